Background: an optimization exercise with open tools, aiming at small area. Do not read the settings as production practice.
Function was checked by simulation only, so behaviour that the tests miss may differ from the original.
Order is by start time. A run may have started before the one above it ended, and the first run may already hold edits.
The series may have gaps, and a smaller design here may also do less where the tests do not look.
Power and IR drop assume default switching activity.

### flow/constraint.sdc
create_clock -name core_clock -period 4.5 [get_ports {gty_tx_usr_clk}]
set_input_delay 0.9000 -clock core_clock [delete_from_list [all_inputs] [get_ports {gty_tx_usr_clk}]]
set_output_delay 0.9000 -clock core_clock [all_outputs]
set_load 0.01 [all_outputs]
### flow/config.mk
export PLATFORM = sky130hd
export DESIGN_NAME = pcs
export DESIGN_NICKNAME = pcs
export VERILOG_FILES = /design/flow/design.v
export SDC_FILE = /design/flow/constraint.sdc
export NUM_CORES = 4
export LEC_CHECK = 0
export CAP_MARGIN = 20
export CORE_MARGIN = 2
export CORE_UTILIZATION = 40
export SLEW_MARGIN = 20
### flow/design.v
`timescale 1ns/1ps
`default_nettype none
package pcs_pkg;
    typedef logic [31:0] xgmii_data_t;       
    typedef logic [3:0]  xgmii_ctrl_t;       
    typedef logic [1:0]  sync_hdr_t;         
    typedef logic [7:0]  block_type_t;       
    localparam block_type_t BT_IDLE  = 8'h1E;    
    localparam block_type_t BT_START = 8'h78;    
    localparam block_type_t BT_TERM0 = 8'h87;
    localparam block_type_t BT_TERM1 = 8'h99;
    localparam block_type_t BT_TERM2 = 8'hAA;
    localparam block_type_t BT_TERM3 = 8'hB4;
    localparam block_type_t BT_TERM4 = 8'hCC;
    localparam block_type_t BT_TERM5 = 8'hD2;
    localparam block_type_t BT_TERM6 = 8'hE1;
    localparam block_type_t BT_TERM7 = 8'hFF;
    localparam logic [7:0] XGMII_IDLE  = 8'h07;
    localparam logic [7:0] XGMII_START = 8'hFB;
    localparam logic [7:0] XGMII_TERM  = 8'hFD;
    localparam logic [7:0] XGMII_ERROR = 8'hFE;
    localparam sync_hdr_t HDR_DATA = 2'b01;
    localparam sync_hdr_t HDR_CTRL = 2'b10;
    localparam logic [6:0] PCS_IDLE  = 7'h00;
    localparam logic [6:0] PCS_ERROR = 7'h1E;
    localparam logic [57:0] SCR_SEED_DEFAULT = {58{1'b1}};
    typedef struct packed {
        logic        valid;      
        logic        first;      
        sync_hdr_t   hdr;        
        xgmii_data_t data;
    } enc_half_t;
endpackage
`default_nettype wire
`timescale 1ns/1ps
`default_nettype none
import pcs_pkg::*;
module xgmii_encoder (
    input  wire         gty_tx_usr_clk,
    input  wire         i_arst_n,
    input  pcs_pkg::xgmii_data_t i_xgmii_txd,
    input  pcs_pkg::xgmii_ctrl_t i_xgmii_txc,
    input  wire         i_xgmii_valid,
    input  wire         i_rx_trdy,           
    output logic        o_xgmii_pause,
    output pcs_pkg::enc_half_t   o_tx_half,
    output logic        o_tx_encoding_err
);
    typedef enum logic {
        LOW_WORD,
        HIGH_WORD
    } word_state_e;
    word_state_e  state_q;
    pcs_pkg::xgmii_data_t  lo_txd_q;                  
    pcs_pkg::xgmii_ctrl_t  lo_txc_q;
    pcs_pkg::xgmii_data_t  hi_data_q;                 
    logic         hi_pend_q;
    logic         accept;
    logic [63:0]  pair_txd;
    logic [7:0]   pair_txc;
    logic [7:0]   term_match;                
    logic         code_ok;                   
    logic         term_hit;
    pcs_pkg::sync_hdr_t    blk_hdr;
    logic [63:0]  blk_data;
    logic         blk_err;
    function automatic logic [7:0] term_type(input int k);
        case (k)
            0:       term_type = BT_TERM0;
            1:       term_type = BT_TERM1;
            2:       term_type = BT_TERM2;
            3:       term_type = BT_TERM3;
            4:       term_type = BT_TERM4;
            5:       term_type = BT_TERM5;
            6:       term_type = BT_TERM6;
            default: term_type = BT_TERM7;
        endcase
    endfunction
    assign accept        = i_xgmii_valid && i_rx_trdy;    
    assign o_xgmii_pause = ~i_rx_trdy;
    assign pair_txd      = {i_xgmii_txd, lo_txd_q};       
    assign pair_txc      = {i_xgmii_txc, lo_txc_q};
    always_comb begin
        code_ok = (pair_txc == 8'hFF);
        for (int j = 0; j < 8; j++) begin
            if (pair_txd[8*j +: 8] != XGMII_IDLE && pair_txd[8*j +: 8] != XGMII_ERROR)
                code_ok = 1'b0;
        end
        for (int k = 0; k < 8; k++) begin
            term_match[k] = (pair_txc == 8'(8'hFF << k)) &&
                            (pair_txd[8*k +: 8] == XGMII_TERM);
            for (int j = k + 1; j < 8; j++) begin
                if (pair_txd[8*j +: 8] != XGMII_IDLE)
                    term_match[k] = 1'b0;    
            end
        end
    end
    always_comb begin
        blk_hdr  = HDR_CTRL;
        blk_data = '0;
        blk_err  = 1'b0;
        term_hit = 1'b0;
        if (pair_txc == 8'h00) begin
            blk_hdr  = HDR_DATA;             
            blk_data = pair_txd;
        end else if (pair_txc == 8'h01 && pair_txd[7:0] == XGMII_START) begin
            blk_data = {pair_txd[63:8], BT_START};
        end else if (code_ok) begin
            blk_data[7:0] = BT_IDLE;
            for (int j = 0; j < 8; j++) begin
                blk_data[7*j+8 +: 7] = (pair_txd[8*j +: 8] == XGMII_ERROR) ? PCS_ERROR
                                                                          : PCS_IDLE;
            end
        end else begin
            for (int k = 0; k < 8; k++) begin
                if (term_match[k]) begin
                    term_hit      = 1'b1;
                    blk_data[7:0] = term_type(k);
                    for (int j = 0; j < 8; j++) begin
                        if (j < k)
                            blk_data[8*j+8 +: 8] = pair_txd[8*j +: 8];   
                        else if (j > k)
                            blk_data[7*j+8 +: 7] = PCS_IDLE;
                    end
                end
            end
            if (!term_hit) begin
                blk_err       = 1'b1;        
                blk_data[7:0] = BT_IDLE;
                for (int j = 0; j < 8; j++)
                    blk_data[7*j+8 +: 7] = PCS_ERROR;
            end
        end
    end
    always_ff @(posedge gty_tx_usr_clk) begin
        if (accept && state_q == LOW_WORD) begin
            lo_txd_q <= i_xgmii_txd;
            lo_txc_q <= i_xgmii_txc;
        end
        if (accept && state_q == HIGH_WORD)
            hi_data_q <= blk_data[63:32];
    end
    always_ff @(posedge gty_tx_usr_clk or negedge i_arst_n) begin
        if (!i_arst_n) begin
            state_q           <= LOW_WORD;
            hi_pend_q         <= 1'b0;
            o_tx_half         <= '0;
            o_tx_encoding_err <= 1'b0;
        end else begin
            o_tx_encoding_err <= 1'b0;       
            if (i_rx_trdy) begin
                if (accept)
                    state_q <= (state_q == LOW_WORD) ? HIGH_WORD : LOW_WORD;
                if (accept && state_q == HIGH_WORD) begin
                    o_tx_half.valid   <= 1'b1;   
                    o_tx_half.first   <= 1'b1;
                    o_tx_half.hdr     <= blk_hdr;
                    o_tx_half.data    <= blk_data[31:0];
                    hi_pend_q         <= 1'b1;
                    o_tx_encoding_err <= blk_err;
                end else if (hi_pend_q) begin
                    o_tx_half.valid <= 1'b1;     
                    o_tx_half.first <= 1'b0;
                    o_tx_half.data  <= hi_data_q;
                    hi_pend_q       <= 1'b0;
                end else begin
                    o_tx_half.valid <= 1'b0;
                end
            end
        end
    end
endmodule
`default_nettype wire
`timescale 1ns/1ps
`default_nettype none
import pcs_pkg::*;
module scrambler #(
    parameter logic [57:0] SEED = SCR_SEED_DEFAULT
) (
    input  wire       gty_tx_usr_clk,
    input  wire       i_arst_n,
    input  pcs_pkg::enc_half_t i_rx_half,
    input  wire       i_rx_trdy,             
    output pcs_pkg::enc_half_t o_tx_half
);
    logic [57:0] scr_q;                      
    logic [57:0] scr_next;
    pcs_pkg::xgmii_data_t scr_data;
    always_comb begin
        scr_next = scr_q;
        for (int i = 0; i < 32; i++) begin
            scr_data[i] = i_rx_half.data[i] ^ scr_next[38] ^ scr_next[57];
            scr_next    = {scr_next[56:0], scr_data[i]};
        end
    end
    always_ff @(posedge gty_tx_usr_clk or negedge i_arst_n) begin
        if (!i_arst_n) begin
            scr_q     <= SEED;
            o_tx_half <= '0;
        end else if (i_rx_trdy) begin
            if (i_rx_half.valid) begin
                scr_q           <= scr_next;
                o_tx_half.valid <= 1'b1;
                o_tx_half.first <= i_rx_half.first;      
                o_tx_half.hdr   <= i_rx_half.hdr;        
                o_tx_half.data  <= scr_data;
            end else begin
                o_tx_half.valid <= 1'b0;                 
            end
        end
    end
endmodule
`default_nettype wire
`timescale 1ns/1ps
`default_nettype none
import pcs_pkg::*;
module gearbox (
    input  wire         gty_tx_usr_clk,
    input  wire         i_arst_n,
    input  pcs_pkg::enc_half_t   i_rx_half,
    output logic        o_tx_trdy,           
    output pcs_pkg::xgmii_data_t o_tx_data,           
    output logic        o_tx_valid
);
    logic [97:0] buf_q;                      
    logic [97:0] buf_rem;
    logic [97:0] buf_next;
    logic [97:0] keep_mask;
    logic [6:0]  fill_q;                     
    logic [6:0]  fill_rem;
    logic [6:0]  fill_next;
    logic [5:0]  stall_cnt_q;                
    logic        run_q;                      
    logic        accept;
    logic        emit;
    logic [33:0] in_bits;
    logic [5:0]  in_len;
    assign accept    = i_rx_half.valid && o_tx_trdy;
    assign emit      = (fill_q >= 7'd32);        
    assign o_tx_trdy = (stall_cnt_q != 6'd32);   
    always_comb begin
        in_bits   = i_rx_half.first ? {i_rx_half.data, i_rx_half.hdr}
                                    : {2'b00, i_rx_half.data};
        in_len    = i_rx_half.first ? 6'd34 : 6'd32;
        buf_rem   = emit ? (buf_q >> 32) : buf_q;
        fill_rem  = emit ? (fill_q - 7'd32) : fill_q;
        keep_mask = ~({98{1'b1}} << fill_rem);   
        buf_next  = buf_rem & keep_mask;
        fill_next = fill_rem;
        if (accept) begin
            buf_next  = buf_next | ({64'b0, in_bits} << fill_rem);   
            fill_next = fill_rem + {1'b0, in_len};
        end
    end
    always_ff @(posedge gty_tx_usr_clk) begin
        buf_q <= buf_next;
    end
    always_ff @(posedge gty_tx_usr_clk or negedge i_arst_n) begin
        if (!i_arst_n) begin
            fill_q      <= '0;
            stall_cnt_q <= '0;
            run_q       <= 1'b0;
            o_tx_valid  <= 1'b0;
            o_tx_data   <= '0;
        end else begin
            fill_q <= fill_next;
            run_q  <= run_q | accept;
            if (run_q || accept)
                stall_cnt_q <= (stall_cnt_q == 6'd32) ? 6'd0 : stall_cnt_q + 6'd1;
            o_tx_valid <= emit;
            if (emit)
                o_tx_data <= buf_q[31:0];
        end
    end
endmodule
`default_nettype wire
`timescale 1ns/1ps
`default_nettype none
import pcs_pkg::*;
module pcs #(
    parameter logic [57:0] SCR_SEED = SCR_SEED_DEFAULT
) (
    input  wire         gty_tx_usr_clk,
    input  wire         i_arst_n,
    input  pcs_pkg::xgmii_data_t i_xgmii_txd,
    input  pcs_pkg::xgmii_ctrl_t i_xgmii_txc,
    input  wire         i_xgmii_valid,
    output logic        o_xgmii_pause,       
    output pcs_pkg::xgmii_data_t o_tx_gearbox_data,
    output logic        o_tx_gearbox_valid,
    output logic        o_tx_encoding_err    
);
    pcs_pkg::enc_half_t enc_half;                     
    pcs_pkg::enc_half_t scr_half;                     
    logic      gbx_trdy;                     
    xgmii_encoder u_encoder (
        .gty_tx_usr_clk    (gty_tx_usr_clk),
        .i_arst_n          (i_arst_n),
        .i_xgmii_txd       (i_xgmii_txd),
        .i_xgmii_txc       (i_xgmii_txc),
        .i_xgmii_valid     (i_xgmii_valid),
        .i_rx_trdy         (gbx_trdy),
        .o_xgmii_pause     (o_xgmii_pause),
        .o_tx_half         (enc_half),
        .o_tx_encoding_err (o_tx_encoding_err)
    );
    scrambler #(
        .SEED (SCR_SEED)
    ) u_scrambler (
        .gty_tx_usr_clk (gty_tx_usr_clk),
        .i_arst_n       (i_arst_n),
        .i_rx_half      (enc_half),
        .i_rx_trdy      (gbx_trdy),
        .o_tx_half      (scr_half)
    );
    gearbox u_gearbox (
        .gty_tx_usr_clk (gty_tx_usr_clk),
        .i_arst_n       (i_arst_n),
        .i_rx_half      (scr_half),
        .o_tx_trdy      (gbx_trdy),
        .o_tx_data      (o_tx_gearbox_data),
        .o_tx_valid     (o_tx_gearbox_valid)
    );
endmodule
`default_nettype wire
### flow/run.sh
#!/bin/bash
# synth_recipe.tcl (not shown) runs the flow's synth.tcl, then flattens the netlist and writes it again
# the make line also repeats each setting of config.mk as NAME=value (left out here)
make -C /OpenROAD-flow-scripts/flow DESIGN_CONFIG=/design/flow/config.mk WORK_HOME=/design/flow/orfs CLKGATE_MAP_FILE= SYNTH_SCRIPT=/design/flow/synth_recipe.tcl finish
==> results of run 1 <==
-- layer usage --
metal | wire [um] | part of all wire [%]
met1 | 22790 | 42
met2 | 25860 | 48
met3 | 3335 | 6.2
met4 | 2148 | 4.0
met5 | 0 | 0
-- layout make-up --
| class | instances | area, sq um | share of cell area, % |
|---|---|---|---|
| Sequential cell | 345 | 8559 | 43.17 |
| Multi-Input combinational cell | 1289 | 8138 | 41.05 |
| Clock buffer | 57 | 1156 | 5.831 |
| Timing Repair Buffer | 113 | 1045 | 5.269 |
| Tap cell | 539 | 674.4 | 3.401 |
| Clock inverter | 14 | 187.7 | 0.9466 |
| Inverter | 17 | 63.81 | 0.3218 |
| Antenna cell | 1 | 2.502 | 0.01262 |
-- sequential cells by signal (all words and copies together), names as in the netlist --
name	cells
u_gearbox.run_q	1
u_encoder.lo_txd_q	32
u_encoder.o_tx_encoding_err	1
u_gearbox.buf_q	98
u_encoder.hi_data_q	32
u_gearbox.fill_q	6
u_encoder.state_q	1
u_encoder.o_tx_half	36
u_scrambler.o_tx_half	36
u_gearbox.o_tx_data	32
u_encoder.hi_pend_q	1
u_encoder.lo_txc_q	4
u_gearbox.stall_cnt_q	6
u_gearbox.o_tx_valid	1
u_scrambler.scr_q	58
-- report_power, final --
part           internal [mW]  switching (mW)
clock network           1.97            1.32
logic                   2.81            3.92
registers               4.40            1.09
-- Yosys cell counts, types with 9 or more instances --
| cell type | instances | area, sq um |
|---|---|---|
| a22o_1 | 14 | 122.6 |
| o31ai_1 | 10 | 75.07 |
| dfrtp_1 | 121 | 3028 |
| edfxtp_1 | 68 | 2042 |
| a221oi_1 | 10 | 87.58 |
| a31oi_1 | 17 | 106.4 |
| and2_1 | 9 | 56.30 |
| clkbuf_1 | 77 | 289.0 |
| a21oi_1 | 99 | 495.5 |
| o22ai_1 | 61 | 381.6 |
| o21ai_0 | 49 | 245.2 |
| nand2_1 | 439 | 1648 |
| and4_1 | 10 | 87.58 |
| inv_1 | 14 | 52.55 |
| a22oi_1 | 10 | 75.07 |
| mux2i_1 | 91 | 910.9 |
| nand3_1 | 24 | 120.1 |
| o221ai_1 | 27 | 236.5 |
| mux2_2 | 64 | 720.7 |
| buf_1 | 18 | 67.56 |
| nor3_1 | 13 | 65.06 |
| dfxtp_1 | 98 | 1962 |
| nand4_1 | 22 | 137.6 |
| xnor2_1 | 69 | 604.3 |
| nor2b_1 | 10 | 62.56 |
| and3_1 | 11 | 68.82 |
| dfstp_2 | 58 | 1524 |
| mux4_2 | 14 | 315.3 |
| nor2_1 | 79 | 296.5 |
| a32o_1 | 10 | 100.1 |
-- cells by family after synthesis --
| logic type | synth area share [%] |
|---|---|
| AOI/OAI and AO/OA | 14.00 |
| xor gates and xnor gates | 3.577 |
| adders and majority gates | 0.2920 |
| buffers and inverters | 2.766 |
| DFF | 49.91 |
| muxes | 11.36 |
| and+or+nand+nor | 18.09 |
-- worst paths after layout --
| kind | startpoint | endpoint | slack (ns) | cells past startpoint |
|---|---|---|---|---|
| min in group core_clock | u_gearbox.buf_q[73]$_DFF_P_ | u_gearbox.buf_q[41]$_DFF_P_ | 0.43 | 2 |
| setup / recovery | i_xgmii_txd[18] | u_encoder.hi_data_q[5]$_DFFE_PP_ | 0.93 | 8 |
| hold reg to reg | u_gearbox.buf_q[73]$_DFF_P_ | u_gearbox.buf_q[41]$_DFF_P_ | 0.43 | 2 |
| max in group asynchronous | i_arst_n | u_scrambler.scr_q[50]$_DFFE_PN1P_ | 3.06 | 2 |
| setup reg to reg | u_encoder.lo_txd_q[20]$_DFFE_PP_ | u_encoder.o_tx_half[16]$_DFFE_PN0P_ | 1.23 | 7 |
| hold / removal | i_arst_n | u_gearbox.o_tx_data[0]$_DFFE_PN0N_ | 0.40 | 1 |
-- placed cells by master (no fill, tap or decap), types with 61 or more instances in the layout --
master	netlist	layout
mux2i_1	91	91
dfxtp_1	98	98
mux2_2	64	64
nor2_1	79	77
o22ai_1	61	61
dfrtp_1	121	118
a21oi_1	99	99
clkdlybuf4s50_1	0	72
xnor2_1	69	69
edfxtp_1	68	68
nand2_1	439	438
-- per-stage QoR --
| stage | instance area, sq um | utilization, % | power, mW | hold slack [ns] |
|---|---|---|---|---|
| floorplan | 17140 | - | 9.856 | 0.4056 |
| global placement | 18480 | 43.86 | 12.10 | 0.4192 |
| detailed placement | 18480 | 43.86 | 12.20 | 0.4201 |
| CTS | 19820 | 47.05 | 15.54 | 0.4318 |
| global route | 19820 | 47.05 | 16.45 | 0.4522 |
| finish | 19830 | 47.06 | 15.51 | 0.4021 |
==> out/results.txt, run 1 <==
Final nets = 1848
Async SR Flop Fraction = 51.88%
PD cells = 782.0 mW/mm^2
CP max-delay cell = clkdlybuf4s50_1
Ys Warns = 3
status = finished clean
synth unique cells = 82
DRT Pass-1 Iters = 5
Lkg Pwr = 8.000 nW
Clk Latency, worst-skew pair = 0.58 ns
Via Count = 13810
DP HPWL = 39.54 mm
CTS tree = built
crit share post-route = 79.29%
layout filler cell count = 3993
GR peak layer = met2
CP endpoint kind = flop
die extent in y = 211.0 um
ratio of cells with drive above 1 in the final layout = 14.82%
Seq/Total Area, Yosys = 49.91%
met3 usage = 4.505%
Clock Skews = 0.01591 ns
initial drt markers = 1173
Worst-path clk slew = 0.06 ns
Worst path top cell family by delay = simple AND/OR/NAND/NOR gates
CTS resizes = 0
non-filler cells, final = 2375
Setup Viol. Count Final = 0
hold bufs inserted after CTS = 0
Port Buffers = 73
drt drc = 0
Post-Syn Area = 0.01714 sq mm
Max clock buf depth = 3
Yosys reg bits = 345
Final Wtd Congestion = 0.9862
initial antenna violation count = 1
RSZ-0062 raised after global routing = no
largest net degree at the start of global routing = 85
CTS sink cnt = 345
CP Launch Type = input port
IO Pins = 74
Buf/Inv on CP = 1
Layout area overhead = 15.66%
Final WS setup = 0.9319 ns
Synth Instances = 1755
maxcap violations = 0
Fin Setup TNS = 0 ns
Avg Vias per Cell = 5.813
# rows = 75
CTS H-tree depth = 2
met2 track demand over resource = 41.05%
CP peak stage delay = 0.66 ns
first-pass GRT wire length = 82.74 mm
ANT nets after route = 0
final slew viol count = 0
Highest Clock Rate = 280.3 MHz
maximum vdd drop = 298.7 uV
vias in the first global route = 13330
grt ovf = 0
Total GRT Usage = 24.54%
worst slew pin tran = 1.048 ns
final wirelength = 54.13 mm
worst hold path class = in2async
# placed instances = 2303
critical path peak fanout = 5
crit path time final = 3.568 ns
syn_area_per_cell = 9.767 sq um
CP arrival = 3.87 ns
Slew Limit Headroom = 30.13%
Placement Setup Slack = 0.3723 ns
Num CTS Buffers = 39
Post-synth EDFFs = 68
Post-CTS Setup Bufs = 0
critical-path cell list = clkdlybuf4s50_1 > nand4_1 > nor4b_1 > o21ai_0 > nor4b_1 > nand2_1 > o21ai_0 > a21oi_1
Routed wire per std cell = 22.79 um
Required @ worst endpoint = 4.80 ns
Die Area = 0.04453 sq mm
core area = 0.04213 sq mm
DIE WIDTH = 211.0 um
Initial Utilization = 40.68%
GR Util met1 = 31.30%
Root Buffer = clkbuf_16
top_reg_cell synth = dfrtp_1
Hold Violations, Final = 0
CP Class = in2reg
==> run 2, diff against run 1 <==
==> flow/design.v (replaced) <==
`timescale 1ns/1ps
`default_nettype none
package pcs_pkg;
    typedef logic [31:0] xgmii_data_t;       
    typedef logic [3:0]  xgmii_ctrl_t;       
    localparam logic [7:0] XGMII_IDLE  = 8'h07;
    localparam logic [7:0] XGMII_START = 8'hFB;
    localparam logic [7:0] XGMII_TERM  = 8'hFD;
    localparam logic [7:0] XGMII_ERROR = 8'hFE;
endpackage
`default_nettype wire
`timescale 1ns/1ps
`default_nettype none
import pcs_pkg::*;
module pcs (
    input  wire         gty_tx_usr_clk,
    input  wire         i_arst_n,
    input  pcs_pkg::xgmii_data_t i_xgmii_txd,
    input  pcs_pkg::xgmii_ctrl_t i_xgmii_txc,
    input  wire         i_xgmii_valid,
    output logic        o_xgmii_pause,
    output pcs_pkg::xgmii_data_t o_tx_gearbox_data,
    output logic        o_tx_gearbox_valid,
    output logic        o_tx_encoding_err
);
    logic        hi_q;           
    logic        f0_q;           
    logic        f1_q;           
    logic        f2_q;           
    logic        fresh_q;        
    logic [5:0]  stall_q;        
    logic        run_q;
    logic [5:0]  fill_q;         
    logic        trdy, accept, form, gacc, emit, jhi;
    logic [3:0]  o;              
    assign trdy   = (stall_q != 6'd32);
    assign accept = i_xgmii_valid & trdy;
    assign form   = accept & hi_q;
    assign gacc   = (f1_q | f2_q) & trdy;
    assign emit   = fill_q[5] | fill_q[4];           
    assign jhi    = fill_q[5];                       
    assign o      = fill_q[3:0];
    assign o_xgmii_pause = ~trdy;
    always_ff @(posedge gty_tx_usr_clk or negedge i_arst_n) begin
        if (!i_arst_n) begin
            hi_q               <= 1'b0;
            f0_q               <= 1'b0;
            f1_q               <= 1'b0;
            f2_q               <= 1'b0;
            fresh_q            <= 1'b1;
            stall_q            <= 6'd0;
            run_q              <= 1'b0;
            fill_q             <= 6'd0;
            o_tx_gearbox_valid <= 1'b0;
            o_tx_encoding_err  <= 1'b0;
        end else begin
            if (accept) hi_q <= ~hi_q;
            if (trdy) begin
                f0_q <= form;
                f1_q <= f0_q;
                f2_q <= f1_q;
            end
            if (form) fresh_q <= 1'b0;
            run_q <= run_q | gacc;
            if (run_q | gacc)
                stall_q <= trdy ? stall_q + 6'd1 : 6'd0;
            fill_q <= fill_q - {emit, 4'd0} + (gacc ? {1'b0, 1'b1, 3'd0, f1_q} : 6'd0);
            o_tx_gearbox_valid <= emit;
            o_tx_encoding_err  <= form & blk_err;
        end
    end
    logic [31:0] lo_d_q;
    logic [3:0]  lo_c_q;
    logic [63:0] txd;
    logic [7:0]  txc;
    logic [7:0]  l_idle, l_err, l_term;
    logic        all_data, start, code_ok, term_any, blk_err, blk_code, blk_data;
    logic [7:0]  term;           
    logic [7:0]  below;          
    logic [7:0]  ttype;
    logic [63:0] pay;            
    always_ff @(posedge gty_tx_usr_clk) begin
        if (accept & ~hi_q) begin
            lo_d_q <= i_xgmii_txd;
            lo_c_q <= i_xgmii_txc;
        end
    end
    assign txd = {i_xgmii_txd, lo_d_q};
    assign txc = {i_xgmii_txc, lo_c_q};
    always_comb begin
        for (int j = 0; j < 8; j++) begin
            l_idle[j] = (txd[8*j +: 8] == XGMII_IDLE);
            l_err[j]  = (txd[8*j +: 8] == XGMII_ERROR);
            l_term[j] = (txd[8*j +: 8] == XGMII_TERM);
        end
        all_data = (txc == 8'h00);
        start    = (txc == 8'h01) && (txd[7:0] == XGMII_START);
        code_ok  = (txc == 8'hFF) && ((l_idle | l_err) == 8'hFF);
        for (int k = 0; k < 8; k++) begin
            term[k] = (txc == 8'(8'hFF << k)) && l_term[k];
            for (int j = k + 1; j < 8; j++)
                if (!l_idle[j]) term[k] = 1'b0;
        end
        term_any = |term;
        blk_err  = ~(all_data | start | code_ok | term_any);
        blk_code = code_ok | blk_err;
        blk_data = all_data | start;
        for (int j = 0; j < 8; j++) begin
            below[j] = 1'b0;
            for (int k = j + 1; k < 8; k++)
                below[j] = below[j] | term[k];
        end
        ttype = 8'h00;
        if (term[0]) ttype = ttype | 8'h87;
        if (term[1]) ttype = ttype | 8'h99;
        if (term[2]) ttype = ttype | 8'hAA;
        if (term[3]) ttype = ttype | 8'hB4;
        if (term[4]) ttype = ttype | 8'hCC;
        if (term[5]) ttype = ttype | 8'hD2;
        if (term[6]) ttype = ttype | 8'hE1;
        if (term[7]) ttype = ttype | 8'hFF;
        pay = '0;
        pay[7:0] = (all_data ? txd[7:0] : 8'h00) | (start ? 8'h78 : 8'h00) |
                   (blk_code ? 8'h1E : 8'h00) | ttype;
        for (int i = 8; i < 64; i++)
            pay[i] = (blk_data & txd[i]) | (below[(i - 8) / 8] & txd[i - 8]);
        for (int j = 0; j < 8; j++)
            pay[7*j+9 +: 4] = pay[7*j+9 +: 4] | {4{blk_code & (blk_err | l_err[j])}};
    end
    logic [63:0] blk_q;          
    logic        hdr_q;          
    logic [63:0] prev;
    logic [63:0] scr;
    always_comb begin
        prev = blk_q | {64{fresh_q}};
        for (int i = 0; i < 64; i++)
            scr[i] = pay[i] ^ (i >= 39 ? scr[i-39] : prev[i+25])
                            ^ (i >= 58 ? scr[i-58] : prev[i+6]);
    end
    always_ff @(posedge gty_tx_usr_clk) begin
        if (form) begin
            blk_q <= scr;
            hdr_q <= all_data;
        end
    end
    logic [31:0] hi_half_q;      
    logic [31:0] rin, rot, rhi, m;
    logic [31:0] w0_q, w1_q, w2_q;
    logic [63:0] rdbl;
    logic        a0, a1;
    always_ff @(posedge gty_tx_usr_clk) begin
        if (gacc & f1_q)
            hi_half_q <= blk_q[63:32];
    end
    always_comb begin
        rin  = f1_q ? {blk_q[29:0], ~hdr_q, hdr_q} : hi_half_q;
        rdbl = {rin, rin} << {o, 1'b0};
        rot  = rdbl[63:32];
        for (int p = 0; p < 32; p++)
            m[p] = (p / 2 >= o);
        rhi  = (m & {16{blk_q[31:30]}}) | (~m & rot);
        a0   = gacc & ~jhi;
        a1   = gacc & jhi;
    end
    always_ff @(posedge gty_tx_usr_clk) begin
        for (int p = 0; p < 32; p++) begin
            w0_q[p] <= (a0 & m[p]) ? rot[p] : (emit ? w1_q[p] : w0_q[p]);
            w1_q[p] <= a0 ? rhi[p] : ((a1 & m[p]) ? rot[p] : w2_q[p]);
        end
        w2_q <= rhi;
        o_tx_gearbox_data <= w0_q;
    end
endmodule
`default_nettype wire
==> out/results.txt, run 2 <==
initial drt markers = 979
CP max-delay cell = or4_1
Post-synth EDFFs = 165
Avg Vias per Cell = 5.660
non-filler cells, final = 1918
Layout area overhead = 18.51%
# rows = 69
Die Area = 0.03779 sq mm
Routed wire per std cell = 21.62 um
most common cell in the netlist = nand2_1
top_reg_cell synth = edfxtp_1
Yosys reg bits = 281
Biggest register = blk_q
RSZ-0062 raised after global routing = no
maxcap violations = 0
synth unique cells = 77
FF-to-FF path depth = 10
initial antenna violation count = 0
Root Buffer = clkbuf_16
Hold Violations, Final = 0
critical-path cell list = clkdlybuf4s50_1 > or4_1 > or2_1 > buf_4 > nor4_4 > o21ai_1 > or4b_1 > buf_4 > nand2b_1 > nand2_1 > a221oi_1 > xnor2_1
die extent in y = 194.4 um
leading cell type in the layout, fill and taps excluded = nand2_1
DRT Pass-1 Iters = 21
CTS resizes = 0
crit share post-route = 91.32%
core area = 0.03566 sq mm
Reg-to-Reg Start = lo_d_q[21]$_DFFE_PP_
CP Class = in2reg
Seq. cell area = 0.007382 sq mm
Total GRT Usage = 21.78%
Highest Clock Rate = 243.3 MHz
Initial Utilization = 40.66%
area leader, netlist = edfxtp_1
Num CTS Buffers = 30
Seq/Total Area, Yosys = 50.89%
grt ovf = 0
Final nets = 1487
Lkg Pwr = 6.445 nW
crit path time final = 4.110 ns
Largest register FFs = 64
CP Launch Type = input port
Fin Setup TNS = 0 ns
Via Count = 10860
CP endpoint kind = flop
first-pass GRT wire length = 63.29 mm
Setup Viol. Count Final = 0
Total Power = 13.68 mW
DP Area = 0.01614 sq mm
Worst-path clk slew = 0.06 ns
largest net degree at the start of global routing = 51
cell area after layout = 0.01718 sq mm
Final Core Density = 48.19%
layout filler cell count = 3255
Max clock buf depth = 3
most frequent cells in the layout = nand2_1, edfxtp_1, nor2_1
CTS sink cnt = 281
vias in the first global route = 10430
hold bufs inserted after CTS = 0
DIE WIDTH = 194.4 um
PD cells = 796.0 mW/mm^2
Diodes inserted = 0
top post-synthesis cells by area = edfxtp_1, dfxtp_1, xnor2_1, mux4_2, nand2_1
CTS H-tree depth = 1
Post-synth top cells = nand2_1, edfxtp_1, nor2_1
worst r2r dst = blk_q[33]$_DFFE_PP_
worst hold path class = in2async
DP HPWL = 31.74 mm
Clk Latency, worst-skew pair = 0.56 ns
Required @ worst endpoint = 4.78 ns
CP most frequent cell = buf_4
Placement Setup Slack = -0.1829 ns
CTS tree = built
setup slack, reg-to-reg = 0.87 ns
status = finished clean
Synth Instances = 1318
Final WS setup = 0.3905 ns
Slew Limit Headroom = 30.43%
# placed instances = 1861
Post-CTS Setup Bufs = 0
Clock Skews = 0.01709 ns
Post-Syn Area = 0.01450 sq mm
final wirelength = 41.48 mm
Ys Warns = 1
worst slew pin tran = 1.040 ns
ratio of cells with drive above 1 in the final layout = 15.99%
area of the multi-input gates = 0.006770 sq mm
worst hold slack = 0.3068 ns
Port Buffers = 73
Final Wtd Congestion = 0.9100
critical path peak fanout = 5
Async SR Flop Fraction = 7.117%
CP peak stage delay = 0.56 ns
maximum vdd drop = 335.3 uV
ANT nets after route = 0
CP arrival = 4.39 ns
Critical Path Source = i_xgmii_txd[20]
top cell type's share of synthesized area = 34.17%
IO Pins = 74
syn_area_per_cell = 11.00 sq um
drt drc = 0
final slew viol count = 0
run 2: critical path: cells and delay by family:
kind / cells / cell delay, ns
buffers and inverters: 3 / 0.79
AND/OR/NAND/NOR: 6 / 1.86
AO/OA/AOI/OAI: 2 / 0.66
XOR/XNOR: 1 / 0.16
run 2: how the worst max path moves through the flow:
stage                          end  slack [ns]  cells after the start
3_3_place_gp   blk_q[33]$_DFFE_PP_       -0.12                     12
5_1_grt        blk_q[33]$_DFFE_PP_        0.24                     12
3_5_place_dp   blk_q[33]$_DFFE_PP_       -0.18                     12
4_1_cts        blk_q[33]$_DFFE_PP_        0.39                     12
2_1_floorplan  blk_q[62]$_DFFE_PP_        0.86                     11
6_report       blk_q[33]$_DFFE_PP_        0.39                     12
run 2: where the power goes:
group | internal [mW] | leakage, nW | switching, mW | total, mW
Clock | 1.52 | 0.507 | 1.02 | 2.55
Sequential | 4.19 | 2.61 | 0.764 | 4.95
Combinational | 2.72 | 3.33 | 3.45 | 6.18
Total | 8.44 | 6.45 | 5.24 | 13.7
run 2: final cells by class:
class / count / share of cell area, %
Clock buffer: 39 / 4.828
Clock inverter: 17 / 1.107
Inverter: 22 / 0.4806
Multi-Input combinational cell: 946 / 39.40
Sequential cell: 281 / 42.96
Tap cell: 461 / 3.357
Timing Repair Buffer: 152 / 7.864
run 2: logic make-up (layout without fill, tap and decap cells):
family          after synthesis  after routing  synth area share (%)
compound gates              258            258                 11.62
buf+inv                      91            230                 2.477
xor+xnor                    137            137                 8.992
simple gates                423            423                 13.61
mux                         113            113                 11.07
flops                       281            281                 50.89
fa+ha+maj                    15             15                 1.346
run 2: metal layers:
metal	part of all wire (%)	vias up	global-route usage, %
met5	0	-	0
li1	-	5075	-
met2	49	453	37.56
met1	42	5240	28.79
met3	6.0	87	2.794
met4	3.1	0	6.239
==> run 3, diff against run 2 <==
--- a/flow/config.mk
+++ b/flow/config.mk
@@ -6,6 +6,7 @@
 export NUM_CORES = 4
 export LEC_CHECK = 0
-export CAP_MARGIN = 20
+export CAP_MARGIN = 0
 export CORE_MARGIN = 2
 export CORE_UTILIZATION = 40
-export SLEW_MARGIN = 20
+export CTS_BUF_LIST = sky130_fd_sc_hd__clkbuf_4
+export SLEW_MARGIN = 0
==> out/results.txt, run 3 <==
syn_area_per_cell = 11.00 sq um
CP Class = in2reg
Hold Violations, Final = 0
Ys Warns = 1
Fin Setup TNS = 0 ns
synth unique cells = 77
Final nets = 1533
Port Buffers = 73
DP HPWL = 31.74 mm
DRT Pass-1 Iters = 25
simple-gate share of the synthesized area = 13.61%
Required @ worst endpoint = 4.95 ns
Num CTS Buffers = 77
worst hold slack = 0.3171 ns
Setup Viol. Count Final = 0
die extent in y = 194.4 um
Biggest register = blk_q
Avg Vias per Cell = 5.592
most common cell in the netlist = nand2_1
CTS tree = built
Worst path top cell family by delay = simple AND/OR/NAND/NOR gates
Buf/Inv on CP = 3
RSZ-0062 raised after global routing = no
Die Area = 0.03779 sq mm
critical path peak fanout = 5
core area = 0.03566 sq mm
CP Launch Type = input port
grt ovf = 0
top post-synthesis cells by area = edfxtp_1, dfxtp_1, xnor2_1, mux4_2, nand2_1
worst hold path class = reg2reg
Total GRT Usage = 22.29%
Total Power = 13.45 mW
largest net degree at the start of global routing = 51
Max clock buf depth = 3
xor and xnor area share after synthesis = 8.992%
PD cells = 784.5 mW/mm^2
leading cell type in the layout, fill and taps excluded = nand2_1
final slew viol count = 0
CTS H-tree depth = 3
layout filler cell count = 3306
Synth Instances = 1318
mux share of post-synthesis cell area = 11.07%
Reg-to-Reg Start = lo_d_q[21]$_DFFE_PP_
first-pass GRT wire length = 64.13 mm
non-filler cells, final = 2002
# rows = 69
Largest register FFs = 64
Layout area overhead = 18.28%
Post-synth EDFFs = 165
Initial Utilization = 40.66%
hold bufs inserted after CTS = 0
Clk Latency, worst-skew pair = 0.75 ns
initial antenna violation count = 2
Slew Limit Headroom = 28.44%
CP peak stage delay = 0.56 ns
Post-synth top cells = nand2_1, edfxtp_1, nor2_1
CP most frequent cell = buf_4
CP max-delay cell = or4_1
Clock Skews = 0.05231 ns
top_reg_cell synth = edfxtp_1
IO Pins = 74
Yosys reg bits = 281
Root Buffer = clkbuf_4
area leader, netlist = edfxtp_1
initial drt markers = 958
maxcap violations = 0
most frequent cells in the layout = nand2_1, edfxtp_1, nor2_1
Post-Syn Area = 0.01450 sq mm
crit share post-route = 87.45%
Seq/Total Area, Yosys = 50.89%
CP arrival = 4.39 ns
largest family of logic cells by synthesized area = simple AND/OR/NAND/NOR gates
# placed instances = 1861
CTS resizes = 0
vias in the first global route = 10790
adder-cell share of the synthesized area = 1.346%
crit path time final = 3.935 ns
top cell type's share of synthesized area = 34.17%
final wirelength = 41.99 mm
Post-CTS Setup Bufs = 0
Compound-Gate Fraction of Synth Area = 11.62%
Via Count = 11200
ratio of cells with drive above 1 in the final layout = 19.88%
CP endpoint kind = flop
Lkg Pwr = 6.520 nW
Worst-path clk slew = 0.07 ns
status = finished clean
drt drc = 0
worst slew pin tran = 1.070 ns
Async SR Flop Fraction = 7.117%
Critical Path Source = i_xgmii_txd[20]
maximum vdd drop = 234.6 uV
ANT nets after route = 0
Final Wtd Congestion = 0.9100
critical-path cell list = clkdlybuf4s50_1 > or4_1 > or2_1 > buf_4 > nor4_4 > o21ai_1 > or4b_1 > buf_4 > nand2b_1 > nand2_1 > a221oi_1 > xnor2_1
Highest Clock Rate = 254.1 MHz
DIE WIDTH = 194.4 um
hold path start = w0_q[17]$_DFFE_PP_
CTS sink cnt = 281
Routed wire per std cell = 20.97 um
==> run 3: cell count changes in the layout (fill, tap and decap cells not counted), sizes merged <==
cell and delta:
clkinv +7, clkdlybuf4s50 +1, buf -2, inv -1, bufinv -3, clkinvlp +1
clkbuf +79, diode +2
==> run 3: path summary, 6_finish.rpt <==
check | endpoint | depth (start not counted) | slack [ns]
setup / recovery | blk_q[33]$_DFFE_PP_ | 12 | 0.56
hold / removal | o_tx_gearbox_data[17]$_DFF_P_ | 0 | 0.32
setup reg to reg | blk_q[33]$_DFFE_PP_ | 10 | 0.90
hold reg to reg | o_tx_gearbox_data[17]$_DFF_P_ | 0 | 0.32
max in group asynchronous | f1_q$_DFFE_PN0N_ | 1 | 3.11
min in group asynchronous | o_tx_gearbox_valid$_DFF_PN0_ | 1 | 0.72
==> run 3: logic make-up after synthesis <==
family          Yosys count
flops                   281
xor+xnor                137
mux                     113
compound gates          258
simple gates            423
buf+inv                  91
fa+ha+maj                15
==> run 3: area by class of cell <==
class | count | area (sq um) | area share, %
clock inverter | 21 | 120.1 | 0.7004
antenna | 2 | 5.005 | 0.02918
clock buffer | 118 | 885.9 | 5.166
timing repair buffer | 151 | 1329 | 7.748
multi-input combinational | 946 | 6770 | 39.48
inverter | 22 | 82.58 | 0.4815
sequential | 281 | 7380 | 43.03
tap | 461 | 576.8 | 3.363
==> run 3: worst register-to-register path, stage by stage, from the launching register on <==
cell	delay [ns]
edfxtp_1	0.49
nor4_1	0.53
nand4_1	0.30
nor3_1	0.36
o211a_1	0.22
or4b_1	0.23
buf_4	0.21
nand2b_1	0.19
nand2_1	0.16
a221oi_1	0.50
xnor2_1	0.16
==> run 3: layer usage <==
metal	global-route usage, %	share of wire, %	vias to the layer above
met5	0	0	-
met4	8.376	2.9	0
li1	-	-	5237
met1	28.46	42	5415
met3	4.269	6.3	82
met2	37.62	49	462
==> run 3: power by group <==
group | switching (mW) | total (mW) | leakage, nW | internal, mW
clock | 1.08 | 2.33 | 0.593 | 1.25
combinational | 3.46 | 6.17 | 3.32 | 2.71
sequential | 0.759 | 4.95 | 2.61 | 4.19
total | 5.30 | 13.5 | 6.52 | 8.16
==> run 3: per-stage QoR <==
step	setup WS [ns]	utilization (%)	area, sq um
CTS	0.6310	48.08	17140
detailed placement	-0.1829	45.26	16140
global placement	-0.1244	45.26	16140
global route	0.4726	48.10	17150
floorplan	0.8568	-	14500
finish	0.5648	48.10	17150
==> run 4, diff against run 3 <==
--- a/flow/config.mk
+++ b/flow/config.mk
@@ -8,5 +8,5 @@
 export CAP_MARGIN = 0
 export CORE_MARGIN = 2
-export CORE_UTILIZATION = 40
-export CTS_BUF_LIST = sky130_fd_sc_hd__clkbuf_4
+export CORE_UTILIZATION = 65
+export CTS_BUF_LIST = sky130_fd_sc_hd__clkbuf_8
 export SLEW_MARGIN = 0
==> out/results.txt, run 4 <==
status = finished clean
Layout area overhead = 15.69%
CP most frequent cell = xnor2_1
die extent in y = 153.4 um
crit path time final = 3.941 ns
RSZ-0062 raised after global routing = no
CTS resizes = 0
worst hold path class = reg2reg
CP arrival = 4.27 ns
top post-synthesis cells by area = edfxtp_1, dfxtp_1, xnor2_1, mux4_2, nand2_1
vias in the first global route = 11210
hold depth = 0
hold bufs inserted after CTS = 0
final wirelength = 42.00 mm
worst slew pin tran = 1.085 ns
CP endpoint kind = flop
initial drt markers = 1455
CP max-delay cell = nor4_1
Post-synth EDFFs = 165
IO Pins = 74
critical-path cell list = clkdlybuf4s50_1 > nor4_1 > nand4_1 > or2_0 > o221ai_1 > or4b_1 > buf_4 > mux2i_1 > a221oi_1 > xnor2_1 > xnor2_1
maxcap violations = 0
setup slack, reg-to-reg = 0.95 ns
# rows = 54
grt ovf = 0
Final nets = 1496
CP peak stage delay = 0.55 ns
Root Buffer = clkbuf_8
Largest register FFs = 64
Post-synth top cells = nand2_1, edfxtp_1, nor2_1
Clk Latency, worst-skew pair = 0.59 ns
most common cell in the netlist = nand2_1
most frequent cells in the layout = nand2_1, edfxtp_1, nor2_1
Post-CTS Setup Bufs = 0
Worst-path clk slew = 0.06 ns
Async SR Flop Fraction = 7.117%
Hold Violations, Final = 0
Max clock buf depth = 3
Via Count = 11480
top_reg_cell synth = edfxtp_1
Setup Viol. Count Final = 0
Num CTS Buffers = 46
initial antenna violation count = 1
core area = 0.02189 sq mm
Total GRT Usage = 35.56%
hold path start = w0_q[12]$_DFFE_PP_
worst hold slack = 0.3363 ns
Final Wtd Congestion = 0.9773
Port Buffers = 73
Biggest register = blk_q
ANT nets after route = 0
Reg-to-Reg Start = lo_d_q[3]$_DFFE_PP_
PD cells = 800.0 mW/mm^2
DIE WIDTH = 153.4 um
leading cell type in the layout, fill and taps excluded = nand2_1
Synth Instances = 1318
top cell type's share of synthesized area = 34.17%
DP HPWL = 31.35 mm
Routed wire per std cell = 23.86 um
Avg Vias per Cell = 6.521
worst r2r dst = blk_q[40]$_DFFE_PP_
area leader, netlist = edfxtp_1
critical path peak fanout = 5
FF-to-FF path depth = 9
synth unique cells = 77
# placed instances = 1674
CTS H-tree depth = 2
Lkg Pwr = 6.416 nW
Clock Skews = 0.04822 ns
final slew viol count = 0
layout filler cell count = 1482
CTS sink cnt = 281
non-filler cells, final = 1760
ratio of cells with drive above 1 in the final layout = 15.82%
first-pass GRT wire length = 64.12 mm
worst hold path endpoint = o_tx_gearbox_data[12]$_DFF_P_
Seq/Total Area, Yosys = 50.89%
CP Launch Type = input port
Die Area = 0.02352 sq mm
Post-Syn Area = 0.01450 sq mm
cell area after layout = 0.01677 sq mm
Highest Clock Rate = 253.7 MHz
crit share post-route = 87.58%
Worst path top cell family by delay = simple AND/OR/NAND/NOR gates
Yosys reg bits = 281
Buf/Inv on CP = 2
Slew Limit Headroom = 27.48%
CP Class = in2reg
DRT Pass-1 Iters = 6
maximum vdd drop = 425.6 uV
Ys Warns = 1
Initial Utilization = 66.23%
CTS tree = built
largest net degree at the start of global routing = 66
syn_area_per_cell = 11.00 sq um
drt drc = 0
DP Area = 0.01588 sq mm
Required @ worst endpoint = 4.83 ns
## run 4: logic make-up after synthesis
logic type	count (synthesis)	synth area share [%]
and+or+nand+nor	423	13.61
AOI/OAI and AO/OA	258	11.62
adders and majority gates	15	1.346
DFF	281	50.89
xor gates and xnor gates	137	8.992
muxes	113	11.07
buffers and inverters	91	2.477
## run 4: routing by layer
metal / vias to the layer above / wire length (um) / global-route usage, %
li1: 5110 / - / -
met2: 702 / 20540 / 59.99
met5: - / 0 / 0
met4: 0 / 2942 / 22.80
met1: 5491 / 14970 / 42.34
met3: 174 / 3551 / 6.096
## run 4: worst max path at each step
stage / start / endpoint / slack (ns) / depth (start not counted)
finish: i_xgmii_txd[12] / blk_q[40]$_DFFE_PP_ / 0.56 / 11
global route: i_xgmii_txd[12] / blk_q[40]$_DFFE_PP_ / 0.39 / 11
CTS: i_xgmii_txd[12] / blk_q[40]$_DFFE_PP_ / 0.57 / 11
detailed placement: i_xgmii_txd[12] / blk_q[40]$_DFFE_PP_ / -0.03 / 11
global placement: i_xgmii_txd[12] / blk_q[40]$_DFFE_PP_ / 0.03 / 11
floorplan: i_xgmii_txd[20] / blk_q[62]$_DFFE_PP_ / 0.86 / 11
## run 4: report_power, final
| part | switching [mW] | internal (mW) | leakage (nW) |
|---|---|---|---|
| Sequential | 0.855 | 4.19 | 2.61 |
| Clock | 1.05 | 1.12 | 0.515 |
| Combinational | 3.53 | 2.68 | 3.29 |
| Total | 5.43 | 7.99 | 6.42 |
## run 4: final cells by class
class                   count  area [sq um]  share of cell area (%)
flip-flops and latches    281          7380                   44.00
multi-input cells         946          6770                   40.36
repair buffers            145          1296                   7.728
clock buffers              52         715.7                   4.267
well taps                 280         350.3                   2.089
clock inverters            33         176.4                   1.052
inverters                  22         82.58                  0.4923
diodes                      1         2.502                 0.01492
## run 4: through the flow
stage	total power [mW]	utilization [%]	setup TNS, ns	worst slack, ns
3_3_place_gp	10.88	72.54	0	0.03199
3_5_place_dp	11.13	72.54	-0.03193	-0.03193
2_1_floorplan	9.099	-	0	0.8568
4_1_cts	13.31	76.61	0	0.5656
5_1_grt	14.16	76.61	0	0.3887
6_report	13.42	76.62	0	0.5588
==> run 5, diff against run 4 <==
==> flow/flow/run.sh (new file) <==
#!/bin/bash
# Standard layout with two changes: the port buffers use buf_2, and the clock
# tree uses large sink clusters on clkbuf_16 without dummy loads.
set -o pipefail
export BUFFER_PORTS_ARGS="-buffer_cell sky130_fd_sc_hd__buf_2"
export CTS_ARGS="-sink_clustering_enable -repair_clock_nets -sink_clustering_size 25 -sink_clustering_max_diameter 80 -buf_list sky130_fd_sc_hd__clkbuf_16 -dont_use_dummy_load"
bash standard.sh > standard.log 2>&1
==> flow/standard.sh (new file) <==
#!/bin/bash
# synth_recipe.tcl (not shown) runs the flow's synth.tcl, then flattens the netlist and writes it again
# the make line also repeats each setting of config.mk as NAME=value (left out here)
make -C /OpenROAD-flow-scripts/flow DESIGN_CONFIG=/design/flow/config.mk WORK_HOME=/design/flow/orfs CLKGATE_MAP_FILE= SYNTH_SCRIPT=/design/flow/synth_recipe.tcl "${@:-finish}"
--- a/flow/config.mk
+++ b/flow/config.mk
@@ -9,4 +9,4 @@
 export CORE_MARGIN = 2
 export CORE_UTILIZATION = 65
-export CTS_BUF_LIST = sky130_fd_sc_hd__clkbuf_8
+export GPL_TIMING_DRIVEN = 0
 export SLEW_MARGIN = 0
removed: flow/run.sh
==> out/results.txt, run 5 <==
PD cells = 800.2 mW/mm^2
Post-Syn Area = 0.01450 sq mm
final slew viol count = 0
maxcap violations = 0
top post-synthesis cells by area = edfxtp_1, dfxtp_1, xnor2_1, mux4_2, nand2_1
CP Launch Type = input port
die extent in y = 153.4 um
CP endpoint kind = flop
first-pass GRT wire length = 62.89 mm
Worst-path clk slew = 0.10 ns
crit share post-route = 90.11%
leading cell type in the layout, fill and taps excluded = nand2_1
critical path peak fanout = 10
Clk Latency, worst-skew pair = 0.52 ns
RSZ-0062 raised after global routing = no
Die Area = 0.02352 sq mm
maximum vdd drop = 570.9 uV
DIE WIDTH = 153.4 um
hold bufs inserted after CTS = 0
Slew Limit Headroom = 27.99%
Port Buffers = 73
layout filler cell count = 1610
Seq/Total Area, Yosys = 50.89%
worst hold slack = 0.3200 ns
Avg Vias per Cell = 6.548
Required @ worst endpoint = 4.75 ns
Root Buffer = clkbuf_16
synth unique cells = 77
core area = 0.02189 sq mm
vias in the first global route = 10660
syn_area_per_cell = 11.00 sq um
Yosys reg bits = 281
CTS sink cnt = 281
Biggest register = blk_q
largest net degree at the start of global routing = 40
final wirelength = 41.76 mm
area leader, netlist = edfxtp_1
crit path time final = 4.055 ns
cell area after layout = 0.01566 sq mm
DP HPWL = 31.83 mm
Via Count = 11060
Total GRT Usage = 35.20%
FF-to-FF path depth = 9
Clock Skews = 0.03976 ns
initial antenna violation count = 0
DRT Pass-1 Iters = 6
CP Class = in2reg
CTS tree = built
Routed wire per std cell = 24.72 um
Final Wtd Congestion = 1.003
worst slew pin tran = 1.076 ns
initial drt markers = 1123
Final nets = 1465
Lkg Pwr = 5.857 nW
Max clock buf depth = 3
Post-synth top cells = nand2_1, edfxtp_1, nor2_1
Diodes inserted = 0
setup slack, reg-to-reg = 0.56 ns
CP arrival = 4.30 ns
CTS resizes = 0
Largest register FFs = 64
DP Area = 0.01526 sq mm
CTS H-tree depth = 1
Post-CTS Setup Bufs = 0
Synth Instances = 1318
most frequent cells in the layout = nand2_1, edfxtp_1, nor2_1
Initial Utilization = 66.23%
top_reg_cell synth = edfxtp_1
grt ovf = 0
# rows = 54
ANT nets after route = 0
ratio of cells with drive above 1 in the final layout = 14.05%
drt drc = 0
Ys Warns = 1
Final WS setup = 0.4448 ns
Num CTS Buffers = 16
IO Pins = 74
Setup Viol. Count Final = 0
Layout area overhead = 8.034%
Async SR Flop Fraction = 7.117%
Total Power = 12.53 mW
Highest Clock Rate = 246.6 MHz
worst hold path class = in2async
top cell type's share of synthesized area = 34.17%
status = finished clean
Post-synth EDFFs = 165
most common cell in the netlist = nand2_1
Hold Violations, Final = 0
Placement Setup Slack = -0.03980 ns
==> run 5: path summary, 6_finish.rpt <==
path	end	startpoint
worst max-delay path	blk_q[40]$_DFFE_PP_	i_xgmii_txd[20]
worst min-delay path	fill_q[5]$_DFF_PN0_	i_arst_n
worst max register to register	blk_q[40]$_DFFE_PP_	lo_d_q[12]$_DFFE_PP_
worst min register to register	o_tx_gearbox_data[20]$_DFF_P_	w0_q[20]$_DFFE_PP_
max in group asynchronous	f2_q$_DFFE_PN0N_	i_arst_n
min in group core_clock	o_tx_gearbox_data[20]$_DFF_P_	w0_q[20]$_DFFE_PP_
==> run 5: per-stage QoR <==
step	setup TNS, ns	cells	utilization, %
2_1_floorplan	0	1318	-
3_3_place_gp	0	1671	69.50
3_5_place_dp	-0.03980	1673	69.72
4_1_cts	0	1689	71.55
5_1_grt	0	1689	71.55
6_report	0	1689	71.55
==> run 5: routing by layer <==
metal | GRT usage, % | wire length (um) | vias to the layer above
met3 | 3.969 | 3206 | 127
met1 | 43.20 | 15250 | 5290
met4 | 20.31 | 2810 | 0
met5 | 0 | 0 | -
met2 | 60.59 | 20490 | 621
li1 | - | - | 5021
==> run 5: layout make-up <==
cell class | instances | area [sq um] | share of cell area, %
inverter | 22 | 82.58 | 0.5272
timing repair buffer | 75 | 405.4 | 2.588
clock buffer | 16 | 400.4 | 2.556
multi-input combinational | 946 | 6770 | 43.22
tap | 280 | 350.3 | 2.237
buffer | 69 | 276.5 | 1.765
sequential | 281 | 7378 | 47.10
==> run 5: cell families (layout without fill, tap and decap cells) <==
family / count (synthesis) / in the layout / share of synthesized area [%]
flops: 281 / 281 / 50.89
xor+xnor: 137 / 137 / 8.992
compound gates: 258 / 258 / 11.62
buf+inv: 91 / 182 / 2.477
simple gates: 423 / 423 / 13.61
mux: 113 / 113 / 11.07
fa+ha+maj: 15 / 15 / 1.346
==> run 5: worst max-delay path, stage by stage <==
cell and delay [ns]:
buf_2 0.13, or4_1 0.59, or2_1 0.27, buf_6 0.14
a222oi_1 0.56, nand4_4 0.43, mux2i_1 0.31, a221oi_1 0.59
xnor2_1 0.22, xnor2_1 0.17
==> run 5: report_power, final <==
part / internal (mW) / switching (mW) / total (mW)
logic: 2.44 / 3.77 / 6.21
registers: 4.18 / 0.697 / 4.88
clock network: 0.639 / 0.806 / 1.45
==> run 6, diff against run 5 <==
--- a/flow/design.v
+++ b/flow/design.v
@@ -9,4 +9,61 @@
     localparam logic [7:0] XGMII_ERROR = 8'hFE;
 endpackage
+`default_nettype wire
+`timescale 1ns/1ps
+`default_nettype none
+module pcs_scr_bit #(
+    parameter bit CODE = 1'b0,
+    parameter bit INV  = 1'b0
+) (
+    input  wire d0,
+    input  wire d1,
+    input  wire bd,
+    input  wire bl,
+    input  wire ce,
+    input  wire x1,
+    input  wire x2,
+    output wire y
+);
+    wire p = (bd & d0) | (bl & d1) | (CODE & ce);
+    assign y = INV ^ p ^ x1 ^ x2;
+endmodule
+module pcs_xor2 (
+    input  wire a,
+    input  wire b,
+    output wire y
+);
+    assign y = a ^ b;
+endmodule
+module pcs_scr_xor3 (
+    input  wire p,
+    input  wire x1,
+    input  wire x2,
+    output wire y
+);
+    wire t;
+    pcs_xor2 u_x1 (.a(x1), .b(x2), .y(t));
+    pcs_xor2 u_x2 (.a(p),  .b(t),  .y(y));
+endmodule
+`default_nettype wire
+`timescale 1ns/1ps
+`default_nettype none
+module pcs_mxi (
+    input  wire a,
+    input  wire b,
+    input  wire s,
+    output wire y
+);
+    assign y = ~(s ? b : a);
+endmodule
+module pcs_mxi32 (
+    input  wire [31:0] a,
+    input  wire [31:0] b,
+    input  wire [31:0] s,
+    output wire [31:0] y
+);
+    for (genvar i = 0; i < 32; i++) begin : g_bit
+        pcs_mxi u_mx (.a(a[i]), .b(b[i]), .s(s[i]), .y(y[i]));
+    end
+endmodule
 `default_nettype wire
 `timescale 1ns/1ps
@@ -79,9 +136,12 @@
     logic [7:0]  below;          
     logic [7:0]  ttype;
-    logic [63:0] pay;            
+    logic [7:0]  pay_lo;         
+    logic [7:0]  code_e;         
     always_ff @(posedge gty_tx_usr_clk) begin
         if (accept & ~hi_q) begin
             lo_d_q <= i_xgmii_txd;
             lo_c_q <= i_xgmii_txc;
+        end else if (form) begin
+            lo_d_q <= scr[63:32];
         end
     end
@@ -120,52 +180,72 @@
         if (term[6]) ttype = ttype | 8'hE1;
         if (term[7]) ttype = ttype | 8'hFF;
-        pay = '0;
-        pay[7:0] = (all_data ? txd[7:0] : 8'h00) | (start ? 8'h78 : 8'h00) |
-                   (blk_code ? 8'h1E : 8'h00) | ttype;
-        for (int i = 8; i < 64; i++)
-            pay[i] = (blk_data & txd[i]) | (below[(i - 8) / 8] & txd[i - 8]);
+        pay_lo = (all_data ? txd[7:0] : 8'h00) | (start ? 8'h78 : 8'h00) |
+                 (blk_code ? 8'h1E : 8'h00) | ttype;
         for (int j = 0; j < 8; j++)
-            pay[7*j+9 +: 4] = pay[7*j+9 +: 4] | {4{blk_code & (blk_err | l_err[j])}};
+            code_e[j] = blk_code & (blk_err | l_err[j]);
     end
     logic [63:0] blk_q;          
     logic        hdr_q;          
-    logic [63:0] prev;
+    logic [63:6] prev_n;         
     logic [63:0] scr;
-    always_comb begin
-        prev = blk_q | {64{fresh_q}};
-        for (int i = 0; i < 64; i++)
-            scr[i] = pay[i] ^ (i >= 39 ? scr[i-39] : prev[i+25])
-                            ^ (i >= 58 ? scr[i-58] : prev[i+6]);
+    assign prev_n = ~(blk_q[63:6] | {58{fresh_q}});
+    for (genvar i = 0; i < 64; i++) begin : g_scr
+        localparam bit T1N = (i < 39);
+        localparam bit T2N = (i < 58);
+        wire x1 = (i >= 39) ? scr[(i - 39) % 64] : prev_n[(i + 25) % 64];
+        wire x2 = (i >= 58) ? scr[(i - 58) % 64] : prev_n[(i + 6) % 64];
+        if (i < 8) begin : g_type
+            pcs_scr_xor3 u_bit (.p(pay_lo[i]), .x1(x1), .x2(x2), .y(scr[i]));
+        end else begin : g_data
+            localparam bit CODE = ((i - 8) % 7 >= 1) && ((i - 8) % 7 <= 4);
+            pcs_scr_bit #(.CODE(CODE), .INV(T1N ^ T2N)) u_bit (
+                .d0 (txd[i]),
+                .d1 (txd[(i - 8) % 64]),
+                .bd (blk_data),
+                .bl (below[((i - 8) / 8) % 8]),
+                .ce (code_e[((i - 8) / 7) % 8]),
+                .x1 (x1),
+                .x2 (x2),
+                .y  (scr[i])
+            );
+        end
     end
     always_ff @(posedge gty_tx_usr_clk) begin
         if (form) begin
-            blk_q <= scr;
-            hdr_q <= all_data;
-        end
-    end
-    logic [31:0] hi_half_q;      
-    logic [31:0] rin, rot, rhi, m;
+            blk_q[31:0] <= scr[31:0];
+            hdr_q       <= all_data;
+        end
+        if (f0_q & trdy)
+            blk_q[63:32] <= lo_d_q;
+    end
+    logic [31:0] rin_n, r1, r2_n, r3, rot_n;    
+    logic [31:0] rhi;            
+    logic [31:0] m;              
+    logic [31:0] sel0, sel1;
+    logic [31:0] w0h_n, w1h_n, w0_d, w1_d;
     logic [31:0] w0_q, w1_q, w2_q;
-    logic [63:0] rdbl;
     logic        a0, a1;
+    assign a0 = gacc & ~jhi;
+    assign a1 = gacc & jhi;
+    always_comb begin
+        for (int p = 0; p < 32; p++) begin
+            m[p]    = (p / 2 >= o);
+            sel0[p] = a0 & m[p];
+            sel1[p] = a1 & m[p];
+        end
+    end
+    pcs_mxi32 u_rin (.a(blk_q[63:32]), .b({blk_q[29:0], ~hdr_q, hdr_q}), .s({32{f1_q}}), .y(rin_n));
+    pcs_mxi32 u_rot0 (.a(rin_n), .b({rin_n[29:0], rin_n[31:30]}), .s({32{o[0]}}), .y(r1));
+    pcs_mxi32 u_rot1 (.a(r1),    .b({r1[27:0], r1[31:28]}),       .s({32{o[1]}}), .y(r2_n));
+    pcs_mxi32 u_rot2 (.a(r2_n),  .b({r2_n[23:0], r2_n[31:24]}),   .s({32{o[2]}}), .y(r3));
+    pcs_mxi32 u_rot3 (.a(r3),    .b({r3[15:0], r3[31:16]}),       .s({32{o[3]}}), .y(rot_n));
+    pcs_mxi32 u_rhi  (.a(rot_n), .b(~{16{blk_q[31:30]}}),         .s(m),          .y(rhi));
+    pcs_mxi32 u_w1h (.a(w2_q),  .b(rhi),   .s({32{a0}}), .y(w1h_n));
+    pcs_mxi32 u_w1d (.a(w1h_n), .b(rot_n), .s(sel1),     .y(w1_d));
+    pcs_mxi32 u_w0h (.a(w0_q),  .b(w1_q),  .s({32{emit}}), .y(w0h_n));
+    pcs_mxi32 u_w0d (.a(w0h_n), .b(rot_n), .s(sel0),       .y(w0_d));
     always_ff @(posedge gty_tx_usr_clk) begin
-        if (gacc & f1_q)
-            hi_half_q <= blk_q[63:32];
-    end
-    always_comb begin
-        rin  = f1_q ? {blk_q[29:0], ~hdr_q, hdr_q} : hi_half_q;
-        rdbl = {rin, rin} << {o, 1'b0};
-        rot  = rdbl[63:32];
-        for (int p = 0; p < 32; p++)
-            m[p] = (p / 2 >= o);
-        rhi  = (m & {16{blk_q[31:30]}}) | (~m & rot);
-        a0   = gacc & ~jhi;
-        a1   = gacc & jhi;
-    end
-    always_ff @(posedge gty_tx_usr_clk) begin
-        for (int p = 0; p < 32; p++) begin
-            w0_q[p] <= (a0 & m[p]) ? rot[p] : (emit ? w1_q[p] : w0_q[p]);
-            w1_q[p] <= a0 ? rhi[p] : ((a1 & m[p]) ? rot[p] : w2_q[p]);
-        end
+        w0_q <= w0_d;
+        w1_q <= w1_d;
         w2_q <= rhi;
         o_tx_gearbox_data <= w0_q;
==> flow/flow/run.sh (replaced) <==
#!/bin/bash
# Standard layout (standard.sh) with three changes:
#  - post_fp.tcl, run at the end of floorplan, removes the synthesis buffers
#    and maps combinational cells to their smallest drive strength; placement
#    and timing repair upsize where needed
#  - the port buffers use buf_1
#  - the clock tree uses sink clusters of up to 25 on clkbuf_16, no dummy loads
set -o pipefail
export POST_FLOORPLAN_TCL="$PWD/flow/post_fp.tcl"
export BUFFER_PORTS_ARGS="-buffer_cell sky130_fd_sc_hd__buf_1"
export CTS_ARGS="-sink_clustering_enable -repair_clock_nets -sink_clustering_size 25 -sink_clustering_max_diameter 80 -buf_list sky130_fd_sc_hd__clkbuf_16 -dont_use_dummy_load"
bash standard.sh > standard.log 2>&1
==> flow/flow/post_fp.tcl (new file) <==
# Area recovery before placement: drop the buffers synthesis added and map
# each combinational cell to the smallest cell of the same function family
# (same base name, other drive strength); placement repair upsizes again
# where slew, capacitance or timing need it.
remove_buffers
set db [ord::get_db]
set block [ord::get_db_block]
set nswap 0
foreach inst [$block getInsts] {
  set m [$inst getMaster]
  set name [$m getName]
  if {![regexp {^(sky130_fd_sc_hd__[a-z0-9]+)_([0-9]+)$} $name -> base drive]} { continue }
  if {[regexp {df|dl|sdf|edf|conb|tap|fill|decap|clkbuf|clkinv|clkdly|dlygate} $base]} { continue }
  set best $name
  set barea [expr {[$m getWidth] * [$m getHeight]}]
  foreach d {0 1 2 4} {
    set cand ${base}_$d
    if {$cand eq $name} { continue }
    set cm [$db findMaster $cand]
    if {$cm eq "NULL" || $cm eq ""} { continue }
    if {[lsearch $::env(DONT_USE_CELLS) $cand] >= 0} { continue }
    set ca [expr {[$cm getWidth] * [$cm getHeight]}]
    if {$ca < $barea} { set best $cand; set barea $ca }
  }
  if {$best ne $name} {
    replace_cell [$inst getName] $best
    incr nswap
  }
}
puts "post_fp: downsized $nswap cells"
--- a/flow/config.mk
+++ b/flow/config.mk
@@ -10,3 +10,5 @@
 export CORE_UTILIZATION = 65
 export GPL_TIMING_DRIVEN = 0
+export SETUP_SLACK_MARGIN = 0.3
 export SLEW_MARGIN = 0
+export SYNTH_HIERARCHICAL = 1
==> out/results.txt, run 6 <==
Clk Latency, worst-skew pair = 0.52 ns
Total GRT Usage = 32.38%
CTS sink cnt = 249
die extent in y = 148.5 um
crit path time final = 4.110 ns
Root Buffer = clkbuf_16
most frequent cells in the layout = mux2i_1, dfxtp_1, edfxtp_1
Ys Warns = 7
Async SR Flop Fraction = 8.032%
DIE WIDTH = 148.5 um
CP Class = in2reg
top post-synthesis cells by area = mux2i_1, edfxtp_1, dfxtp_1, xnor2_1, xor2_1
Post-synth top cells = mux2i_1, dfxtp_1, edfxtp_1
Required @ worst endpoint = 4.76 ns
worst slew pin tran = 1.095 ns
Final Wtd Congestion = 0.9674
Max clock buf depth = 3
Via Count = 9694
syn_area_per_cell = 11.71 sq um
Synth Instances = 1159
DP HPWL = 26.67 mm
Highest Clock Rate = 243.3 MHz
CP arrival = 4.37 ns
Slew Limit Headroom = 27.02%
status = finished clean
# rows = 52
Post-Syn Area = 0.01358 sq mm
Port Buffers = 73
maxcap violations = 0
Initial Utilization = 66.66%
CP Launch Type = input port
critical path peak fanout = 10
Lkg Pwr = 5.967 nW
final wirelength = 35.72 mm
PD cells = 611.4 mW/mm^2
Avg Vias per Cell = 6.407
maximum vdd drop = 339.4 uV
final slew viol count = 0
first-pass GRT wire length = 54.84 mm
ANT nets after route = 0
Seq/Total Area, Yosys = 44.91%
Final nets = 1298
Routed wire per std cell = 23.61 um
worst hold slack = 0.3346 ns
Final Core Density = 72.45%
area leader, netlist = mux2i_1
CP endpoint kind = flop
Post-synth EDFFs = 101
worst hold path endpoint = o_tx_gearbox_data[8]$_DFF_P_
FF-to-FF path depth = 12
hold bufs inserted after CTS = 0
Diodes inserted = 0
Die Area = 0.02206 sq mm
CTS tree = built
# placed instances = 1494
DRT Pass-1 Iters = 5
Total Power = 9.021 mW
Worst-path clk slew = 0.10 ns
hold depth = 0
drt drc = 0
setup slack, reg-to-reg = 0.44 ns
initial drt markers = 878
initial antenna violation count = 0
core area = 0.02036 sq mm
Clock Skews = 0.04655 ns
Layout area overhead = 8.682%
Reg-to-Reg Start = lo_d_q[28]$_DFFE_PP_
crit share post-route = 91.34%
non-filler cells, final = 1513
worst r2r dst = lo_d_q[26]$_DFFE_PP_
ratio of cells with drive above 1 in the final layout = 9.091%
worst hold path class = reg2reg
most common cell in the netlist = mux2i_1
vias in the first global route = 9477
top cell type's share of synthesized area = 23.59%
synth unique cells = 68
Largest register FFs = 64
Num CTS Buffers = 15
Setup Viol. Count Final = 0
grt ovf = 0
largest net degree at the start of global routing = 60
RSZ-0062 raised after global routing = yes
leading cell type in the layout, fill and taps excluded = mux2i_1
IO Pins = 74
Biggest register = blk_q
CTS H-tree depth = 1
hold path start = w0_q[8]$_DFF_P_
top_reg_cell synth = dfxtp_1
Hold Violations, Final = 0
Yosys reg bits = 249
==> run 6: changes by cell type after synthesis, moves of 47 or more <==
cell,before,now
xor2_1,10,57
nand2_1,171,43
o22ai_1,47,0
edfxtp_1,165,101
mux2i_1,49,320
o21ai_0,69,10
==> run 6: cells by family (layout without fill, tap and decap cells) <==
family / Yosys count / count (layout) / share of synthesized area, %
mux: 352 / 352 / 26.25
simple gates: 255 / 255 / 9.972
flops: 249 / 249 / 44.91
xor+xnor: 137 / 137 / 8.839
compound gates: 101 / 101 / 7.263
buf+inv: 50 / 133 / 1.392
fa+ha+maj: 14 / 14 / 1.346
other cells: 1 / 2 / 0.02762
==> run 6: worst max-delay path, cell delays in order <==
cell      delay (ns)
buf_1           0.11
or4b_1          0.60
or2_1           0.32
a22o_1          0.27
or4_4           0.60
nand3_4         0.20
o21ai_1         0.19
a221oi_2        0.28
xnor2_1         0.22
xor2_2          0.32
xnor2_1         0.10
mux2_2          0.26
==> run 6: how the worst max path moves through the flow <==
stage,from,end,cells past startpoint
floorplan,i_xgmii_txd[27],lo_d_q[31]$_DFFE_PP_,11
global placement,i_xgmii_txc[1],lo_d_q[17]$_DFFE_PP_,9
detailed placement,i_xgmii_txd[20],lo_d_q[16]$_DFFE_PP_,13
CTS,i_xgmii_txd[20],lo_d_q[16]$_DFFE_PP_,12
global route,lo_d_q[28]$_DFFE_PP_,lo_d_q[24]$_DFFE_PP_,12
finish,i_xgmii_txd[27],lo_d_q[26]$_DFFE_PP_,12
==> run 6: Yosys stat by module, one instance, submodules excluded, excerpt <==
module | area (sq um) | flip-flops and latches | times used
pcs_xor2 | 8.758 | 0 | 16
pcs_mxi | 10.01 | 0 | 320
pcs | 8546 | 249 | 1
==> run 6: report_power, final <==
part | switching (mW) | leakage [nW] | internal, mW | total [mW]
Clock | 0.714 | 0.185 | 0.598 | 1.31
Sequential | 0.449 | 2.26 | 3.20 | 3.65
Combinational | 2.32 | 3.52 | 1.75 | 4.06
==> run 6: metal layers <==
layer	track usage [%]	vias up	wire, um
met4	15.52	0	2112
met3	4.509	140	2373
met5	0	-	0
met1	40.24	4666	14010
met2	55.81	445	17220
li1	-	4443	-
==> run 6: layout make-up <==
cell class	count	area (sq um)
tap	270	337.8
fill	1489	5610
timing repair buffer	85	528.0
multi-input combinational	861	7286
sequential	249	6103
clock buffer	15	375.4
inverter	33	123.9
==> run 6: metrics by stage <==
step           setup WS, ns  TNS [ns]  cell area, sq um
2_1_floorplan        0.4320         0             13590
3_3_place_gp         -4.026   -192.16             13830
3_5_place_dp        -0.9618    -21.69             14030
4_1_cts              0.2553         0             14500
5_1_grt              0.2753         0             14750
6_report             0.3896         0             14750
==> run 6: timing repair <==
item	4_1_cts	5_1_grt
resized for setup	15	28
pin swaps	2	7
setup endpoints to repair	35	19
setup buffers	0	1
==> run 7, diff against run 6 <==
--- a/flow/design.v
+++ b/flow/design.v
@@ -35,5 +35,14 @@
     assign y = a ^ b;
 endmodule
-module pcs_scr_xor3 (
+module pcs_xnor2 (
+    input  wire a,
+    input  wire b,
+    output wire y
+);
+    assign y = ~(a ^ b);
+endmodule
+module pcs_scr_xor3 #(
+    parameter bit INV = 1'b0
+) (
     input  wire p,
     input  wire x1,
@@ -43,5 +52,21 @@
     wire t;
     pcs_xor2 u_x1 (.a(x1), .b(x2), .y(t));
-    pcs_xor2 u_x2 (.a(p),  .b(t),  .y(y));
+    if (INV) begin : g_inv
+        pcs_xnor2 u_x2 (.a(p), .b(t), .y(y));
+    end else begin : g_pos
+        pcs_xor2 u_x2 (.a(p), .b(t), .y(y));
+    end
+endmodule
+module pcs_pay_bit #(
+    parameter bit CODE = 1'b0
+) (
+    input  wire d0,
+    input  wire d1,
+    input  wire bd,
+    input  wire bl,
+    input  wire ce,
+    output wire y
+);
+    assign y = (bd & d0) | (bl & d1) | (CODE & ce);
 endmodule
 `default_nettype wire
@@ -118,5 +143,5 @@
                 f2_q <= f1_q;
             end
-            if (form) fresh_q <= 1'b0;
+            if (f0_q & trdy) fresh_q <= 1'b0;       
             run_q <= run_q | gacc;
             if (run_q | gacc)
@@ -143,5 +168,5 @@
             lo_c_q <= i_xgmii_txc;
         end else if (form) begin
-            lo_d_q <= scr[63:32];
+            lo_d_q <= pay_hi;
         end
     end
@@ -188,34 +213,52 @@
     logic        hdr_q;          
     logic [63:6] prev_n;         
-    logic [63:0] scr;
+    logic [31:0] scr_lo;
+    logic [63:32] pay_hi;
+    logic [63:32] scr_hi;
+    logic        mv;
     assign prev_n = ~(blk_q[63:6] | {58{fresh_q}});
-    for (genvar i = 0; i < 64; i++) begin : g_scr
+    assign mv     = f0_q & trdy;
+    for (genvar i = 0; i < 32; i++) begin : g_lo
+        if (i < 8) begin : g_type
+            pcs_scr_xor3 u_bit (.p(pay_lo[i]), .x1(prev_n[i + 25]), .x2(prev_n[i + 6]), .y(scr_lo[i]));
+        end else begin : g_data
+            localparam bit CODE = ((i - 8) % 7 >= 1) && ((i - 8) % 7 <= 4);
+            pcs_scr_bit #(.CODE(CODE), .INV(1'b0)) u_bit (
+                .d0 (txd[i]),
+                .d1 (txd[i - 8]),
+                .bd (blk_data),
+                .bl (below[(i - 8) / 8]),
+                .ce (code_e[(i - 8) / 7]),
+                .x1 (prev_n[i + 25]),
+                .x2 (prev_n[i + 6]),
+                .y  (scr_lo[i])
+            );
+        end
+    end
+    for (genvar i = 32; i < 64; i++) begin : g_pay
+        localparam bit CODE = ((i - 8) % 7 >= 1) && ((i - 8) % 7 <= 4);
+        pcs_pay_bit #(.CODE(CODE)) u_bit (
+            .d0 (txd[i]),
+            .d1 (txd[i - 8]),
+            .bd (blk_data),
+            .bl (below[(i - 8) / 8]),
+            .ce (code_e[((i - 8) / 7) % 8]),
+            .y  (pay_hi[i])
+        );
+    end
+    for (genvar i = 32; i < 64; i++) begin : g_hi
         localparam bit T1N = (i < 39);
         localparam bit T2N = (i < 58);
-        wire x1 = (i >= 39) ? scr[(i - 39) % 64] : prev_n[(i + 25) % 64];
-        wire x2 = (i >= 58) ? scr[(i - 58) % 64] : prev_n[(i + 6) % 64];
-        if (i < 8) begin : g_type
-            pcs_scr_xor3 u_bit (.p(pay_lo[i]), .x1(x1), .x2(x2), .y(scr[i]));
-        end else begin : g_data
-            localparam bit CODE = ((i - 8) % 7 >= 1) && ((i - 8) % 7 <= 4);
-            pcs_scr_bit #(.CODE(CODE), .INV(T1N ^ T2N)) u_bit (
-                .d0 (txd[i]),
-                .d1 (txd[(i - 8) % 64]),
-                .bd (blk_data),
-                .bl (below[((i - 8) / 8) % 8]),
-                .ce (code_e[((i - 8) / 7) % 8]),
-                .x1 (x1),
-                .x2 (x2),
-                .y  (scr[i])
-            );
-        end
+        wire x1 = T1N ? prev_n[(i + 25) % 64] : blk_q[(i - 39) % 64];
+        wire x2 = T2N ? prev_n[(i + 6) % 64]  : blk_q[(i - 58) % 64];
+        pcs_scr_xor3 #(.INV(T1N ^ T2N)) u_bit (.p(lo_d_q[i - 32]), .x1(x1), .x2(x2), .y(scr_hi[i]));
     end
     always_ff @(posedge gty_tx_usr_clk) begin
         if (form) begin
-            blk_q[31:0] <= scr[31:0];
+            blk_q[31:0] <= scr_lo;
             hdr_q       <= all_data;
         end
-        if (f0_q & trdy)
-            blk_q[63:32] <= lo_d_q;
+        if (mv)
+            blk_q[63:32] <= scr_hi;
     end
     logic [31:0] rin_n, r1, r2_n, r3, rot_n;    
--- a/flow/config.mk
+++ b/flow/config.mk
@@ -10,5 +10,5 @@
 export CORE_UTILIZATION = 65
 export GPL_TIMING_DRIVEN = 0
-export SETUP_SLACK_MARGIN = 0.3
+export SETUP_SLACK_MARGIN = 0.1
 export SLEW_MARGIN = 0
 export SYNTH_HIERARCHICAL = 1
==> out/results.txt, run 7 <==
status = finished clean
Via Count = 9609
Setup Viol. Count Final = 0
# rows = 52
crit path time final = 4.328 ns
hold bufs inserted after CTS = 0
Comb pwr share = 44.6%
synth unique cells = 64
grt ovf = 0
DP HPWL = 25.08 mm
CP endpoint kind = flop
Max clock buf depth = 3
CTS H-tree depth = 1
Final Wtd Congestion = 0.9409
Post-synth EDFFs = 101
Post-CTS Setup Bufs = 0
core area = 0.02030 sq mm
top cell type's share of synthesized area = 23.70%
Final nets = 1297
Int Pwr = 5.418 mW
Flop pwr share = 41.0%
final slew viol count = 0
IO Pins = 74
CP Class = reg2reg
top_reg_cell synth = dfxtp_1
Clock Skews = 0.04708 ns
largest net degree at the start of global routing = 60
PD cells = 605.7 mW/mm^2
Synth Instances = 1164
Clk Latency, worst-skew pair = 0.50 ns
P_sw = 3.349 mW
die extent in y = 148.2 um
Seq. cell area = 0.006103 sq mm
drt drc = 0
Worst-path clk slew = 0.10 ns
CP Launch Type = flop
# placed instances = 1497
initial drt markers = 672
switch share = 38.20%
ratio of cells with drive above 1 in the final layout = 5.797%
initial antenna violation count = 0
Num CTS Buffers = 14
Total GRT Usage = 31.21%
worst slew pin tran = 1.291 ns
Async SR Flop Fraction = 8.032%
maxcap violations = 0
most common cell in the netlist = mux2i_1
Routed wire per std cell = 22.39 um
syn_area_per_cell = 11.61 sq um
vias in the first global route = 9496
ANT nets after route = 0
Layout area overhead = 7.090%
area leader, netlist = mux2i_1
Lkg Pwr = 5.850 nW
first-pass GRT wire length = 53.26 mm
worst hold path class = reg2reg
crit share post-route = 96.19%
clock power share = 14.4%
Seq/Total Area, Yosys = 45.11%
Largest register FFs = 64
non-filler cells, final = 1512
area of the multi-input gates = 0.007111 sq mm
Post-synth top cells = mux2i_1, dfxtp_1, edfxtp_1
Highest Clock Rate = 231.0 MHz
Initial Utilization = 66.59%
critical path peak fanout = 19
Ys Warns = 7
DRT Pass-1 Iters = 8
Biggest register = blk_q
CTS tree = built
DIE WIDTH = 148.2 um
Root Buffer = clkbuf_16
Post-Syn Area = 0.01352 sq mm
Slew Limit Headroom = 13.81%
Diodes inserted = 0
most frequent cells in the layout = mux2i_1, dfxtp_1, edfxtp_1
RSZ-0062 raised after global routing = no
Yosys reg bits = 249
maximum vdd drop = 306.4 uV
layout filler cell count = 1547
Avg Vias per Cell = 6.355
CTS sink cnt = 249
final wirelength = 33.86 mm
Required @ worst endpoint = 4.74 ns
CP arrival = 4.56 ns
worst hold slack = 0.3524 ns
top post-synthesis cells by area = mux2i_1, edfxtp_1, dfxtp_1, xor2_1, dfrtp_1
Hold Violations, Final = 0
leading cell type in the layout, fill and taps excluded = mux2i_1
Die Area = 0.02196 sq mm
Port Buffers = 73
-- run 7: cell types whose count changed after synthesis, moves of 7 or more --
cell      change
a22oi_2       -8
nand4b_1      +7
a221o_1      +18
nand2_1       -9
xor2_1       +31
a22o_1       +12
a221oi_2     -18
xnor2_1      -31
-- run 7: worst max-delay path, cell delays in order (launching register included) --
cell and delay, ns:
edfxtp_1 0.47, nor4_1 0.73, nand2_1 0.31, nor3_4 0.54, a211o_1 0.49, nand2b_2 0.52, o21ai_0 0.35, a221oi_1 0.52
xnor2_1 0.17
-- run 7: layout make-up --
cell class	instances	share of cell area, %
sequential	249	42.16
multi-input combinational	865	49.12
tap	270	2.334
clock buffer	14	2.420
inverter	33	0.8557
timing repair buffer	81	3.103
-- run 7: kinds of logic after synthesis --
logic type,Yosys count,synth area share (%)
flops,249,45.11
buf+inv,51,1.546
simple gates,258,10.16
xor+xnor,137,8.877
fa+ha+maj,14,1.352
other cells,1,0.02774
mux,351,26.28
compound gates,103,6.646
-- run 7: metal layers --
metal | vias up | routed length (um) | share of wire [%] | track usage (%)
li1 | 4469 | - | - | -
met1 | 4640 | 13740 | 41 | 39.76
met2 | 396 | 16250 | 48 | 53.22
met3 | 104 | 2186 | 6.5 | 4.202
met4 | 0 | 1677 | 5.0 | 14.10
met5 | - | 0 | 0 | 0
-- run 7: modules after synthesis, one instance, submodules excluded, excerpt --
module,flip-flops and latches,cells inside,cell area (sq um),times used
pcs,249,660,8605,1
pcs_mxi,0,1,10.01,320
pcs_xnor2,0,1,8.758,19
pcs_xor2,0,1,8.758,61
-- run 7: worst paths after layout --
check	slack (ns)	to	from	cells past startpoint
worst max-delay path	0.17	blk_q[25]$_DFFE_PP_	lo_c_q[2]$_DFFE_PP_	8
max in group asynchronous	3.19	fill_q[0]$_DFF_PN0_	i_arst_n	1
worst max register to register	0.17	blk_q[25]$_DFFE_PP_	lo_c_q[2]$_DFFE_PP_	8
min in group asynchronous	0.58	fill_q[3]$_DFF_PN0_	i_arst_n	1
worst min-delay path	0.35	o_tx_gearbox_data[14]$_DFF_P_	w0_q[14]$_DFF_P_	0
worst min register to register	0.35	o_tx_gearbox_data[14]$_DFF_P_	w0_q[14]$_DFF_P_	0
-- run 7: what timing repair did --
action / CTS / global route
gates resized for setup: 2 / 1
pin swaps: 0 / 0
setup endpoints to repair: 36 / 8
-- run 7: power groups by stage --
stage | clock network [mW] | registers (mW) | logic (mW)
finish | 1.26 | 3.60 | 3.91
detailed placement | 0 | 3.64 | 3.89
global route | 1.37 | 3.68 | 4.27
global placement | 0 | 3.81 | 3.55
CTS | 1.28 | 3.60 | 3.91
floorplan | 0 | 3.76 | 2.72
-- run 7: metrics by stage --
step	setup TNS (ns)	total power, mW	instance area [sq um]	setup slack (ns)	utilization [%]
after detailed placement	-13.44	7.533	14080	-0.5745	69.38
final	0	8.767	14480	0.1717	71.31
after global placement	-19.40	7.365	13930	-0.6148	68.61
after global routing	0	9.317	14480	0.1762	71.31
after floorplan	0	6.482	13520	1.066	-
after CTS	0	8.789	14440	0.2099	71.14
==> run 8, diff against run 7 <==
--- a/flow/config.mk
+++ b/flow/config.mk
@@ -8,7 +8,7 @@
 export CAP_MARGIN = 0
 export CORE_MARGIN = 2
-export CORE_UTILIZATION = 65
+export CORE_UTILIZATION = 75
 export GPL_TIMING_DRIVEN = 0
-export SETUP_SLACK_MARGIN = 0.1
+export SETUP_SLACK_MARGIN = 0.2
 export SLEW_MARGIN = 0
 export SYNTH_HIERARCHICAL = 1
==> out/results.txt, run 8 <==
status = finished clean
Ys Warns = 7
final slew viol count = 0
Total GRT Usage = 35.13%
crit share post-route = 88.55%
CTS resizes = 2
CP Launch Type = input port
Final Wtd Congestion = 1.018
non-filler cells, final = 1470
CP arrival = 4.18 ns
Lkg Pwr = 5.849 nW
CP peak stage delay = 0.61 ns
Avg Vias per Cell = 6.597
Diodes inserted = 0
Clk Latency, worst-skew pair = 0.51 ns
leading cell type in the layout, fill and taps excluded = mux2i_1
initial drt markers = 889
# rows = 49
ANT nets after route = 0
most frequent cells in the layout = mux2i_1, dfxtp_1, edfxtp_1
CTS sink cnt = 249
RSZ-0062 raised after global routing = no
top_reg_cell synth = dfxtp_1
Worst path top cell family by delay = simple AND/OR/NAND/NOR gates
CP Class = in2reg
final wirelength = 33.92 mm
largest net degree at the start of global routing = 60
crit path time final = 3.985 ns
Post-synth EDFFs = 101
Worst-path clk slew = 0.09 ns
maxcap violations = 0
Final nets = 1296
CTS tree = built
vias in the first global route = 9818
drt drc = 0
Yosys reg bits = 249
Initial Utilization = 75.76%
Async SR Flop Fraction = 8.032%
Setup Viol. Count Final = 0
Biggest register = blk_q
Clock Skews = 0.05310 ns
maximum vdd drop = 649.0 uV
worst hold slack = 0.3556 ns
DP HPWL = 24.84 mm
Post-synth top cells = mux2i_1, dfxtp_1, edfxtp_1
Port Buffers = 73
syn_area_per_cell = 11.61 sq um
initial antenna violation count = 0
Post-Syn Area = 0.01352 sq mm
DIE WIDTH = 138.2 um
Max clock buf depth = 3
Via Count = 9697
hold bufs inserted after CTS = 0
critical-path cell list = buf_1 > or4_1 > nor3_1 > and4_1 > a211o_1 > nand2b_4 > o21ai_0 > a221oi_1 > xnor2_1
top cell type's share of synthesized area = 23.70%
Largest register FFs = 64
CTS H-tree depth = 1
PD cells = 613.6 mW/mm^2
Num CTS Buffers = 15
first-pass GRT wire length = 53.47 mm
Required @ worst endpoint = 4.70 ns
ratio of cells with drive above 1 in the final layout = 5.802%
worst hold path class = reg2reg
Layout area overhead = 6.628%
Buf/Inv on CP = 1
die extent in y = 138.2 um
Die Area = 0.01911 sq mm
Post-CTS Setup Bufs = 0
Root Buffer = clkbuf_16
grt ovf = 0
IO Pins = 74
critical path peak fanout = 19
top post-synthesis cells by area = mux2i_1, edfxtp_1, dfxtp_1, xor2_1, dfrtp_1
CP endpoint kind = flop
worst slew pin tran = 1.312 ns
Highest Clock Rate = 250.9 MHz
Routed wire per std cell = 23.07 um
synth unique cells = 64
DRT Pass-1 Iters = 5
most common cell in the netlist = mux2i_1
# placed instances = 1454
CP max-delay cell = or4_1
Synth Instances = 1164
Hold Violations, Final = 0
Slew Limit Headroom = 12.46%
area leader, netlist = mux2i_1
core area = 0.01784 sq mm
Seq/Total Area, Yosys = 45.11%
-- run 8: cell count changes in the layout (fill, tap and decap cells not counted) --
| cell | change |
|---|---|
| buf_16 | -1 |
| nor4_1 | -1 |
| nor4_2 | +1 |
| inv_1 | +1 |
| buf_12 | -1 |
| clkbuf_16 | +1 |
| nand2b_4 | +1 |
| clkinv_1 | -1 |
| nand2b_2 | -1 |
-- run 8: final timing paths --
kind,startpoint,endpoint,slack (ns),cells past startpoint
hold / removal,w0_q[8]$_DFF_P_,o_tx_gearbox_data[8]$_DFF_P_,0.36,0
min in group asynchronous,i_arst_n,stall_q[4]$_DFFE_PN0P_,0.57,1
hold reg to reg,w0_q[8]$_DFF_P_,o_tx_gearbox_data[8]$_DFF_P_,0.36,0
setup / recovery,i_xgmii_txd[28],blk_q[26]$_DFFE_PP_,0.52,9
max in group asynchronous,i_arst_n,fill_q[2]$_DFF_PN0_,3.20,1
setup reg to reg,lo_c_q[3]$_DFFE_PP_,blk_q[26]$_DFFE_PP_,0.64,8
-- run 8: metal layers --
metal  share of wire [%]  global-route usage [%]  vias up  wire length [um]
met5                   0                       0        -                 0
met4                 5.2                   17.45        0              1777
met3                 7.3                   5.577      118              2482
met2                  48                   60.34      456             16380
met1                  39                   43.35     4656             13280
li1                    -                       -     4467                 -
-- run 8: metrics by stage --
stage	instance area (sq um)	utilization, %	setup slack (ns)	power (mW)	TNS (ns)
CTS	14370	80.53	0.2140	8.806	0
detailed placement	13980	78.39	-0.5887	7.519	-14.19
global placement	13880	77.78	-0.7683	7.317	-20.51
floorplan	13520	-	1.066	6.482	0
finish	14410	80.78	0.5150	8.844	0
global route	14410	80.78	0.3581	9.300	0
-- run 8: cell type report --
class                      count  area, sq um
fill                        1131         3428
inverter                      33        123.9
sequential                   249         6103
multi-input combinational    865         7122
tap                          229        286.5
clock buffer                  15        375.4
timing repair buffer          79        401.6
-- run 8: per-module statistics from Yosys (local to each module, per instance), excerpt --
module     cell area [sq um]  flops+latches  cells
pcs_mxi                10.01              0      1
pcs                     8605            249    660
pcs_xnor2              8.758              0      1
pcs_xor2               8.758              0      1
-- run 8: kinds of logic after synthesis --
group                      Yosys count  synth area share, %
AOI/OAI and AO/OA                  103                6.646
and+or+nand+nor                    258                10.16
adders and majority gates           14                1.352
muxes                              351                26.28
DFF                                249                45.11
xor gates and xnor gates           137                8.877
other                                1              0.02774
buffers and inverters               51                1.546
-- run 8: where the power goes --
part | switching [mW] | internal [mW]
sequential | 0.499 | 3.17
clock | 0.703 | 0.597
combinational | 2.20 | 1.67
total | 3.40 | 5.44
==> run 9, diff against run 8 <==
--- a/flow/design.v
+++ b/flow/design.v
@@ -115,4 +115,5 @@
     logic [5:0]  fill_q;         
     logic        trdy, accept, form, gacc, emit, jhi;
+    logic        blk_err;        
     logic [3:0]  o;              
     assign trdy   = (stall_q != 6'd32);
@@ -157,5 +158,5 @@
     logic [7:0]  txc;
     logic [7:0]  l_idle, l_err, l_term;
-    logic        all_data, start, code_ok, term_any, blk_err, blk_code, blk_data;
+    logic        all_data, start, code_ok, term_any, blk_code, blk_data;
     logic [7:0]  term;           
     logic [7:0]  below;          
@@ -163,10 +164,11 @@
     logic [7:0]  pay_lo;         
     logic [7:0]  code_e;         
+    logic [63:32] pay_hi;        
     always_ff @(posedge gty_tx_usr_clk) begin
+        if (accept) begin
+            lo_d_q <= pay_hi;
+        end
         if (accept & ~hi_q) begin
-            lo_d_q <= i_xgmii_txd;
             lo_c_q <= i_xgmii_txc;
-        end else if (form) begin
-            lo_d_q <= pay_hi;
         end
     end
@@ -214,5 +216,4 @@
     logic [63:6] prev_n;         
     logic [31:0] scr_lo;
-    logic [63:32] pay_hi;
     logic [63:32] scr_hi;
     logic        mv;
@@ -236,4 +237,9 @@
         end
     end
+    logic       hp_bd;
+    logic [7:0] hp_bl, hp_ce;
+    assign hp_bd = blk_data | ~hi_q;
+    assign hp_bl = below & {8{hi_q}};
+    assign hp_ce = code_e & {8{hi_q}};
     for (genvar i = 32; i < 64; i++) begin : g_pay
         localparam bit CODE = ((i - 8) % 7 >= 1) && ((i - 8) % 7 <= 4);
@@ -241,7 +247,7 @@
             .d0 (txd[i]),
             .d1 (txd[i - 8]),
-            .bd (blk_data),
-            .bl (below[(i - 8) / 8]),
-            .ce (code_e[((i - 8) / 7) % 8]),
+            .bd (hp_bd),
+            .bl (hp_bl[(i - 8) / 8]),
+            .ce (hp_ce[((i - 8) / 7) % 8]),
             .y  (pay_hi[i])
         );
==> out/results.txt, run 9 <==
status = finished clean
leading cell type in the layout, fill and taps excluded = mux2i_1
syn_area_per_cell = 11.59 sq um
initial drt markers = 1026
Final nets = 1280
Seq/Total Area, Yosys = 45.91%
top post-synthesis cells by area = mux2i_1, edfxtp_1, dfxtp_1, xor2_1, dfrtp_1
Diodes inserted = 0
final slew viol count = 0
Routed wire per std cell = 23.54 um
Post-CTS Setup Bufs = 0
crit path time final = 4.103 ns
Largest register FFs = 64
top cell type's share of synthesized area = 24.27%
CP Launch Type = flop
CP Class = reg2reg
worst hold path class = reg2reg
Clock Skews = 0.04692 ns
initial antenna violation count = 0
Port Buffers = 73
Num CTS Buffers = 14
DRT Pass-1 Iters = 7
Setup Viol. Count Final = 0
most common cell in the netlist = mux2i_1
ratio of cells with drive above 1 in the final layout = 3.020%
CTS H-tree depth = 1
Initial Utilization = 76.79%
Final WS setup = 0.3971 ns
Total GRT Usage = 36.50%
CTS resizes = 0
die extent in y = 137.1 um
CTS sink cnt = 249
Root Buffer = clkbuf_16
worst slew pin tran = 1.414 ns
RSZ-0062 raised after global routing = no
Via Count = 9763
Highest Clock Rate = 243.7 MHz
non-filler cells, final = 1450
vias in the first global route = 9561
IO Pins = 74
Slew Limit Headroom = 5.615%
Final Wtd Congestion = 0.9933
DP HPWL = 24.85 mm
DIE WIDTH = 137.1 um
area leader, netlist = mux2i_1
Required @ worst endpoint = 4.74 ns
core area = 0.01730 sq mm
first-pass GRT wire length = 52.24 mm
Layout area overhead = 6.189%
Ys Warns = 7
CTS tree = built
PD cells = 818.4 mW/mm^2
# placed instances = 1435
crit share post-route = 91.17%
most frequent cells in the layout = mux2i_1, dfxtp_1, edfxtp_1
CP arrival = 4.34 ns
Post-Syn Area = 0.01328 sq mm
Worst-path clk slew = 0.09 ns
CP endpoint kind = flop
Lkg Pwr = 5.711 nW
critical path peak fanout = 10
maxcap violations = 0
top_reg_cell synth = dfxtp_1
Placement Setup Slack = -0.1345 ns
synth unique cells = 62
Post-synth top cells = mux2i_1, dfxtp_1, edfxtp_1
drt drc = 0
worst hold slack = 0.3491 ns
Die Area = 0.01879 sq mm
Biggest register = blk_q
final wirelength = 34.13 mm
Post-synth EDFFs = 101
Clk Latency, worst-skew pair = 0.50 ns
# rows = 48
largest net degree at the start of global routing = 60
layout filler cell count = 1079
Async SR Flop Fraction = 8.032%
maximum vdd drop = 668.8 uV
Avg Vias per Cell = 6.733
Final Core Density = 81.54%
grt ovf = 0
Hold Violations, Final = 0
Max clock buf depth = 3
Synth Instances = 1146
Yosys reg bits = 249
Total Power = 11.54 mW
ANT nets after route = 0
hold bufs inserted after CTS = 0
==> run 9: changes by cell type in the layout (fill, tap and decap cells not counted), sizes merged, moves of 5 or more <==
cell    change
nand2b      -6
nand2       +7
mux2       -31
nor2b       +5
==> run 9: critical path: stages, from the launching register on <==
cell and delay [ns]:
edfxtp_1 0.49, nor4_1 0.65, nand2_1 0.16, nor4_1 1.01, nor2_1 0.43, nand3_1 0.51
or2_2 0.33, a221oi_1 0.13, xnor2_1 0.17
==> run 9: power breakdown <==
| part | internal (mW) | switching (mW) |
|---|---|---|
| logic | 2.44 | 3.51 |
| registers | 3.60 | 0.744 |
| clock network | 0.560 | 0.692 |
| total | 6.60 | 4.94 |
==> run 9: per-stage QoR <==
step,setup TNS (ns),area [sq um]
floorplan,0,13290
global placement,-4.822,13600
detailed placement,-0.3163,13720
CTS,0,14070
global route,0,14100
finish,0,14100
==> run 9: area by class of cell <==
cell class	count	area, sq um	area share (%)
Timing Repair Buffer	80	421.7	2.990
Clock buffer	14	350.3	2.484
Sequential cell	249	6103	43.28
Tap cell	225	281.5	1.996
Inverter	30	112.6	0.7984
Multi-Input combinational cell	852	6834	48.46
==> run 9: modules after synthesis (local to each module, per instance), a selection <==
module	cells inside	area, sq um	flip-flops and latches
pcs	642	8369	249
pcs_mxi	1	10.01	0
pcs_xnor2	1	8.758	0
pcs_xor2	1	8.758	0
==> run 9: layer usage <==
metal  GRT usage, %  wire [um]  vias up
met4          16.32       1569        0
met3          5.852       2981      114
met2          62.91      16580      539
met1          45.13      13000     4698
li1               -          -     4412
met5              0          0        -
==> run 9: final timing paths <==
check | slack [ns] | cells after the start | to | from
worst max-delay path | 0.40 | 8 | blk_q[12]$_DFFE_PP_ | lo_c_q[0]$_DFFE_PP_
worst min register to register | 0.35 | 0 | o_tx_gearbox_data[2]$_DFF_P_ | w0_q[2]$_DFF_P_
worst min-delay path | 0.35 | 0 | o_tx_gearbox_data[2]$_DFF_P_ | w0_q[2]$_DFF_P_
worst max register to register | 0.40 | 8 | blk_q[12]$_DFFE_PP_ | lo_c_q[0]$_DFFE_PP_
max in group asynchronous | 3.17 | 1 | fill_q[3]$_DFF_PN0_ | i_arst_n
min in group asynchronous | 0.59 | 1 | hi_q$_DFFE_PN0P_ | i_arst_n
==> run 9: logic make-up (layout without fill, tap and decap cells) <==
| family | count (synthesis) | after routing | synth area share, % |
|---|---|---|---|
| flip-flops | 249 | 249 | 45.91 |
| XOR/XNOR | 138 | 138 | 9.100 |
| multiplexers | 322 | 322 | 24.27 |
| AND/OR/NAND/NOR | 274 | 274 | 11.32 |
| buffers and inverters | 46 | 124 | 1.347 |
| other | 1 | 2 | 0.02823 |
| AO/OA/AOI/OAI | 102 | 102 | 6.651 |
| adder cells (fa/ha/maj) | 14 | 14 | 1.375 |
==> run 10, diff against run 9 <==
--- a/flow/design.v
+++ b/flow/design.v
@@ -111,11 +111,13 @@
     logic        f2_q;           
     logic        fresh_q;        
-    logic [5:0]  stall_q;        
-    logic        run_q;
+    localparam logic [5:0] ST_C0    = 6'h01;
+    localparam logic [5:0] ST_C1    = 6'h02;
+    localparam logic [5:0] ST_PAUSE = 6'h09;    
+    logic [5:0]  stall_q;
     logic [5:0]  fill_q;         
     logic        trdy, accept, form, gacc, emit, jhi;
     logic        blk_err;        
     logic [3:0]  o;              
-    assign trdy   = (stall_q != 6'd32);
+    assign trdy   = (stall_q != ST_PAUSE);
     assign accept = i_xgmii_valid & trdy;
     assign form   = accept & hi_q;
@@ -133,5 +135,4 @@
             fresh_q            <= 1'b1;
             stall_q            <= 6'd0;
-            run_q              <= 1'b0;
             fill_q             <= 6'd0;
             o_tx_gearbox_valid <= 1'b0;
@@ -145,7 +146,9 @@
             end
             if (f0_q & trdy) fresh_q <= 1'b0;       
-            run_q <= run_q | gacc;
-            if (run_q | gacc)
-                stall_q <= trdy ? stall_q + 6'd1 : 6'd0;
+            if (stall_q == 6'd0) begin
+                if (gacc) stall_q <= ST_C1;
+            end else begin
+                stall_q <= trdy ? {stall_q[4:0], stall_q[5] ^ stall_q[4]} : ST_C0;
+            end
             fill_q <= fill_q - {emit, 4'd0} + (gacc ? {1'b0, 1'b1, 3'd0, f1_q} : 6'd0);
             o_tx_gearbox_valid <= emit;
@@ -160,4 +163,5 @@
     logic        all_data, start, code_ok, term_any, blk_code, blk_data;
     logic [7:0]  term;           
+    logic [7:0]  csuf, zpre, isuf;
     logic [7:0]  below;          
     logic [7:0]  ttype;
@@ -181,21 +185,23 @@
             l_term[j] = (txd[8*j +: 8] == XGMII_TERM);
         end
-        all_data = (txc == 8'h00);
-        start    = (txc == 8'h01) && (txd[7:0] == XGMII_START);
-        code_ok  = (txc == 8'hFF) && ((l_idle | l_err) == 8'hFF);
-        for (int k = 0; k < 8; k++) begin
-            term[k] = (txc == 8'(8'hFF << k)) && l_term[k];
-            for (int j = k + 1; j < 8; j++)
-                if (!l_idle[j]) term[k] = 1'b0;
-        end
+        csuf[7] = txc[7];
+        isuf[7] = 1'b1;
+        for (int k = 6; k >= 0; k--) begin
+            csuf[k] = csuf[k+1] & txc[k];
+            isuf[k] = isuf[k+1] & l_idle[k+1];
+        end
+        zpre[0] = 1'b1;
+        for (int k = 1; k < 8; k++)
+            zpre[k] = zpre[k-1] & ~txc[k-1];
+        all_data = zpre[7] & ~txc[7];
+        start    = (txc[0] & ~|txc[7:1]) && (txd[7:0] == XGMII_START);
+        code_ok  = csuf[0] && ((l_idle | l_err) == 8'hFF);
+        for (int k = 0; k < 8; k++)
+            term[k] = csuf[k] & zpre[k] & l_term[k] & isuf[k];
         term_any = |term;
         blk_err  = ~(all_data | start | code_ok | term_any);
-        blk_code = code_ok | blk_err;
+        blk_code = ~(all_data | start | term_any);
         blk_data = all_data | start;
-        for (int j = 0; j < 8; j++) begin
-            below[j] = 1'b0;
-            for (int k = j + 1; k < 8; k++)
-                below[j] = below[j] | term[k];
-        end
+        below    = {8{term_any}} & ~txc;             
         ttype = 8'h00;
         if (term[0]) ttype = ttype | 8'h87;
==> flow/flow/run.sh (replaced) <==
#!/bin/bash
# Standard layout (standard.sh) with three changes:
#  - post_fp.tcl, run at the end of floorplan, removes the synthesis buffers
#    and maps combinational cells to their smallest drive strength; placement
#    and timing repair upsize where needed
#  - the port buffers use buf_1
#  - the clock tree uses sink clusters of up to 25 on clkbuf_16 leaves,
#    clkbuf_8 above them, no dummy loads
set -o pipefail
export POST_FLOORPLAN_TCL="$PWD/flow/post_fp.tcl"
export BUFFER_PORTS_ARGS="-buffer_cell sky130_fd_sc_hd__buf_1"
export CTS_ARGS="-sink_clustering_enable -repair_clock_nets -sink_clustering_size 25 -sink_clustering_max_diameter 80 -buf_list sky130_fd_sc_hd__clkbuf_16 -root_buf sky130_fd_sc_hd__clkbuf_8 -tree_buf sky130_fd_sc_hd__clkbuf_8 -dont_use_dummy_load"
bash standard.sh > standard.log 2>&1
--- a/flow/config.mk
+++ b/flow/config.mk
@@ -10,5 +10,5 @@
 export CORE_UTILIZATION = 75
 export GPL_TIMING_DRIVEN = 0
-export SETUP_SLACK_MARGIN = 0.2
+export SETUP_SLACK_MARGIN = 0.1
 export SLEW_MARGIN = 0
 export SYNTH_HIERARCHICAL = 1
==> out/results.txt, run 10 <==
status = complete, but fails checks
Failing Checks = max-capacitance violations, max-slew violations
die extent in y = 136.1 um
initial drt markers = 932
Largest register FFs = 64
IO Pins = 74
Hold Violations, Final = 0
Final WS setup = 0.3193 ns
final slew viol count = 1
Fin Setup TNS = 0 ns
hold path start = w0_q[25]$_DFF_P_
setup slack, reg-to-reg = 0.37 ns
Biggest register = blk_q
Highest Clock Rate = 239.2 MHz
# rows = 48
Clk Latency, worst-skew pair = 0.54 ns
CP Class = in2reg
area leader, netlist = mux2i_1
CTS resizes = 0
CTS H-tree depth = 1
Lkg Pwr = 5.655 nW
CTS tree = built
CP Launch Type = input port
most frequent cells in the layout = mux2i_1, dfxtp_1, nor2_1
Total GRT Usage = 35.51%
Max clock buf depth = 3
Placement Setup Slack = 0.01527 ns
drt drc = 0
top_reg_cell synth = dfxtp_1
Port Buffers = 73
Worst path top cell family by delay = compound AO/OA/AOI/OAI gates
Slew Limit Headroom = -0.4240%
Layout area overhead = 6.404%
crit share post-route = 92.90%
core area = 0.01718 sq mm
initial antenna violation count = 0
grt ovf = 0
Final nets = 1260
Clock Skews = 0.02968 ns
Via Count = 9507
Die Area = 0.01853 sq mm
Num CTS Buffers = 14
maxcap violations = 1
top cell type's share of synthesized area = 24.47%
syn_area_per_cell = 11.64 sq um
Avg Vias per Cell = 6.648
DIE WIDTH = 136.1 um
Setup Viol. Count Final = 0
Seq. cell area = 0.006078 sq mm
DP HPWL = 24.03 mm
critical path peak fanout = 8
CP arrival = 4.43 ns
final wirelength = 33.09 mm
Routed wire per std cell = 23.14 um
most common cell in the netlist = mux2i_1
Root Buffer = clkbuf_8
area of the multi-input gates = 0.006735 sq mm
CTS sink cnt = 248
ratio of cells with drive above 1 in the final layout = 3.154%
Initial Utilization = 76.21%
worst hold path endpoint = o_tx_gearbox_data[25]$_DFF_P_
worst hold slack = 0.3422 ns
Post-synth top cells = mux2i_1, dfxtp_1, nor2_1
Async SR Flop Fraction = 7.661%
hold depth = 0
CP endpoint kind = flop
Final Core Density = 81.09%
layout filler cell count = 1091
first-pass GRT wire length = 50.35 mm
CP max-delay cell = a211oi_1
Post-CTS Setup Bufs = 0
Post-Syn Area = 0.01309 sq mm
Post-synth EDFFs = 101
Yosys reg bits = 248
Seq/Total Area, Yosys = 46.39%
RSZ-0062 raised after global routing = no
FF-to-FF path depth = 8
Synth Instances = 1125
top post-synthesis cells by area = mux2i_1, edfxtp_1, dfxtp_1, xor2_1, dfrtp_1
Reg-to-Reg Start = lo_c_q[0]$_DFFE_PP_
PD cells = 817.6 mW/mm^2
worst hold path class = reg2reg
critical-path cell list = buf_1 > nor4_1 > and2_1 > and3_1 > a41o_1 > a211oi_1 > nor2_1 > a221oi_1 > xnor2_1
maximum vdd drop = 509.0 uV
vias in the first global route = 9232
synth unique cells = 64
Buf/Inv on CP = 1
Required @ worst endpoint = 4.75 ns
hold bufs inserted after CTS = 0
Ys Warns = 7
leading cell type in the layout, fill and taps excluded = mux2i_1
Diodes inserted = 0
largest net degree at the start of global routing = 60
DRT Pass-1 Iters = 5
ANT nets after route = 0
Total Power = 11.39 mW
crit path time final = 4.181 ns
worst slew pin tran = 1.495 ns
worst r2r dst = blk_q[26]$_DFFE_PP_
Worst-path clk slew = 0.09 ns
CP peak stage delay = 1.08 ns
Final Wtd Congestion = 1.003
-- run 10: cell types whose count changed after synthesis, sizes merged, moves of 4 or more --
cell,change
nand3,-7
nor2,+12
nor3b,+4
and4,-5
nand4,-5
nand2,-11
and2,-5
nor4,-5
or4,+7
-- run 10: layout make-up --
type	instances	share of cell area, %
Tap cell	225	2.021
Multi-Input combinational cell	832	48.36
Sequential cell	248	43.64
Clock buffer	14	2.273
Inverter	32	0.8624
Timing Repair Buffer	79	2.848
-- run 10: cell families (layout without fill, tap and decap cells) --
logic type,Yosys count,in the layout,share of synthesized area [%]
AO/OA/AOI/OAI,110,110,7.389
XOR/XNOR,134,134,8.966
adder cells (fa/ha/maj),14,14,1.396
buffers and inverters,46,125,1.329
flip-flops,248,248,46.39
multiplexers,320,320,24.47
other,1,2,0.02865
AND/OR/NAND/NOR,252,252,10.04
-- run 10: how the worst max path moves through the flow --
stage,from,endpoint,cells past startpoint
3_3_place_gp,i_xgmii_txc[2],blk_q[26]$_DFFE_PP_,9
2_1_floorplan,i_xgmii_txc[3],lo_d_q[0]$_DFFE_PP_,5
4_1_cts,i_xgmii_txc[0],blk_q[26]$_DFFE_PP_,9
3_5_place_dp,i_xgmii_txc[0],blk_q[26]$_DFFE_PP_,9
5_1_grt,i_xgmii_txc[0],blk_q[26]$_DFFE_PP_,9
6_report,i_xgmii_txc[0],blk_q[26]$_DFFE_PP_,9
-- run 10: power breakdown --
group | internal [mW] | switching (mW) | total (mW)
sequential | 3.59 | 0.872 | 4.46
combinational | 2.41 | 3.34 | 5.75
clock | 0.498 | 0.677 | 1.17
total | 6.50 | 4.89 | 11.4
-- run 10: through the flow --
step                      cell area, sq um  instances
after floorplan                      13090       1126
after global placement               13480       1410
after detailed placement             13580       1415
after CTS                            13900       1429
after global routing                 13930       1430
final                                13930       1430
-- run 10: metal layers --
layer  wire (um)  track usage [%]
met1       12750            44.62
met2       15910            60.94
met3        2661            4.884
met4        1761            16.20
met5           0                0
-- run 10: per-module statistics from Yosys, one instance, submodules excluded, excerpt --
module / cells / times used / flip-flops and latches / area (sq um)
pcs: 621 / 1 / 248 / 8178
pcs_mxi: 1 / 320 / 0 / 10.01
pcs_xor2: 1 / 61 / 0 / 8.758
pcs_xnor2: 1 / 19 / 0 / 8.758
-- run 10: worst reg2reg max path, cell delays in order, from the launching register on --
cell	delay (ns)
edfxtp_1	0.58
nor4_1	0.14
and2_1	0.19
and3_1	0.20
a41o_1	0.30
a211oi_1	1.09
nor2_1	0.48
a221oi_1	0.66
xnor2_1	0.22
==> run 11, diff against run 10 <==
--- a/flow/config.mk
+++ b/flow/config.mk
@@ -6,9 +6,9 @@
 export NUM_CORES = 4
 export LEC_CHECK = 0
-export CAP_MARGIN = 0
+export CAP_MARGIN = 10
 export CORE_MARGIN = 2
 export CORE_UTILIZATION = 75
 export GPL_TIMING_DRIVEN = 0
 export SETUP_SLACK_MARGIN = 0.1
-export SLEW_MARGIN = 0
+export SLEW_MARGIN = 10
 export SYNTH_HIERARCHICAL = 1
==> out/results.txt, run 11 <==
status = finished clean
met3 usage = 4.362%
Setup Viol. Count Final = 0
synth unique cells = 64
met2 track demand over resource = 62.98%
DIE WIDTH = 136.1 um
Max clock buf depth = 3
Layout area overhead = 6.863%
largest net degree at the start of global routing = 60
largest family of logic cells by synthesized area = multiplexers
final wirelength = 33.68 mm
CP arrival = 4.38 ns
ratio of cells with drive above 1 in the final layout = 3.557%
Diodes inserted = 0
top_reg_cell synth = dfxtp_1
Final Wtd Congestion = 1.003
Avg Vias per Cell = 6.715
Initial Utilization = 76.21%
hold bufs inserted after CTS = 0
Total GRT Usage = 36.24%
Biggest register = blk_q
Num CTS Buffers = 14
hold depth = 0
RSZ-0062 raised after global routing = no
syn_area_per_cell = 11.64 sq um
Post-synth top cells = mux2i_1, dfxtp_1, nor2_1
Clock Skews = 0.03666 ns
Total Power = 11.50 mW
top post-synthesis cells by area = mux2i_1, edfxtp_1, dfxtp_1, xor2_1, dfrtp_1
Ys Warns = 7
DP HPWL = 24.68 mm
critical path peak fanout = 8
Largest register FFs = 64
initial drt markers = 927
most common cell in the netlist = mux2i_1
Slew Limit Headroom = 10.59%
crit path time final = 4.125 ns
CTS resizes = 0
top cell type's share of synthesized area = 24.47%
Clk Latency, worst-skew pair = 0.54 ns
ANT nets after route = 0
Post-CTS Setup Bufs = 0
Synth Instances = 1125
initial antenna violation count = 0
area leader, netlist = mux2i_1
Compound-Gate Fraction of Synth Area = 7.389%
# rows = 48
Root Buffer = clkbuf_8
leading cell type in the layout, fill and taps excluded = mux2i_1
Die Area = 0.01853 sq mm
FF-to-FF path depth = 8
worst hold path class = reg2reg
most frequent cells in the layout = mux2i_1, dfxtp_1, nor2_1
adder-cell share of the synthesized area = 1.396%
vias in the first global route = 9387
Final Core Density = 81.44%
final slew viol count = 0
Hold Violations, Final = 0
xor and xnor area share after synthesis = 8.966%
CP Class = in2reg
core area = 0.01718 sq mm
Final nets = 1264
GR peak layer = met2
Critical Path Source = i_xgmii_txc[0]
GR Util met1 = 45.25%
crit share post-route = 91.68%
non-filler cells, final = 1434
maxcap violations = 0
Async SR Flop Fraction = 7.661%
# placed instances = 1419
CTS tree = built
mux share of post-synthesis cell area = 24.47%
Reg-to-Reg Start = lo_c_q[0]$_DFFE_PP_
drt drc = 0
Final WS setup = 0.3745 ns
grt ovf = 0
Highest Clock Rate = 242.4 MHz
Post-Syn Area = 0.01309 sq mm
setup slack, reg-to-reg = 0.48 ns
worst slew pin tran = 1.333 ns
simple-gate share of the synthesized area = 10.04%
Placement Setup Slack = 0.02273 ns
crit path to = blk_q[26]$_DFFE_PP_
Via Count = 9630
CP endpoint kind = flop
Seq/Total Area, Yosys = 46.39%
CTS H-tree depth = 1
Lkg Pwr = 5.681 nW
Routed wire per std cell = 23.49 um
Worst-path clk slew = 0.09 ns
IO Pins = 74
Yosys reg bits = 248
CP Launch Type = input port
maximum vdd drop = 545.2 uV
PD cells = 822.4 mW/mm^2
die extent in y = 136.1 um
Required @ worst endpoint = 4.75 ns
first-pass GRT wire length = 51.43 mm
CTS sink cnt = 248
worst r2r dst = blk_q[26]$_DFFE_PP_
layout filler cell count = 1098
Post-synth EDFFs = 101
DRT Pass-1 Iters = 7
Port Buffers = 73
[run 11: cell counts after synthesis]
Identical to the previous run, type by type.
[run 11: worst max-delay path, stage by stage]
cell and delay [ns]:
buf_1 0.28, nor4_1 0.14, and2_1 0.20, and3_1 0.20
a41o_1 0.30, a211oi_1 1.09, nor2_1 0.48, a221oi_1 0.58
xnor2_1 0.20
[run 11: layout make-up]
type                       count  area (sq um)  share of cell area, %
sequential                   248          6078                  43.45
multi-input combinational    832          6735                  48.15
tap                          225         281.5                  2.013
timing repair buffer          83         456.7                  3.265
clock buffer                  14         316.6                  2.263
inverter                      32         120.1                 0.8587
[run 11: cells by family (layout without fill, tap and decap cells)]
logic type      count (synthesis)  count (layout)
mux                           320             320
simple gates                  252             252
other cells                     1               2
buf+inv                        46             129
compound gates                110             110
flops                         248             248
xor+xnor                      134             134
fa+ha+maj                      14              14
[run 11: through the flow]
| stage | hold slack (ns) | instance area, sq um | TNS [ns] |
|---|---|---|---|
| 3_3_place_gp | 0.3339 | 13480 | -0.1245 |
| 3_5_place_dp | 0.3358 | 13660 | 0 |
| 6_report | 0.3547 | 13990 | 0 |
| 5_1_grt | 0.3574 | 13990 | 0 |
| 4_1_cts | 0.3551 | 13970 | 0 |
| 2_1_floorplan | 0.3301 | 13090 | 0 |
[run 11: modules after synthesis, one instance, submodules excluded, excerpt]
module	copies in the design	flops+latches	cells inside	area [sq um]
pcs	1	248	621	8178
pcs_xor2	61	0	1	8.758
pcs_mxi	320	0	1	10.01
pcs_xnor2	19	0	1	8.758
[run 11: routing by layer]
layer	share of wire (%)	wire length [um]
met5	0	0
met4	5.3	1795
met3	7.7	2601
met2	49	16440
met1	38	12850
[run 11: power breakdown]
group	switching, mW	total (mW)	internal [mW]	leakage [nW]
Clock	0.683	1.18	0.497	0.157
Combinational	3.56	6.01	2.45	3.26
Sequential	0.721	4.32	3.59	2.26
Total	4.96	11.5	6.54	5.68
[run 11: worst min-delay path by stage]
stage | endpoint | start | slack, ns
2_1_floorplan | o_tx_gearbox_data[0]$_DFF_P_ | w0_q[0]$_DFF_P_ | 0.33
3_3_place_gp | o_tx_gearbox_data[24]$_DFF_P_ | w0_q[24]$_DFF_P_ | 0.33
3_5_place_dp | o_tx_gearbox_data[29]$_DFF_P_ | w0_q[29]$_DFF_P_ | 0.34
4_1_cts | o_tx_gearbox_data[24]$_DFF_P_ | w0_q[24]$_DFF_P_ | 0.36
5_1_grt | o_tx_gearbox_data[9]$_DFF_P_ | w0_q[9]$_DFF_P_ | 0.36
6_report | o_tx_gearbox_data[24]$_DFF_P_ | w0_q[24]$_DFF_P_ | 0.35
==> run 12, diff against run 11 <==
--- a/flow/config.mk
+++ b/flow/config.mk
@@ -8,5 +8,5 @@
 export CAP_MARGIN = 10
 export CORE_MARGIN = 2
-export CORE_UTILIZATION = 75
+export CORE_UTILIZATION = 85
 export GPL_TIMING_DRIVEN = 0
 export SETUP_SLACK_MARGIN = 0.1
==> out/results.txt, run 12 <==
Post-Syn Area = 0.01309 sq mm
Reg-to-Reg Start = lo_d_q[26]$_DFFE_PP_
crit path to = blk_q[26]$_DFFE_PP_
CTS H-tree depth = 1
hold bufs inserted after CTS = 0
Post-synth EDFFs = 101
CP arrival = 4.24 ns
final slew viol count = 0
# rows = 45
initial drt markers = 1500
Post-CTS Setup Bufs = 0
worst hold slack = 0.3469 ns
ANT nets after route = 0
Layout area overhead = 6.155%
grt ovf = 0
Synth Instances = 1125
Max clock buf depth = 3
Total GRT Usage = 46.19%
Diodes inserted = 0
Yosys reg bits = 248
ratio of cells with drive above 1 in the final layout = 3.480%
initial antenna violation count = 0
CP Launch Type = input port
Setup Viol. Count Final = 0
Critical Path Source = i_xgmii_txd[12]
Required @ worst endpoint = 4.73 ns
top cell type's share of synthesized area = 24.47%
crit path time final = 4.007 ns
layout filler cell count = 550
Clk Latency, worst-skew pair = 0.54 ns
worst hold path class = reg2reg
Hold Violations, Final = 0
top_reg_cell synth = dfxtp_1
FF-to-FF path depth = 8
die extent in y = 128.1 um
vias in the first global route = 10460
crit share post-route = 89.05%
syn_area_per_cell = 11.64 sq um
Placement Setup Slack = 0.05898 ns
CP Class = in2reg
status = finished clean
most common cell in the netlist = mux2i_1
Post-synth top cells = mux2i_1, dfxtp_1, nor2_1
Initial Utilization = 86.43%
Highest Clock Rate = 249.6 MHz
CTS sink cnt = 248
RSZ-0062 raised after global routing = no
Die Area = 0.01641 sq mm
Worst-path clk slew = 0.10 ns
final wirelength = 37.84 mm
worst slew pin tran = 1.230 ns
synth unique cells = 64
Final nets = 1262
Port Buffers = 73
largest net degree at the start of global routing = 60
DRT Pass-1 Iters = 8
setup slack, reg-to-reg = 0.53 ns
Lkg Pwr = 5.657 nW
DP Area = 0.01359 sq mm
Async SR Flop Fraction = 7.661%
Final WS setup = 0.4929 ns
worst r2r dst = blk_q[26]$_DFFE_PP_
maxcap violations = 0
Via Count = 10380
# placed instances = 1381
critical path peak fanout = 9
CTS tree = built
Biggest register = blk_q
core area = 0.01515 sq mm
IO Pins = 74
Num CTS Buffers = 13
DP HPWL = 26.32 mm
Largest register FFs = 64
most frequent cells in the layout = mux2i_1, dfxtp_1, nor2_1
cell area after layout = 0.01390 sq mm
Final Wtd Congestion = 1.058
Avg Vias per Cell = 7.440
Routed wire per std cell = 27.13 um
leading cell type in the layout, fill and taps excluded = mux2i_1
Slew Limit Headroom = 17.98%
maximum vdd drop = 536.2 uV
first-pass GRT wire length = 57.52 mm
Seq/Total Area, Yosys = 46.39%
Root Buffer = clkbuf_8
PD cells = 855.2 mW/mm^2
area leader, netlist = mux2i_1
non-filler cells, final = 1395
top post-synthesis cells by area = mux2i_1, edfxtp_1, dfxtp_1, xor2_1, dfrtp_1
Ys Warns = 7
drt drc = 0
CP endpoint kind = flop
DIE WIDTH = 128.1 um
CTS resizes = 0
Clock Skews = 0.04375 ns
-- run 12: changes by cell type in the layout (fill, tap and decap cells not counted) --
| cell | before | now |
|---|---|---|
| buf_12 | 6 | 7 |
| clkbuf_2 | 0 | 1 |
| buf_8 | 2 | 0 |
| clkbuf_16 | 11 | 10 |
| a211oi_1 | 3 | 2 |
| buf_16 | 1 | 0 |
| buf_2 | 1 | 0 |
| a211oi_2 | 0 | 1 |
| buf_6 | 0 | 1 |
-- run 12: per-module statistics from Yosys, one instance, submodules excluded, excerpt --
module,cell area (sq um),cells,times used
pcs_mxi,10.01,1,320
pcs_xor2,8.758,1,61
pcs_xnor2,8.758,1,19
pcs,8178,621,1
-- run 12: kinds of logic after synthesis --
logic type / share of synthesized area (%)
buffers and inverters: 1.329
AOI/OAI and AO/OA: 7.389
xor gates and xnor gates: 8.966
muxes: 24.47
adders and majority gates: 1.396
DFF: 46.39
other: 0.02865
and+or+nand+nor: 10.04
-- run 12: critical path, stage by stage --
cell and delay [ns]:
buf_1 0.12, or4_1 0.59, or4_1 0.65, or4_1 0.64
a2bb2oi_1 0.18, nand2_1 0.28, a21oi_1 0.17, a221oi_1 0.49
xnor2_1 0.21
-- run 12: power breakdown --
group | internal (mW) | switching [mW] | leakage [nW] | total [mW]
Combinational | 2.45 | 3.93 | 3.25 | 6.38
Sequential | 3.60 | 0.770 | 2.26 | 4.37
Clock | 0.461 | 0.679 | 0.145 | 1.14
Total | 6.50 | 5.38 | 5.66 | 11.9
-- run 12: worst min path at each step --
stage | startpoint | end | slack [ns] | cells after the start
floorplan | w0_q[0]$_DFF_P_ | o_tx_gearbox_data[0]$_DFF_P_ | 0.33 | 0
global placement | w0_q[31]$_DFF_P_ | o_tx_gearbox_data[31]$_DFF_P_ | 0.33 | 0
detailed placement | w0_q[18]$_DFF_P_ | o_tx_gearbox_data[18]$_DFF_P_ | 0.33 | 0
CTS | w0_q[8]$_DFF_P_ | o_tx_gearbox_data[8]$_DFF_P_ | 0.33 | 0
global route | w0_q[8]$_DFF_P_ | o_tx_gearbox_data[8]$_DFF_P_ | 0.34 | 0
finish | w0_q[8]$_DFF_P_ | o_tx_gearbox_data[8]$_DFF_P_ | 0.35 | 0
-- run 12: metal layers --
metal | GRT usage, % | up-vias | share of wire, %
met5 | 0 | - | 0
met4 | 34.13 | 0 | 9.1
met3 | 8.806 | 294 | 9.8
met2 | 77.76 | 862 | 47
met1 | 52.58 | 4879 | 34
li1 | - | 4344 | -
-- run 12: stage by stage --
step	power [mW]	util [%]	TNS, ns
after floorplan	8.443	-	0
after global placement	9.699	88.68	-0.06443
after detailed placement	10.29	89.76	0
after CTS	11.61	91.68	0
after global routing	12.27	91.75	0
final	11.88	91.75	0
-- run 12: layout make-up --
class                      count  area (sq um)  area share, %
multi-input combinational    832          6740          48.51
timing repair buffer          82         430.4          3.097
tap                          188         235.2          1.693
clock buffer                  13         291.5          2.098
sequential                   248          6078          43.74
inverter                      32         120.1         0.8644

## port drivers added, routing unchanged
No port has a modelled driver above. Below, the same layouts with a new extraction and two added sets of constraints. Step 1 sets driving cells, clkbuf_16 on the clock port and buf_2 on the other inputs (assumed; they add their load-dependent delay and slew). Step 2, shift: input delay + t, output delay - t, t = (earliest + latest rising clock arrival at the registers) / 2. This alone moves slack from input paths to output paths. Slacks: ideal ports / drivers / drivers and shift; pairs: ideal ports / drivers.
run | shift t [ns] | setup slack, ns | worst data-port slew with drivers (ns) | cell pins on the clock port's net
run 1 | 0.622 | 0.932 / 0.960 / 0.338 | 0.04 | 1
run 2 | 0.601 | 0.390 / 0.414 / -0.187 | 0.04 | 1
run 3 | 0.774 | 0.565 / 0.587 / -0.187 | 0.04 | 1
run 4 | 0.618 | 0.559 / 0.583 / -0.035 | 0.04 | 1
run 5 | 0.548 | 0.445 / 0.477 / -0.071 | 0.03 | 1
run 6 | 0.542 | 0.390 / 0.419 / -0.123 | 0.03 | 1
run 7 | 0.520 | 0.172 / 0.172 / -0.125 | 0.03 | 1
run 8 | 0.530 | 0.515 / 0.544 / 0.013 | 0.04 | 1
run 9 | 0.524 | 0.397 / 0.397 / 0.022 | 0.03 | 1
run 10 | 0.565 | 0.319 / 0.335 / -0.230 | 0.04 | 1
run 11 | 0.566 | 0.375 / 0.391 / -0.174 | 0.04 | 1
run 12 | 0.565 | 0.493 / 0.516 / -0.049 | 0.04 | 1
For run 3, which loses most, drivers alone change the setup slack by +0.022 ns; drivers and shift together by -0.752 ns.
